Source: an optimization exercise on an open RTL-to-GDS flow (aim: a short achievable clock period and few clock cycles). Production flows keep margins and buffers that such runs may drop. Only simulation tests tie the RTL to the original design; equivalence was not proved. Order is by start time. A run may have started before the one above it ended, and the first run may already hold edits. Some runs may be left out. An edit can pass the tests and still lose a function that they never use. Power is estimated from default activity; no workload was simulated.

`design.v`:
```
`default_nettype none
package avr_pkg;
	typedef enum logic [4:0] {
		OP_NOP,
		OP_ADD,
		OP_ADC,
		OP_SUB,
		OP_SBC,
		OP_SUBI,
		OP_SBCI,
		OP_AND,
		OP_ANDI,
		OP_OR,
		OP_ORI,
		OP_EOR,
		OP_MOV,
		OP_LDI,
		OP_SWAP,
		OP_LSR,
		OP_CP,
		OP_CPI,
		OP_RJMP,
		OP_BRANCH,  
		OP_LOAD,    
		OP_STORE    
	} opcode_t;
	typedef enum logic [1:0] {
		PC_HOLD,
		PC_STEP,
		PC_REL
	} pc_sel_t;
	typedef enum logic {
		MS_ADDR,  
		MS_DATA   
	} mem_state_t;
endpackage
`default_nettype wire
`timescale 1ns/1ps
`default_nettype none
module avr_pfx_add #(
	parameter int W = 16
) (
	input  wire [W-1:0]  a,
	input  wire [W-1:0]  b,
	input  wire          cin,
	output logic [W-1:0] s,
	output logic [W:0]   c
);
	logic [W-1:0] g, p, gn, pn;
	always_comb begin
		g = a & b;
		p = a ^ b;
		for (int d = 1; d < W; d = d * 2) begin
			gn = g;
			pn = p;
			for (int i = d; i < W; i++) begin
				gn[i] = g[i] | (p[i] & g[i-d]);
				pn[i] = p[i] & p[i-d];
			end
			g = gn;
			p = pn;
		end
		c[0] = cin;
		for (int i = 0; i < W; i++)
			c[i+1] = g[i] | (p[i] & cin);
		s = a ^ b ^ c[W-1:0];
	end
endmodule
module avr_alu (
	input  wire [7:0]  a,
	input  wire [7:0]  b,
	input  wire        sub,
	input  wire        usec,
	input  wire        c_in,       
	input  wire        sel_add,
	input  wire        sel_and,
	input  wire        sel_or,
	input  wire        sel_eor,
	input  wire        sel_mov,
	input  wire        sel_movld,
	input  wire        sel_swap,
	input  wire        sel_lsr,
	input  wire [7:0]  ld_data,
	output logic [7:0] res,
	output logic [7:0] flags
);
	logic [7:0] bx, g, p, gn, pn;
	logic [8:0] c;
	logic [7:0] sum;
	logic       cin, fl_c, fl_h, fl_v;
	always_comb begin
		bx  = b ^ {8{sub}};
		cin = sub ^ (usec & c_in);
		g = a & bx;
		p = a ^ bx;
		for (int d = 1; d < 8; d = d * 2) begin
			gn = g;
			pn = p;
			for (int i = d; i < 8; i++) begin
				gn[i] = g[i] | (p[i] & g[i-d]);
				pn[i] = p[i] & p[i-d];
			end
			g = gn;
			p = pn;
		end
		c[0] = cin;
		for (int i = 0; i < 8; i++)
			c[i+1] = g[i] | (p[i] & cin);
		sum = a ^ bx ^ c[7:0];
		res = ({8{sel_add}}   & sum)
		    | ({8{sel_and}}   & (a & b))
		    | ({8{sel_or}}    & (a | b))
		    | ({8{sel_eor}}   & (a ^ b))
		    | ({8{sel_mov}}   & b)
		    | ({8{sel_movld}} & ld_data)
		    | ({8{sel_swap}}  & {a[3:0], a[7:4]})
		    | ({8{sel_lsr}}   & {1'b0, a[7:1]});
		fl_c = sel_lsr ? a[0] : (c[8] ^ sub);
		fl_h = c[4] ^ sub;
		fl_v = sel_lsr ? a[0]
		     : sel_add ? ((a[7] & bx[7] & ~sum[7]) | (~a[7] & ~bx[7] & sum[7]))
		     : 1'b0;
		flags = 8'd0;
		flags[0] = fl_c;
		flags[1] = (res == 8'd0);
		flags[2] = res[7];
		flags[3] = fl_v;
		flags[4] = res[7] ^ fl_v;
		flags[5] = fl_h;
	end
endmodule
module avr_target (
	input  wire [15:0]  pc1,
	input  wire [15:0]  inst,
	output logic [15:0] t_rjmp,
	output logic [15:0] t_br
);
	logic [7:0]  lr_s;
	logic [8:0]  lr_c;
	avr_pfx_add #(.W(8)) lr (.a(pc1[7:0]), .b(inst[7:0]), .cin(1'b0), .s(lr_s), .c(lr_c));
	logic [16:0][7:0] hr;    
	genvar j;
	generate
		for (j = 0; j < 17; j++) begin : g_hr
			avr_pfx_add #(.W(8)) a (.a(pc1[15:8]), .b(8'(j - 8)), .cin(1'b0), .s(hr[j]), .c());
		end
	endgenerate
	logic [3:0]  lb_s;
	logic [4:0]  lb_c;
	avr_pfx_add #(.W(4)) lb (.a(pc1[3:0]), .b(inst[6:3]), .cin(1'b0), .s(lb_s), .c(lb_c));
	logic [8:0][11:0] hb;    
	generate
		for (j = 0; j < 9; j++) begin : g_hb
			avr_pfx_add #(.W(12)) a (.a(pc1[15:4]), .b(12'(j - 4)), .cin(1'b0), .s(hb[j]), .c());
		end
	endgenerate
	logic [3:0] kr;
	logic [2:0] kb;
	logic [7:0]  hr0, hr1;
	logic [11:0] hb0, hb1;
	logic [15:0][7:0]  hra, hrb;
	logic [7:0][11:0]  hba, hbb;
	always_comb begin
		for (int i = 0; i < 16; i++) begin
			hra[i] = hr[i];
			hrb[i] = hr[i+1];
		end
		for (int i = 0; i < 8; i++) begin
			hba[i] = hb[i];
			hbb[i] = hb[i+1];
		end
		kr  = inst[11:8] ^ 4'b1000;    
		kb  = inst[9:7] ^ 3'b100;      
		hr0 = hra[kr];
		hr1 = hrb[kr];
		hb0 = hba[kb];
		hb1 = hbb[kb];
		t_rjmp = {lr_c[8] ? hr1 : hr0, lr_s};
		t_br   = {lb_c[4] ? hb1 : hb0, lb_s};
	end
endmodule
`default_nettype wire
`default_nettype none
module avr_mux2 #(
	parameter int W = 8
) (
	input  wire [W-1:0]  a,    
	input  wire [W-1:0]  b,
	input  wire          s,
	output logic [W-1:0] y
);
	assign y = s ? a : b;
endmodule
module avr_ptr_add (
	input  wire [15:0]  ptr,
	input  wire [5:0]   q,
	output logic [15:0] sum
);
	logic [7:0] lo, hi1;
	logic [8:0] lc;
	avr_pfx_add #(.W(8)) la (.a(ptr[7:0]),  .b({2'b00, q}), .cin(1'b0), .s(lo),  .c(lc));
	avr_pfx_add #(.W(8)) ha (.a(ptr[15:8]), .b(8'd0),       .cin(1'b1), .s(hi1), .c());
	assign sum = {lc[8] ? hi1 : ptr[15:8], lo};
endmodule
`default_nettype wire
`timescale 1ns/1ps
`default_nettype none
module avr_core (
	input  wire                    CLK,
	input  wire                    RST,
	output logic [16-1:0] prog_addr,
	input  wire [16-1:0]  prog_data,
	output logic [16-1:0] data_addr,
	output logic [8-1:0] data_wdata,
	output logic                   data_we,
	input  wire [8-1:0]  data_rdata
);
	localparam int NB = 8;   
	logic [31:0][7:0] rf;
	logic [7:0]  sreg;
	logic [15:0] fpc;        
	logic [15:0] fpc_o;      
	logic        d_valid;    
	logic        d_bpred;    
	logic [15:0] d_pc;       
	logic [15:0] d_pc1;      
	logic        e_wait;     
	logic        e_wa, e_wb; 
	logic        e_alu;      
	logic        e_ld;       
	logic        e_st;       
	logic [4:0]  e_dst;
	logic        e_ysel;     
	logic [5:0]  e_q;        
	logic [7:0]  e_fmask;    
	logic        e_sub, e_usec;
	logic        e_sel_add, e_sel_and, e_sel_or, e_sel_eor, e_sel_mov, e_sel_swap, e_sel_lsr;
	logic        e_movld;    
	logic [7:0]  e_a, e_b;
	logic        e_cf;       
	logic        e_isbr;     
	logic        e_bp;       
	logic [2:0]  e_bs;
	logic        e_bset;
	logic [11:0] e_off;
	logic [15:0] e_pc, e_pc1;
	logic        w_ld;
	logic        w_res;      
	logic [7:0]  res_q;
	logic [4:0]  w_dst;
	logic [31:0] w_oh;       
	logic        w_p28, w_p29, w_p30, w_p31;
	logic [7:0]  w_val;      
	assign w_val = w_ld ? data_rdata : res_q;
	logic [15:0] daddr_q;
	logic [7:0]  dwdata_q;
	logic        dwe_q;
	logic [NB-1:0]       bt_v;
	logic [NB-1:0][15:0] bt_tag, bt_tgt;
	logic [NB-1:0][1:0]  bt_ctr;
	logic [2:0]          bt_ptr;
	assign prog_addr  = fpc_o;
	assign data_addr  = daddr_q;
	assign data_wdata = dwdata_q;
	assign data_we    = dwe_q;
	logic [7:0] alu_res, newf;
	logic       e_run;       
	assign e_run = ~e_wait;
	avr_alu alu0 (
		.a         (e_a),
		.b         (e_b),
		.sub       (e_sub),
		.usec      (e_usec),
		.c_in      (sreg[0]),
		.sel_add   (e_sel_add),
		.sel_and   (e_sel_and),
		.sel_or    (e_sel_or),
		.sel_eor   (e_sel_eor),
		.sel_mov   (e_sel_mov & ~e_movld),
		.sel_movld (e_movld),
		.sel_swap  (e_sel_swap),
		.sel_lsr   (e_sel_lsr),
		.ld_data   (data_rdata),
		.res       (alu_res),
		.flags     (newf)
	);
	logic        e_cond, e_taken, e_mis;
	logic [15:0] e_tgt, e_fix;
	assign e_cond  = (sreg[e_bs] == e_bset);
	assign e_taken = e_cf & (~e_isbr | e_cond);
	assign e_mis   = e_run & (e_taken ^ e_bp);
	avr_pfx_add #(.W(16)) etg (.a(e_pc1),
		.b(e_isbr ? {{9{e_off[9]}}, e_off[9:3]} : {{4{e_off[11]}}, e_off[11:0]}),
		.cin(1'b0), .s(e_tgt), .c());
	assign e_fix = e_taken ? e_tgt : e_pc1;
	logic [15:0] inst;
	assign inst = prog_data;
	logic dv;        
	assign dv = d_valid & ~e_mis;
	logic i_rr, i_imm, i_ldi, i_swap, i_lsr, i_ld, i_st, i_rjmp, i_br;
	logic i_add, i_adc, i_sub, i_sbc, i_cp, i_and, i_eor, i_or, i_mov;
	logic i_cpi, i_sbci, i_subi, i_ori, i_andi;
	always_comb begin
		i_add  = inst[15:10] == 6'b000011;
		i_sbc  = inst[15:10] == 6'b000010;
		i_cp   = inst[15:10] == 6'b000101;
		i_sub  = inst[15:10] == 6'b000110;
		i_adc  = inst[15:10] == 6'b000111;
		i_and  = inst[15:10] == 6'b001000;
		i_eor  = inst[15:10] == 6'b001001;
		i_or   = inst[15:10] == 6'b001010;
		i_mov  = inst[15:10] == 6'b001011;
		i_cpi  = inst[15:12] == 4'h3;
		i_sbci = inst[15:12] == 4'h4;
		i_subi = inst[15:12] == 4'h5;
		i_ori  = inst[15:12] == 4'h6;
		i_andi = inst[15:12] == 4'h7;
		i_ldi  = inst[15:12] == 4'hE;
		i_swap = (inst[15:9] == 7'b1001010) && (inst[3:0] == 4'b0010);
		i_lsr  = (inst[15:9] == 7'b1001010) && (inst[3:0] == 4'b0110);
		i_ld   = (inst[15:14] == 2'b10) && !inst[12] && !inst[9];
		i_st   = (inst[15:14] == 2'b10) && !inst[12] && inst[9];
		i_rjmp = inst[15:12] == 4'hC;
		i_br   = inst[15:11] == 5'b11110;
		i_rr   = i_add | i_sbc | i_cp | i_sub | i_adc | i_and | i_eor | i_or | i_mov;
		i_imm  = i_cpi | i_sbci | i_subi | i_ori | i_andi;
	end
	logic        ra_hi;
	logic [4:0]  ra, rb;
	assign ra_hi = i_imm | i_ldi | inst[8];
	assign ra = {ra_hi, inst[7:4]};
	assign rb = {inst[9], inst[3:0]};
	logic use_a, use_b_ld, use_ptr;
	assign use_a    = (i_rr & ~i_mov) | i_imm | i_swap | i_lsr | i_st;
	assign use_b_ld = i_rr & ~i_mov;     
	assign use_ptr  = i_ld | i_st;
	logic       w_any;
	logic [7:0] ra_lo_v, ra_hi_v, ra_val, rb_val;
	assign w_any = w_ld | w_res;
	always_comb begin
		ra_lo_v = (w_any && w_dst == {1'b0, inst[7:4]}) ? w_val : rf[{1'b0, inst[7:4]}];
		ra_hi_v = (w_any && w_dst == {1'b1, inst[7:4]}) ? w_val : rf[{1'b1, inst[7:4]}];
		ra_val  = ra_hi ? ra_hi_v : ra_lo_v;
		rb_val  = (w_any && w_dst == rb) ? w_val : rf[rb];
	end
	logic [15:0] y_ptr, z_ptr, y_sum, z_sum, daddr_n, wait_addr, y_wsum, z_wsum;
	logic [5:0]  dq;
	assign y_ptr = {w_p29 ? w_val : rf[29], w_p28 ? w_val : rf[28]};
	assign z_ptr = {w_p31 ? w_val : rf[31], w_p30 ? w_val : rf[30]};
	assign dq    = {inst[13], inst[11:10], inst[2:0]};
	avr_ptr_add ya (.ptr(y_ptr), .q(dq), .sum(y_sum));
	avr_ptr_add za (.ptr(z_ptr), .q(dq), .sum(z_sum));
	assign daddr_n = inst[3] ? y_sum : z_sum;
	avr_ptr_add yw (.ptr(y_ptr), .q(e_q), .sum(y_wsum));
	avr_ptr_add zw (.ptr(z_ptr), .q(e_q), .sum(z_wsum));
	assign wait_addr = e_ysel ? y_wsum : z_wsum;
	logic [7:0] wait_sdata;
	assign wait_sdata = (w_any && w_dst == e_dst) ? w_val : rf[e_dst];
	logic hz_ld, hz_alu, stall, ptr_hit;
	logic wa, wb;
	assign ptr_hit = (e_dst[4:2] == 3'b111) && (e_dst[1] == ~inst[3]);
	assign wa      = e_ld & use_a & (e_dst == ra);
	assign wb      = e_ld & use_b_ld & (e_dst == rb);
	assign hz_ld   = wa | wb | (e_ld & use_ptr & ptr_hit);
	assign hz_alu  = e_alu & ((i_st & (e_dst == ra)) | (use_ptr & ptr_hit));
	assign stall   = dv & (hz_ld | hz_alu);
	logic fwd_a, fwd_b;
	assign fwd_a = e_alu & (e_dst == ra);
	assign fwd_b = e_alu & (e_dst == rb);
	logic [7:0] fmask;
	always_comb begin
		if (i_add | i_adc | i_sub | i_sbc | i_cp | i_cpi | i_sbci | i_subi)
			fmask = 8'b0011_1111;
		else if (i_and | i_eor | i_or | i_ori | i_andi)
			fmask = 8'b0001_1110;
		else if (i_lsr)
			fmask = 8'b0001_1111;
		else
			fmask = 8'b0000_0000;
	end
	logic [NB-1:0] bhit_v;
	logic          bhit;
	logic [15:0]   btgt;
	always_comb begin
		btgt = '0;
		for (int i = 0; i < NB; i++) begin
			bhit_v[i] = bt_v[i] & bt_ctr[i][1] & (bt_tag[i] == fpc);
			btgt = btgt | ({16{bhit_v[i]}} & bt_tgt[i]);
		end
		bhit = |bhit_v;
	end
	logic [15:0] fpc_inc, seqb;
	avr_pfx_add #(.W(16)) finc (.a(fpc), .b(16'd0), .cin(1'b1), .s(fpc_inc), .c());
	assign seqb = bhit ? btgt : fpc_inc;
	logic s_fix, s_seq, s_fall;
	assign s_fix  = ~RST & e_mis;
	assign s_fall = ~RST & ~e_mis & d_valid & stall;    
	assign s_seq  = ~RST & ~e_mis & ~(d_valid & stall);
	logic [15:0] fpc_n;
	assign fpc_n = ({16{s_fix}} & e_fix) | ({16{s_seq}} & seqb) | ({16{s_fall}} & d_pc1);
	always_ff @(posedge CLK) begin
		fpc <= fpc_n;
		if (RST) begin
			fpc_o   <= '0;
			d_valid <= 1'b0;
			d_bpred <= 1'b0;
		end else begin
			fpc_o   <= fpc_n;
			d_valid <= s_seq;
			d_bpred <= s_seq & bhit;
		end
		d_pc  <= fpc;
		d_pc1 <= fpc_inc;
	end
	logic ldi_we;
	assign ldi_we = dv & i_ldi;    
	logic w_ld_n, w_res_n, ldi_kill;
	assign ldi_kill = ldi_we & (ra == e_dst);
	assign w_res_n  = e_alu & e_run & ~ldi_kill;
	assign w_ld_n   = e_ld & e_run & ~ldi_kill;
	always_ff @(posedge CLK) begin
		if (RST) begin
			e_wait  <= 1'b0;
			e_alu   <= 1'b0;
			e_ld    <= 1'b0;
			e_st    <= 1'b0;
			e_fmask <= '0;
			e_cf    <= 1'b0;
			e_bp    <= 1'b0;
			w_ld    <= 1'b0;
			w_res   <= 1'b0;
			dwe_q   <= 1'b0;
		end else if (e_wait) begin
			e_wait  <= 1'b0;
			w_ld    <= 1'b0;
			w_res   <= 1'b0;
			dwe_q   <= e_st;
		end else begin
			e_wait  <= stall;
			e_alu   <= dv & ((i_rr & ~i_cp) | i_sbci | i_subi | i_ori | i_andi | i_swap | i_lsr);
			e_ld    <= dv & i_ld;
			e_st    <= dv & i_st;
			e_fmask <= dv ? fmask : 8'd0;
			e_cf    <= dv & (i_rjmp | i_br);
			e_bp    <= dv & d_bpred;
			w_ld    <= w_ld_n;
			w_res   <= w_res_n;
			dwe_q   <= dv & i_st & ~stall;
		end
	end
	logic [7:0] ea_other, eb_other, ea_n, eb_n;
	logic       ea_fwd, eb_fwd;
	assign ea_fwd   = ~e_wait & fwd_a;
	assign eb_fwd   = ~e_wait & ~i_imm & fwd_b;
	assign ea_other = e_wait ? (e_wa ? data_rdata : e_a) : ra_val;
	assign eb_other = e_wait ? (e_wb ? data_rdata : e_b) : (i_imm ? {inst[11:8], inst[3:0]} : rb_val);
	avr_mux2 #(.W(8)) ma (.a(alu_res), .b(ea_other), .s(ea_fwd), .y(ea_n));
	avr_mux2 #(.W(8)) mb (.a(alu_res), .b(eb_other), .s(eb_fwd), .y(eb_n));
	always_ff @(posedge CLK) begin
		e_a <= ea_n;
		e_b <= eb_n;
		if (e_wait) begin
			daddr_q  <= wait_addr;
			dwdata_q <= wait_sdata;
		end else begin
			e_wa       <= wa;
			e_wb       <= wb;
			e_dst      <= ra;
			e_ysel     <= inst[3];
			e_q        <= dq;
			e_sub      <= i_sub | i_sbc | i_cp | i_cpi | i_sbci | i_subi;
			e_usec     <= i_adc | i_sbc | i_sbci;
			e_sel_add  <= i_add | i_adc | i_sub | i_sbc | i_cp | i_cpi | i_sbci | i_subi;
			e_sel_and  <= i_and | i_andi;
			e_sel_or   <= i_or | i_ori;
			e_sel_eor  <= i_eor;
			e_sel_mov  <= i_mov;
			e_movld    <= i_mov & e_ld & (e_dst == rb);
			e_sel_swap <= i_swap;
			e_sel_lsr  <= i_lsr;
			e_bs       <= inst[2:0];
			e_bset     <= ~inst[10];
			e_off      <= inst[11:0];
			e_pc       <= d_pc;
			e_pc1      <= d_pc1;
			e_isbr     <= inst[13];    
			daddr_q    <= daddr_n;
			dwdata_q   <= ra_val;
		end
		w_dst <= e_dst;
		res_q <= alu_res;
		for (int i = 0; i < 32; i++)
			w_oh[i] <= (w_ld_n | w_res_n) & (e_dst == 5'(i));
		w_p28 <= (w_ld_n | w_res_n) & (e_dst == 5'd28);
		w_p29 <= (w_ld_n | w_res_n) & (e_dst == 5'd29);
		w_p30 <= (w_ld_n | w_res_n) & (e_dst == 5'd30);
		w_p31 <= (w_ld_n | w_res_n) & (e_dst == 5'd31);
	end
	logic          u_tk;
	logic [NB-1:0] u_match;
	assign u_tk = e_taken;
	always_comb
		for (int i = 0; i < NB; i++)
			u_match[i] = bt_v[i] & (bt_tag[i] == e_pc);
	always_ff @(posedge CLK) begin
		if (RST) begin
			bt_v   <= '0;
			bt_ptr <= '0;
		end else if (e_cf & e_run) begin
			if (|u_match) begin
				for (int i = 0; i < NB; i++)
					if (u_match[i]) begin
						if (u_tk && bt_ctr[i] != 2'b11)
							bt_ctr[i] <= bt_ctr[i] + 2'd1;
						else if (!u_tk && bt_ctr[i] != 2'b00)
							bt_ctr[i] <= bt_ctr[i] - 2'd1;
					end
			end else if (u_tk) begin
				bt_v[bt_ptr]   <= 1'b1;
				bt_tag[bt_ptr] <= e_pc;
				bt_tgt[bt_ptr] <= e_tgt;
				bt_ctr[bt_ptr] <= 2'b10;
				bt_ptr         <= bt_ptr + 3'd1;
			end
		end
	end
	always_ff @(posedge CLK) begin
		if (RST)
			sreg <= '0;
		else if (e_run)
			sreg <= (sreg & ~e_fmask) | (newf & e_fmask);
	end
	always_ff @(posedge CLK) begin
		for (int i = 0; i < 32; i++) begin
			if (RST)
				rf[i] <= '0;
			else if (ldi_we && ra == 5'(i))
				rf[i] <= {inst[11:8], inst[3:0]};
			else if (w_oh[i])
				rf[i] <= w_val;
		end
	end
endmodule
`default_nettype wire
```
`run.sh`:
```
#!/bin/bash
# synth_recipe.tcl (not shown) runs the flow's synth.tcl, then flattens the netlist and writes it again
# the make line also repeats each setting of config.mk as NAME=value (left out here)
make -C /OpenROAD-flow-scripts/flow DESIGN_CONFIG=/design/flow/config.mk WORK_HOME=/design/flow/orfs CLKGATE_MAP_FILE= SYNTH_SCRIPT=/design/flow/synth_recipe.tcl finish
```
`config.mk`:
```
export PLATFORM = sky130hd
export DESIGN_NAME = avr_core
export DESIGN_NICKNAME = avr_core
export VERILOG_FILES = /design/flow/design.v
export SDC_FILE = /design/flow/constraint.sdc
export NUM_CORES = 4
export LEC_CHECK = 0
export CAP_MARGIN = 20
export CORE_MARGIN = 2
export CORE_UTILIZATION = 40
export SETUP_SLACK_MARGIN = 5
export SLEW_MARGIN = 20
export SYNTH_HIERARCHICAL = 1
export SYNTH_MINIMUM_KEEP_SIZE = 0
export TNS_END_PERCENT = 100
```
`constraint.sdc`:
```
create_clock -name core_clock -period 7.5 [get_ports {CLK}]
set_input_delay 1.5000 -clock core_clock [delete_from_list [all_inputs] [get_ports {CLK}]]
set_output_delay 1.5000 -clock core_clock [all_outputs]
set_load 0.01 [all_outputs]
```
==> flow_metrics.tcl, run 1 <==
set metrics [dict create \
    ant_nets 0 \
    drc 0 \
    status "no timing/DRC/antenna violations" \
    combPwrFrac 0.345 \
    finalCriticalPeriod_ps 3381 \
    max_cap_violations 0 \
    worst_pin_slew_ps 1088 \
    clock_latency_ps 700 \
    switching_share 0.3473 \
    synth.avg_cell_area_um2 10.19 \
    ios 67 \
    rsz0062_at_grt "yes" \
    p_switching_w 0.005071 \
    dr_total_vias 43410 \
    drive_gt1_frac 0.3369 \
    tritoncts "built" \
    gp_congestion 0.8976 \
    dr.max_layer_used "met5" \
    grt_pass1_wl_um 272800 \
    die_h_um 350.0 \
    rows 126 \
    final_core_util 0.5431 \
    setup_viol 0 \
    antenna_found_initial 6 \
    portBuffers 66 \
    clockRootBuffer "clkbuf_16" \
    power_density_mw_per_mm2 227.1 \
    grt_usage 0.2983 \
    critPathCaptureType "register" \
    die_w_um 350.0 \
    drt-met1-wl_um 76210 \
    peakVddDrop_uv 217.6 \
    wirelength_um 193300 \
    coreArea_mm2 0.1184 \
    internal_power_w 0.009530 \
    nets 5280 \
    slew_headroom 0.2734 \
    grt_overflow_total 0 \
    fin_tns_setup_ps 0 \
    drt_iter0_markers 5833 \
    syn_inst 4698 \
    syn_area_mm2 0.04787 \
    die_area_mm2 0.1225 \
    critPathMaxFanout 8 \
    route.detailed.wl_per_inst_um 28.46 \
    ctsHtreeMaxLevel 3 \
    required_ps 8030 \
    leakage_nw 23.99 \
    clk_pin_slew_worst_paths_ps 60 \
    arrival_ps 3910 \
    cts_buffer_depth 3 \
    start_util 0.4044 \
    wl_met3_um 24180 \
    worstHoldPathType "reg -> reg" \
    area_growth_pct 34.30 \
    slew_viol_final 0 \
    yosys_warnings 10 \
    path_class "in -> reg" \
    wl_met2_um 83380 \
    period_share 0.4508 \
    hold_violations 0 \
    vias_per_cell 6.390 \
    start_kind "input pin" \
    seqPwrFrac 0.346 \
    drt-pass1-iter-count 8 \
    grt_max_degree 109 \
    hpwlAfterDp_um 108800 \
    cts_made_buffers 89 \
    grt_pass1_vias 40190 \
    max_freq_mhz 295.7 \
    final.setup_skew_ps 36.03 \
    clkPwrFrac 0.309 \
    clock_sinks 767 \
]
timing repair:
item / CTS / global route
pin swaps: 216 / 248
endpoints found under the setup margin: 975 / 818
setup buffers: 296 / 109
gates resized for setup: 1008 / 415
gates cloned: 79 / 21
hold buffers: 0 / 0
state kept, by name, indices dropped and copies added, names as in the netlist, 16 cells and up, named ones only:
| name | count |
|---|---|
| w_oh | 32 |
| bt_tgt | 128 |
| e_pc1 | 16 |
| bt_ctr | 16 |
| daddr_q | 16 |
| d_pc | 16 |
| d_pc1 | 16 |
| rf | 256 |
| e_pc | 16 |
| bt_tag | 128 |
| fpc_o | 16 |
| fpc | 16 |
path summary, 6_finish.rpt:
path / from / end / slack, ps / cells after the start
setup / recovery: data_rdata[4] / daddr_q[8] / 4120 / 11
hold / removal: d_pc[10] / e_pc[10] / 400 / 0
setup reg to reg: fpc[13] / fpc_o[4] / 4290 / 8
hold reg to reg: d_pc[10] / e_pc[10] / 400 / 0
metal layers:
layer | GRT usage | vias to the layer above
met5 | 0 | -
met4 | 0.1152 | 8
met3 | 0.07729 | 633
met2 | 0.4439 | 2904
met1 | 0.4139 | 21480
li1 | - | 18390
worst max-delay path, cell delays in order:
cell and delay [ps]:
buf_2 180, mux2i_4 100, buf_12 160, a21oi_2 280, ha_2 370, nand2_1 120, nor2_1 110, a211o_4 440
mux2_4 330, a211oi_2 220, a21oi_1 60
area by class of cell:
class / count / area [um^2]
antenna: 4 / 10.01
multi-input combinational: 3491 / 31410
clock inverter: 36 / 407.9
fill: 9759 / 54100
timing repair inverter: 1 / 16.27
timing repair buffer: 643 / 8630
clock buffer: 131 / 2566
inverter: 120 / 490.5
tap: 1600 / 2002
sequential: 767 / 18770
power groups by stage:
stage	Clock [W]	Combinational, W	Sequential [W]
after detailed placement	0	0.00312	0.00520
after CTS	0.00453	0.00438	0.00502
after floorplan	0	0.00234	0.00487
after global routing	0.00470	0.00527	0.00506
after global placement	0	0.00310	0.00520
final	0.00452	0.00504	0.00505
cells in the final DEF, fill, tap and decap left out, drive strengths merged, types with 107 or more instances in the layout:
cell    count
clkbuf    148
dfxtp     436
mux2i     107
nor2      419
ha        130
xor2      192
a21oi     277
o21ai     206
xnor2     174
nand2     382
mux4      240
inv       121
edfxtp    331
a22o      188
buf       609
a211oi    174
per-stage QoR:
stage / total power (W) / hold WS, ps / cells / setup WS, ps / instance area (um^2)
6_report: 0.01460 / 400.7 / 6793 / 4119 / 64300
5_1_grt: 0.01503 / 399.5 / 6790 / 4053 / 64290
4_1_cts: 0.01392 / 393.1 / 6659 / 4159 / 61120
3_5_place_dp: 0.008326 / 388.7 / 6117 / 2401 / 50420
3_3_place_gp: 0.008299 / 385.6 / 6115 / 2437 / 50410
2_1_floorplan: 0.007215 / 346.2 / 4771 / 3653 / 49320
Testbench counts, summed over its fixed seeds: cycles 46,834.
==> run 2: changes to the inputs <==
--- a/design.v
+++ b/design.v
@@ -205,2 +205,27 @@
 `default_nettype wire
+`default_nettype none
+module avr_dtarget (
+	input  wire [15:0]  pc1,
+	input  wire [15:0]  inst,
+	output logic [15:0] t_rjmp,
+	output logic [15:0] t_br
+);
+	logic [7:0] lr, lb, hr0, hr1, hp, hm;
+	logic [8:0] lr_c, lb_c;
+	avr_pfx_add #(.W(8)) alr (.a(pc1[7:0]), .b(inst[7:0]), .cin(1'b0), .s(lr), .c(lr_c));
+	avr_pfx_add #(.W(8)) alb (.a(pc1[7:0]), .b({inst[9], inst[9:3]}), .cin(1'b0), .s(lb), .c(lb_c));
+	avr_pfx_add #(.W(8)) ahr0 (.a(pc1[15:8]), .b({{4{inst[11]}}, inst[11:8]}), .cin(1'b0), .s(hr0), .c());
+	avr_pfx_add #(.W(8)) ahr1 (.a(pc1[15:8]), .b({{4{inst[11]}}, inst[11:8]}), .cin(1'b1), .s(hr1), .c());
+	avr_pfx_add #(.W(8)) ahp (.a(pc1[15:8]), .b(8'd0), .cin(1'b1), .s(hp), .c());
+	avr_pfx_add #(.W(8)) ahm (.a(pc1[15:8]), .b(8'hFF), .cin(1'b0), .s(hm), .c());
+	always_comb begin
+		t_rjmp = {lr_c[8] ? hr1 : hr0, lr};
+		case ({inst[9], lb_c[8]})
+			2'b01:   t_br = {hp, lb};
+			2'b10:   t_br = {hm, lb};
+			default: t_br = {pc1[15:8], lb};
+		endcase
+	end
+endmodule
+`default_nettype wire
 `timescale 1ns/1ps
@@ -222,6 +247,11 @@
 	logic [15:0] fpc_o;      
-	logic        d_valid;    
-	logic        d_bpred;    
-	logic [15:0] d_pc;       
-	logic [15:0] d_pc1;      
+	logic        r_valid;    
+	logic        r_bpred;    
+	logic [15:0] r_pc;       
+	logic [15:0] r_pc1;      
+	logic [15:0] ir;         
+	logic        d_valid;
+	logic        d_bpred;
+	logic [15:0] d_pc;
+	logic [15:0] d_pc1;
 	logic        e_wait;     
@@ -229,2 +259,4 @@
 	logic        e_alu;      
+	logic        e_ldi;      
+	logic        e_l28, e_l29, e_l30, e_l31;    
 	logic        e_ld;       
@@ -240,3 +272,4 @@
 	logic        e_cf;       
-	logic        e_isbr;     
+	logic        e_chk;      
+	logic        e_tk_d;     
 	logic        e_bp;       
@@ -244,3 +277,3 @@
 	logic        e_bset;
-	logic [11:0] e_off;
+	logic [15:0] e_tgt;      
 	logic [15:0] e_pc, e_pc1;
@@ -287,14 +320,11 @@
 	logic        e_cond, e_taken, e_mis;
-	logic [15:0] e_tgt, e_fix;
+	logic [15:0] e_fix;
 	assign e_cond  = (sreg[e_bs] == e_bset);
-	assign e_taken = e_cf & (~e_isbr | e_cond);
-	assign e_mis   = e_run & (e_taken ^ e_bp);
-	avr_pfx_add #(.W(16)) etg (.a(e_pc1),
-		.b(e_isbr ? {{9{e_off[9]}}, e_off[9:3]} : {{4{e_off[11]}}, e_off[11:0]}),
-		.cin(1'b0), .s(e_tgt), .c());
-	assign e_fix = e_taken ? e_tgt : e_pc1;
+	assign e_taken = e_chk ? e_cond : e_tk_d;
+	assign e_mis   = e_run & e_chk & (e_cond ^ e_bp);
+	assign e_fix   = e_cond ? e_tgt : e_pc1;
 	logic [15:0] inst;
-	assign inst = prog_data;
+	assign inst = ir;
 	logic dv;        
-	assign dv = d_valid & ~e_mis;
+	assign dv = d_valid & ~e_mis & ~e_wait;
 	logic i_rr, i_imm, i_ldi, i_swap, i_lsr, i_ld, i_st, i_rjmp, i_br;
@@ -340,11 +370,16 @@
 	always_comb begin
-		ra_lo_v = (w_any && w_dst == {1'b0, inst[7:4]}) ? w_val : rf[{1'b0, inst[7:4]}];
-		ra_hi_v = (w_any && w_dst == {1'b1, inst[7:4]}) ? w_val : rf[{1'b1, inst[7:4]}];
+		ra_lo_v = (w_ld && w_dst == {1'b0, inst[7:4]}) ? data_rdata :
+		          (w_res && w_dst == {1'b0, inst[7:4]}) ? res_q : rf[{1'b0, inst[7:4]}];
+		ra_hi_v = (w_ld && w_dst == {1'b1, inst[7:4]}) ? data_rdata :
+		          (w_res && w_dst == {1'b1, inst[7:4]}) ? res_q : rf[{1'b1, inst[7:4]}];
 		ra_val  = ra_hi ? ra_hi_v : ra_lo_v;
-		rb_val  = (w_any && w_dst == rb) ? w_val : rf[rb];
+		rb_val  = (w_ld && w_dst == rb) ? data_rdata : (w_res && w_dst == rb) ? res_q : rf[rb];
 	end
-	logic [15:0] y_ptr, z_ptr, y_sum, z_sum, daddr_n, wait_addr, y_wsum, z_wsum;
+	function automatic logic [7:0] pbyte(input logic e_l, input logic w_p, input logic [7:0] r);
+		pbyte = e_l ? e_b : ((w_p & w_res) ? res_q : r);
+	endfunction
+	logic [15:0] y_ptr, z_ptr, y_sum, z_sum, daddr_n;
 	logic [5:0]  dq;
-	assign y_ptr = {w_p29 ? w_val : rf[29], w_p28 ? w_val : rf[28]};
-	assign z_ptr = {w_p31 ? w_val : rf[31], w_p30 ? w_val : rf[30]};
+	assign y_ptr = {pbyte(e_l29, w_p29, rf[29]), pbyte(e_l28, w_p28, rf[28])};
+	assign z_ptr = {pbyte(e_l31, w_p31, rf[31]), pbyte(e_l30, w_p30, rf[30])};
 	assign dq    = {inst[13], inst[11:10], inst[2:0]};
@@ -353,5 +388,22 @@
 	assign daddr_n = inst[3] ? y_sum : z_sum;
-	avr_ptr_add yw (.ptr(y_ptr), .q(e_q), .sum(y_wsum));
-	avr_ptr_add zw (.ptr(z_ptr), .q(e_q), .sum(z_wsum));
-	assign wait_addr = e_ysel ? y_wsum : z_wsum;
+	logic [7:0]  plo_e, phi_e, lo_e, hi_e1, lo_r, hr1;
+	logic [8:0]  lo_e_c, lo_r_c;
+	logic        lo_ld, hi_ld;
+	logic [15:0] wait_addr;
+	assign plo_e = e_ysel ? ((w_res & w_p28) ? res_q : rf[28]) : ((w_res & w_p30) ? res_q : rf[30]);
+	assign phi_e = e_ysel ? ((w_res & w_p29) ? res_q : rf[29]) : ((w_res & w_p31) ? res_q : rf[31]);
+	assign lo_ld = w_ld & (e_ysel ? w_p28 : w_p30);
+	assign hi_ld = w_ld & (e_ysel ? w_p29 : w_p31);
+	avr_pfx_add #(.W(8)) wle (.a(plo_e),      .b({2'b00, e_q}), .cin(1'b0), .s(lo_e),  .c(lo_e_c));
+	avr_pfx_add #(.W(8)) whe (.a(phi_e),      .b(8'd0),         .cin(1'b1), .s(hi_e1), .c());
+	avr_pfx_add #(.W(8)) wlr (.a(data_rdata), .b({2'b00, e_q}), .cin(1'b0), .s(lo_r),  .c(lo_r_c));
+	avr_pfx_add #(.W(8)) whr (.a(data_rdata), .b(8'd0),         .cin(1'b1), .s(hr1),   .c());
+	always_comb begin
+		if (lo_ld)
+			wait_addr = {lo_r_c[8] ? hi_e1 : phi_e, lo_r};
+		else if (hi_ld)
+			wait_addr = {lo_e_c[8] ? hr1 : data_rdata, lo_e};
+		else
+			wait_addr = {lo_e_c[8] ? hi_e1 : phi_e, lo_e};
+	end
 	logic [7:0] wait_sdata;
@@ -363,4 +415,5 @@
 	assign wb      = e_ld & use_b_ld & (e_dst == rb);
-	assign hz_ld   = wa | wb | (e_ld & use_ptr & ptr_hit);
-	assign hz_alu  = e_alu & ((i_st & (e_dst == ra)) | (use_ptr & ptr_hit));
+	assign hz_ld   = wa | wb | (e_ld & use_ptr & ptr_hit)
+	               | (w_ld & use_ptr & (w_dst[4:2] == 3'b111) & (w_dst[1] == ~inst[3]));
+	assign hz_alu  = e_alu & ~e_ldi & ((i_st & (e_dst == ra)) | (use_ptr & ptr_hit));
 	assign stall   = dv & (hz_ld | hz_alu);
@@ -369,2 +422,12 @@
 	assign fwd_b = e_alu & (e_dst == rb);
+	logic [15:0] d_target, d_redir_addr;
+	logic        can_res, cond_now, tk_d, d_redir;
+	logic [15:0] d_trj, d_tbr;
+	avr_dtarget dtg (.pc1(d_pc1), .inst(inst), .t_rjmp(d_trj), .t_br(d_tbr));
+	assign d_target = inst[13] ? d_tbr : d_trj;    
+	assign can_res  = ~e_fmask[inst[2:0]];
+	assign cond_now = (sreg[inst[2:0]] == ~inst[10]);
+	assign tk_d     = i_rjmp | (i_br & cond_now);
+	assign d_redir  = dv & ((i_rjmp | (i_br & can_res)) ? (tk_d ^ d_bpred) : (~i_br & d_bpred));
+	assign d_redir_addr = (tk_d & (i_rjmp | i_br)) ? d_target : d_pc1;
 	logic [7:0] fmask;
@@ -394,8 +457,10 @@
 	assign seqb = bhit ? btgt : fpc_inc;
-	logic s_fix, s_seq, s_fall;
+	logic s_fix, s_seq, s_fall, s_dred;
 	assign s_fix  = ~RST & e_mis;
-	assign s_fall = ~RST & ~e_mis & d_valid & stall;    
-	assign s_seq  = ~RST & ~e_mis & ~(d_valid & stall);
+	assign s_dred = ~RST & ~e_mis & d_redir;            
+	assign s_fall = ~RST & ~e_mis & stall & ~d_redir;   
+	assign s_seq  = ~RST & ~e_mis & ~stall & ~d_redir;
 	logic [15:0] fpc_n;
-	assign fpc_n = ({16{s_fix}} & e_fix) | ({16{s_seq}} & seqb) | ({16{s_fall}} & d_pc1);
+	assign fpc_n = ({16{s_fix}} & e_fix) | ({16{s_seq}} & seqb) | ({16{s_fall}} & fpc)
+	             | ({16{s_dred}} & d_redir_addr);
 	always_ff @(posedge CLK) begin
@@ -404,18 +469,26 @@
 			fpc_o   <= '0;
-			d_valid <= 1'b0;
-			d_bpred <= 1'b0;
+			r_valid <= 1'b0;    
+			r_bpred <= 1'b0;
 		end else begin
 			fpc_o   <= fpc_n;
-			d_valid <= s_seq;
-			d_bpred <= s_seq & bhit;
+			r_valid <= s_seq;
+			r_bpred <= s_seq & bhit;
+		end
+		r_pc  <= fpc;
+		r_pc1 <= fpc_inc;
+		if (RST || e_mis || d_redir) begin
+			d_valid <= 1'b0;
+		end else if (!e_wait) begin
+			d_valid <= r_valid;
+		end
+		if (!e_wait) begin
+			ir      <= prog_data;
+			d_bpred <= r_bpred;
+			d_pc    <= r_pc;
+			d_pc1   <= r_pc1;
 		end
-		d_pc  <= fpc;
-		d_pc1 <= fpc_inc;
 	end
-	logic ldi_we;
-	assign ldi_we = dv & i_ldi;    
-	logic w_ld_n, w_res_n, ldi_kill;
-	assign ldi_kill = ldi_we & (ra == e_dst);
-	assign w_res_n  = e_alu & e_run & ~ldi_kill;
-	assign w_ld_n   = e_ld & e_run & ~ldi_kill;
+	logic w_ld_n, w_res_n;
+	assign w_res_n  = e_alu & e_run;
+	assign w_ld_n   = e_ld & e_run;
 	always_ff @(posedge CLK) begin
@@ -424,2 +497,7 @@
 			e_alu   <= 1'b0;
+			e_ldi   <= 1'b0;
+			e_l28   <= 1'b0;
+			e_l29   <= 1'b0;
+			e_l30   <= 1'b0;
+			e_l31   <= 1'b0;
 			e_ld    <= 1'b0;
@@ -428,2 +506,3 @@
 			e_cf    <= 1'b0;
+			e_chk   <= 1'b0;
 			e_bp    <= 1'b0;
@@ -439,3 +518,8 @@
 			e_wait  <= stall;
-			e_alu   <= dv & ((i_rr & ~i_cp) | i_sbci | i_subi | i_ori | i_andi | i_swap | i_lsr);
+			e_alu   <= dv & ((i_rr & ~i_cp) | i_sbci | i_subi | i_ori | i_andi | i_swap | i_lsr | i_ldi);
+			e_ldi   <= dv & i_ldi;
+			e_l28   <= dv & i_ldi & (ra == 5'd28);
+			e_l29   <= dv & i_ldi & (ra == 5'd29);
+			e_l30   <= dv & i_ldi & (ra == 5'd30);
+			e_l31   <= dv & i_ldi & (ra == 5'd31);
 			e_ld    <= dv & i_ld;
@@ -444,2 +528,3 @@
 			e_cf    <= dv & (i_rjmp | i_br);
+			e_chk   <= dv & i_br & ~can_res;
 			e_bp    <= dv & d_bpred;
@@ -453,5 +538,5 @@
 	assign ea_fwd   = ~e_wait & fwd_a;
-	assign eb_fwd   = ~e_wait & ~i_imm & fwd_b;
+	assign eb_fwd   = ~e_wait & ~(i_imm | i_ldi) & fwd_b;
 	assign ea_other = e_wait ? (e_wa ? data_rdata : e_a) : ra_val;
-	assign eb_other = e_wait ? (e_wb ? data_rdata : e_b) : (i_imm ? {inst[11:8], inst[3:0]} : rb_val);
+	assign eb_other = e_wait ? (e_wb ? data_rdata : e_b) : ((i_imm | i_ldi) ? {inst[11:8], inst[3:0]} : rb_val);
 	avr_mux2 #(.W(8)) ma (.a(alu_res), .b(ea_other), .s(ea_fwd), .y(ea_n));
@@ -476,3 +561,3 @@
 			e_sel_eor  <= i_eor;
-			e_sel_mov  <= i_mov;
+			e_sel_mov  <= i_mov | i_ldi;
 			e_movld    <= i_mov & e_ld & (e_dst == rb);
@@ -482,8 +567,8 @@
 			e_bset     <= ~inst[10];
-			e_off      <= inst[11:0];
+			e_tgt      <= d_target;
+			e_tk_d     <= tk_d;
 			e_pc       <= d_pc;
 			e_pc1      <= d_pc1;
-			e_isbr     <= inst[13];    
 			daddr_q    <= daddr_n;
-			dwdata_q   <= ra_val;
+			dwdata_q   <= (e_ldi && e_dst == ra) ? e_b : ra_val;
 		end
@@ -536,4 +621,2 @@
 				rf[i] <= '0;
-			else if (ldi_we && ra == 5'(i))
-				rf[i] <= {inst[11:8], inst[3:0]};
 			else if (w_oh[i])
--- a/config.mk
+++ b/config.mk
@@ -14,2 +14,2 @@
 export SYNTH_MINIMUM_KEEP_SIZE = 0
-export TNS_END_PERCENT = 100
+export TNS_END_PERCENT = 10
==> flow_metrics.tcl, run 2 <==
set metrics [dict create \
    ios 67 \
    slowest_stage "or4_4" \
    ant_nets 0 \
    critPathCaptureType "register" \
    cts_made_buffers 97 \
    portBuffers 66 \
    hold_violations 0 \
    p_switching_w 0.005406 \
    regMostFlops "rf" \
    grt_pass1_wl_um 259500 \
    clk_pin_slew_worst_paths_ps 70 \
    internal_power_w 0.01041 \
    syn_inst 4769 \
    rsz0062_at_grt "yes" \
    max_freq_mhz 312.9 \
    critPathMaxFanout 13 \
    required_ps 7950 \
    max_cap_violations 0 \
    die_area_mm2 0.1325 \
    peakVddDrop_uv 182.0 \
    dr_total_vias 42560 \
    final_cell_mix "420 x nor2_1, 410 x dfxtp_1, 395 x edfxtp_1, 302 x a211oi_1, 289 x a22o_1" \
    top_regs "rf (256), bt_tag (128), bt_tgt (128)" \
    vias_per_cell 6.215 \
    die_h_um 364.0 \
    die_w_um 364.0 \
    whs_ps 347.1 \
    multi_input_area_mm2 0.03081 \
    cp_num_buf_inv 7 \
    clock_latency_ps 750 \
    drt_iter0_markers 5232 \
    period_share 0.4261 \
    seqPwrFrac 0.371 \
    tritoncts "built" \
    hold_buffers 0 \
    power_w 0.01581 \
    drc 0 \
    grt_pass1_vias 39120 \
    nets 5229 \
    worstPathCellList "buf_12, buf_12, xnor2_4, and4_1, nand4_1, o22ai_2, or4_4, nor2b_4, nand2_4, clkinvlp_4, buf_12, buf_16, buf_4, buf_16" \
    layout_commonest_cell "nor2_1" \
    combPwrFrac 0.306 \
    yosys_warnings 11 \
    worst_pin_slew_ps 1151 \
    status "no timing/DRC/antenna violations" \
    finalCriticalPeriod_ps 3196 \
    largest_reg_flops 256 \
    cts_buffer_depth 3 \
    fin_tns_setup_ps 0 \
    route.detailed.wl_per_inst_um 26.59 \
    wirelength_um 182100 \
    rows 132 \
    ff_latch_area_mm2 0.02080 \
    path_class "reg -> reg" \
    nFillCells 11510 \
    worstHoldPathType "reg -> reg" \
    slew_viol_final 0 \
    grt_overflow_total 0 \
    crit_top_cell "buf_12" \
    grt_max_degree 159 \
    gp_congestion 0.9437 \
    clkPwrFrac 0.324 \
    hpwlAfterDp_um 110100 \
    syn_area_mm2 0.05185 \
    switching_share 0.3419 \
    final.setup_skew_ps 81.18 \
    power_density_mw_per_mm2 249.9 \
    drt-pass1-iter-count 6 \
    cpPeakStageDelay_ps 540 \
    arrival_ps 3650 \
    setup_viol 0 \
    synth.avg_cell_area_um2 10.87 \
    drive_gt1_frac 0.2439 \
    antenna_cells 0 \
    clockRootBuffer "clkbuf_16" \
    area_growth_pct 22.04 \
    critPathTopFamily "simple AND/OR/NAND/NOR gates" \
    start_kind "register" \
    antenna_found_initial 8 \
    ctsHtreeMaxLevel 3 \
    start_util 0.4015 \
    slew_headroom 0.2300 \
    coreArea_mm2 0.1292 \
    clock_sinks 838 \
    leakage_nw 23.06 \
    grt_usage 0.2590 \
]
-- run 2: cell type report --
class,instances,area share
Clock inverter,50,0.01095
Sequential cell,838,0.3287
Inverter,176,0.01080
Tap cell,1742,0.03444
Clock buffer,132,0.04393
Multi-Input combinational cell,3452,0.4869
Timing Repair Buffer,457,0.08429
-- run 2: final timing paths --
path | start | endpoint | slack [ps] | depth (start not counted)
max | e_pc[10] | bt_tag[78] | 4300 | 14
min | r_pc1[10] | d_pc1[10] | 350 | 0
max reg2reg | e_pc[10] | bt_tag[78] | 4300 | 14
min reg2reg | r_pc1[10] | d_pc1[10] | 350 | 0
-- run 2: repair_timing --
item / CTS / global route
gates resized for setup: 289 / 275
setup buffers: 137 / 113
pin swaps: 29 / 57
gates cloned: 27 / 26
endpoints found under the setup margin: 917 / 836
-- run 2: metal layers --
layer	part of all wire	vias up	track usage
li1	-	18740	-
met1	0.43	21070	0.3816
met2	0.43	2373	0.3820
met3	0.10	377	0.04662
met4	0.035	2	0.08435
met5	0.000071	-	0
-- run 2: through the flow --
stage	instance area, um^2	utilization	setup slack (ps)	std cells
final	63280	0.4900	4304	6847
after global placement	54150	0.4192	2798	6358
after global routing	63280	0.4900	4247	6847
after detailed placement	54240	0.4200	2712	6362
after CTS	60660	0.4697	4343	6708
after floorplan	52280	-	1359	4871
-- run 2: power groups by stage --
stage | combinational [W] | sequential [W] | clock (W)
final | 0.00484 | 0.00586 | 0.00512
after global routing | 0.00515 | 0.00590 | 0.00534
after CTS | 0.00449 | 0.00583 | 0.00517
after detailed placement | 0.00383 | 0.00607 | 0
after global placement | 0.00378 | 0.00606 | 0
after floorplan | 0.00316 | 0.00552 | 0
Testbench counts for the RTL of run 2, summed over its fixed seeds: cycles 48,337.
==> run 3: changes to the inputs <==
--- a/design.v
+++ b/design.v
@@ -89,3 +89,4 @@
 	logic [7:0] sum;
-	logic       cin, fl_c, fl_h, fl_v;
+	logic       cin, fl_c, fl_h, fl_v, z_add;
+	logic [7:0] zt;
 	always_comb begin
@@ -124,3 +125,9 @@
 		flags[0] = fl_c;
-		flags[1] = (res == 8'd0);
+		zt = {a[6:0] | bx[6:0], cin};
+		z_add = ((a ^ bx) == zt);
+		flags[1] = (sel_add & z_add)
+		                   | (sel_and & ((a & b) == 8'd0))
+		                   | (sel_or  & ((a | b) == 8'd0))
+		                   | (sel_eor & ((a ^ b) == 8'd0))
+		                   | (sel_lsr & (a[7:1] == 7'd0));
 		flags[2] = res[7];
@@ -424,5 +431,5 @@
 	logic        can_res, cond_now, tk_d, d_redir;
-	logic [15:0] d_trj, d_tbr;
-	avr_dtarget dtg (.pc1(d_pc1), .inst(inst), .t_rjmp(d_trj), .t_br(d_tbr));
-	assign d_target = inst[13] ? d_tbr : d_trj;    
+	logic [15:0] r_trj, r_tbr, d_tgt_q;
+	avr_dtarget rtg (.pc1(r_pc1), .inst(prog_data), .t_rjmp(r_trj), .t_br(r_tbr));
+	assign d_target = d_tgt_q;
 	assign can_res  = ~e_fmask[inst[2:0]];
@@ -485,2 +492,3 @@
 			ir      <= prog_data;
+			d_tgt_q <= prog_data[13] ? r_tbr : r_trj;    
 			d_bpred <= r_bpred;
@@ -584,7 +592,9 @@
 	logic          u_tk;
-	logic [NB-1:0] u_match;
-	assign u_tk = e_taken;
+	logic [NB-1:0] u_match, d_match;
 	always_comb
 		for (int i = 0; i < NB; i++)
-			u_match[i] = bt_v[i] & (bt_tag[i] == e_pc);
+			d_match[i] = bt_v[i] & (bt_tag[i] == d_pc);
+	always_ff @(posedge CLK)
+		if (!e_wait) u_match <= d_match;
+	assign u_tk = e_taken;
 	always_ff @(posedge CLK) begin
==> flow_metrics.tcl, run 3 <==
set metrics [dict create \
    final_core_util 0.4806 \
    regMostFlops "rf" \
    antenna_found_initial 3 \
    nFillCells 11690 \
    vias_per_cell 6.118 \
    path_class "reg -> reg" \
    slew_headroom 0.2066 \
    drive_gt1_frac 0.2139 \
    peakVddDrop_uv 229.9 \
    whs_ps 397.7 \
    rsz0062_at_grt "yes" \
    met1_usage 0.3607 \
    final_cell_mix "419 x dfxtp_1, 419 x edfxtp_1, 392 x nor2_1, 320 x nand2_1, 292 x a211oi_1" \
    hold_violations 0 \
    worstHoldPathType "reg -> reg" \
    ios 67 \
    max_cap_violations 0 \
    start_kind "register" \
    ant_nets 0 \
    grt_pass1_vias 39620 \
    critPathCaptureType "register" \
    status "no timing/DRC/antenna violations" \
    clock_sinks 862 \
    setup_viol 0 \
    cts_buffer_depth 3 \
    nets 5269 \
    required_ps 8120 \
    yosys_warnings 11 \
    worst_pin_slew_ps 1186 \
    wirelength_um 176900 \
    final.setup_skew_ps 67.89 \
    internal_power_w 0.01017 \
    leakage_nw 22.73 \
    finalCriticalPeriod_ps 3099 \
    cts_made_buffers 95 \
    syn_inst 4918 \
    synth.avg_cell_area_um2 10.63 \
    pre_cts_slack_ps 2986 \
    p_switching_w 0.005277 \
    die_w_um 365.5 \
    grt_max_degree 114 \
    max_freq_mhz 322.7 \
    arrival_ps 3720 \
    largest_reg_flops 256 \
    rows 132 \
    tritoncts "built" \
    top_regs "rf (256), bt_tag (128), bt_tgt (128)" \
    clkPwrFrac 0.319 \
    area_growth_pct 19.23 \
    combPwrFrac 0.268 \
    seqPwrFrac 0.413 \
    grt_usage 0.2569 \
    period_share 0.4132 \
    switching_share 0.3416 \
    start_util 0.4031 \
    clockRootBuffer "clkbuf_16" \
    portBuffers 66 \
    setup_ws_ps 4401 \
    ctsHtreeMaxLevel 3 \
    hpwlAfterDp_um 111700 \
    grt.met3_usage 0.05059 \
    drt_iter0_markers 4313 \
    met2_usage 0.3945 \
    drt-pass1-iter-count 8 \
    coreArea_mm2 0.1296 \
    grt_overflow_total 0 \
    grt_pass1_wl_um 259500 \
    fin_tns_setup_ps 0 \
    clk_pin_slew_worst_paths_ps 60 \
    die_area_mm2 0.1336 \
    drc 0 \
    syn_area_mm2 0.05227 \
    slew_viol_final 0 \
    dr_total_vias 42110 \
    clock_latency_ps 750 \
    place_area_mm2 0.05470 \
    power_density_mw_per_mm2 247.9 \
    route.detailed.wl_per_inst_um 25.70 \
    critPathMaxFanout 9 \
    gp_congestion 0.9166 \
    die_h_um 365.5 \
    gr-max-usage-layer "met2" \
    fin_area_mm2 0.06231 \
]
[run 3: cell count changes in the layout (fill, tap and decap cells not counted), sizes merged, moves of 20 or more]
cell,previous run,this run
a22o,289,133
buf,367,245
clkdlybuf4s50,28,6
edfxtp,395,419
inv,180,160
nand2,186,354
nand2b,16,51
nor2,435,397
nor2b,29,57
nor3,89,57
o21ai,104,284
[run 3: metal layers]
metal / up-vias / share of wire
li1: 18730 / -
met1: 20970 / 0.43
met2: 2035 / 0.45
met3: 371 / 0.087
met4: 2 / 0.035
met5: - / 0.000062
[run 3: per-stage QoR]
step / power, W / std cells
after global routing: 0.01602 / 6881
final: 0.01545 / 6883
after global placement: 0.009973 / 6508
after CTS: 0.01508 / 6797
after floorplan: 0.008695 / 5020
after detailed placement: 0.01000 / 6510
[run 3: timing repair]
| action | in CTS | in global routing |
|---|---|---|
| pin swaps | 40 | 100 |
| cloned | 26 | 11 |
| endpoints found under the setup margin | 936 | 764 |
| setup buffers | 83 | 71 |
| gates resized for setup | 320 | 292 |
| hold buffers | 0 | 0 |
[run 3: critical path: stages, from the launching register on]
cell,delay [ps]
edfxtp_1,340
buf_6,180
buf_16,190
mux2i_1,260
or2_2,150
o2111ai_2,170
or4b_1,540
nand3b_1,150
nand2b_4,150
a211oi_4,60
buf_12,160
buf_12,140
buf_16,140
a221o_1,310
[run 3: path summary, 6_finish.rpt]
path	start	endpoint	slack (ps)	cells after the start
hold reg to reg	r_pc[8]	d_pc[8]	400	0
setup / recovery	ir[0]	fpc_o[5]	4400	13
hold / removal	r_pc[8]	d_pc[8]	400	0
setup reg to reg	ir[0]	fpc_o[5]	4400	13
[run 3: layout make-up]
class	count	area (um^2)	area share
Multi-Input combinational cell	3621	30930	0.4963
Sequential cell	862	21510	0.3451
Timing Repair Buffer	321	3820	0.06130
Clock buffer	124	2638	0.04233
Tap cell	1742	2180	0.03498
Clock inverter	54	635.6	0.01020
Inverter	157	603.1	0.009678
Antenna cell	2	5.005	0.00008031
[run 3: power by group through the flow]
| stage | registers, W | logic (W) | clock network [W] |
|---|---|---|---|
| floorplan | 0.00577 | 0.00292 | 0 |
| global placement | 0.00642 | 0.00355 | 0 |
| detailed placement | 0.00642 | 0.00358 | 0 |
| CTS | 0.00634 | 0.00377 | 0.00497 |
| global route | 0.00641 | 0.00447 | 0.00515 |
| finish | 0.00639 | 0.00414 | 0.00492 |
Testbench counts for the RTL of run 3, summed over its fixed seeds: cycles 48,337.
==> run 4: changes to the inputs <==
--- a/design.v
+++ b/design.v
@@ -334,2 +334,5 @@
 	assign inst = ir;
+	logic w_ld_n, w_res_n;    
+	assign w_res_n  = ~RST & e_alu & e_run;
+	assign w_ld_n   = ~RST & e_ld & e_run;
 	logic dv;        
@@ -364,2 +367,34 @@
 	end
+	logic [15:0] pd;
+	assign pd = prog_data;
+	logic p_imm, p_ldi, p_rr, p_mov, p_st, p_ld, p_swap, p_lsr, p_br, p_rjmp;
+	always_comb begin
+		p_rr   = (pd[15:11] == 5'b00001) | (pd[15:10] == 6'b000101) | (pd[15:11] == 5'b00011)
+		       | (pd[15:12] == 4'b0010);
+		p_mov  = pd[15:10] == 6'b001011;
+		p_imm  = (pd[15:12] == 4'h3) | (pd[15:14] == 2'b01);
+		p_ldi  = pd[15:12] == 4'hE;
+		p_swap = (pd[15:9] == 7'b1001010) && (pd[3:0] == 4'b0010);
+		p_lsr  = (pd[15:9] == 7'b1001010) && (pd[3:0] == 4'b0110);
+		p_ld   = (pd[15:14] == 2'b10) && !pd[12] && !pd[9];
+		p_st   = (pd[15:14] == 2'b10) && !pd[12] && pd[9];
+		p_rjmp = pd[15:12] == 4'hC;
+		p_br   = pd[15:11] == 5'b11110;
+	end
+	logic [4:0] p_ra, p_rb;
+	logic       p_use_a, p_use_b_ld, p_use_ptr;
+	assign p_ra       = {p_imm | p_ldi | pd[8], pd[7:4]};
+	assign p_rb       = {pd[9], pd[3:0]};
+	assign p_use_a    = (p_rr & ~p_mov) | p_imm | p_swap | p_lsr | p_st;
+	assign p_use_b_ld = p_rr & ~p_mov;
+	assign p_use_ptr  = p_ld | p_st;
+	function automatic logic p_ptrhit(input logic [4:0] dst);
+		p_ptrhit = (dst[4:2] == 3'b111) && (dst[1] == ~pd[3]);
+	endfunction
+	logic d_alu;    
+	assign d_alu = (i_rr & ~i_cp) | i_sbci | i_subi | i_ori | i_andi | i_swap | i_lsr | i_ldi;
+	logic [4:0] d_ra;
+	logic [7:0] d_soh;
+	logic       d_isbr, d_isrj;
+	logic       q_hz, q_whz, q_wa, q_wb, q_fwa, q_fwb, q_elf, q_canres, q_wha, q_whb;
 	logic        ra_hi;
@@ -377,8 +412,6 @@
 	always_comb begin
-		ra_lo_v = (w_ld && w_dst == {1'b0, inst[7:4]}) ? data_rdata :
-		          (w_res && w_dst == {1'b0, inst[7:4]}) ? res_q : rf[{1'b0, inst[7:4]}];
-		ra_hi_v = (w_ld && w_dst == {1'b1, inst[7:4]}) ? data_rdata :
-		          (w_res && w_dst == {1'b1, inst[7:4]}) ? res_q : rf[{1'b1, inst[7:4]}];
-		ra_val  = ra_hi ? ra_hi_v : ra_lo_v;
-		rb_val  = (w_ld && w_dst == rb) ? data_rdata : (w_res && w_dst == rb) ? res_q : rf[rb];
+		ra_lo_v = '0;
+		ra_hi_v = '0;
+		ra_val  = (w_ld && q_wha) ? data_rdata : (w_res && q_wha) ? res_q : rf[d_ra];
+		rb_val  = (w_ld && q_whb) ? data_rdata : (w_res && q_whb) ? res_q : rf[rb];
 	end
@@ -419,22 +452,38 @@
 	logic wa, wb;
-	assign ptr_hit = (e_dst[4:2] == 3'b111) && (e_dst[1] == ~inst[3]);
-	assign wa      = e_ld & use_a & (e_dst == ra);
-	assign wb      = e_ld & use_b_ld & (e_dst == rb);
-	assign hz_ld   = wa | wb | (e_ld & use_ptr & ptr_hit)
-	               | (w_ld & use_ptr & (w_dst[4:2] == 3'b111) & (w_dst[1] == ~inst[3]));
-	assign hz_alu  = e_alu & ~e_ldi & ((i_st & (e_dst == ra)) | (use_ptr & ptr_hit));
-	assign stall   = dv & (hz_ld | hz_alu);
+	assign ptr_hit = 1'b0;
+	assign wa      = q_wa;
+	assign wb      = q_wb;
+	assign hz_ld   = q_hz | (w_ld & q_whz);
+	assign hz_alu  = 1'b0;
+	assign stall   = dv & hz_ld;
 	logic fwd_a, fwd_b;
-	assign fwd_a = e_alu & (e_dst == ra);
-	assign fwd_b = e_alu & (e_dst == rb);
+	assign fwd_a = q_fwa;
+	assign fwd_b = q_fwb;
 	logic [15:0] d_target, d_redir_addr;
 	logic        can_res, cond_now, tk_d, d_redir;
-	logic [15:0] r_trj, r_tbr, d_tgt_q;
-	avr_dtarget rtg (.pc1(r_pc1), .inst(prog_data), .t_rjmp(r_trj), .t_br(r_tbr));
-	assign d_target = d_tgt_q;
-	assign can_res  = ~e_fmask[inst[2:0]];
-	assign cond_now = (sreg[inst[2:0]] == ~inst[10]);
-	assign tk_d     = i_rjmp | (i_br & cond_now);
-	assign d_redir  = dv & ((i_rjmp | (i_br & can_res)) ? (tk_d ^ d_bpred) : (~i_br & d_bpred));
-	assign d_redir_addr = (tk_d & (i_rjmp | i_br)) ? d_target : d_pc1;
+	logic [7:0] r_lr, r_lb, r_hr0, r_hr1, r_hp, r_hm;
+	logic [8:0] r_lr_c, r_lb_c;
+	avr_pfx_add #(.W(8)) tlr  (.a(r_pc1[7:0]),  .b(pd[7:0]),                   .cin(1'b0), .s(r_lr),  .c(r_lr_c));
+	avr_pfx_add #(.W(8)) tlb  (.a(r_pc1[7:0]),  .b({pd[9], pd[9:3]}),          .cin(1'b0), .s(r_lb),  .c(r_lb_c));
+	avr_pfx_add #(.W(8)) thr0 (.a(r_pc1[15:8]), .b({{4{pd[11]}}, pd[11:8]}),   .cin(1'b0), .s(r_hr0), .c());
+	avr_pfx_add #(.W(8)) thr1 (.a(r_pc1[15:8]), .b({{4{pd[11]}}, pd[11:8]}),   .cin(1'b1), .s(r_hr1), .c());
+	avr_pfx_add #(.W(8)) thp  (.a(r_pc1[15:8]), .b(8'd0),                      .cin(1'b1), .s(r_hp),  .c());
+	avr_pfx_add #(.W(8)) thm  (.a(r_pc1[15:8]), .b(8'hFF),                     .cin(1'b0), .s(r_hm),  .c());
+	logic [7:0] t_lo, t_h0, t_h1, t_hm, t_hz;
+	logic       t_c, t_isbr, t_neg;
+	always_comb begin
+		if (!t_isbr)
+			d_target = {t_c ? t_h1 : t_h0, t_lo};
+		else if (t_c && !t_neg)
+			d_target = {t_h1, t_lo};
+		else if (!t_c && t_neg)
+			d_target = {t_hm, t_lo};
+		else
+			d_target = {t_hz, t_lo};
+	end
+	assign can_res  = q_canres;
+	assign cond_now = (|(sreg & d_soh)) == ~inst[10];
+	assign tk_d     = d_isrj | (d_isbr & cond_now);
+	assign d_redir  = dv & ((d_isrj | (d_isbr & can_res)) ? (tk_d ^ d_bpred) : (~d_isbr & d_bpred));
+	assign d_redir_addr = tk_d ? d_target : d_pc1;
 	logic [7:0] fmask;
@@ -492,3 +541,26 @@
 			ir      <= prog_data;
-			d_tgt_q <= prog_data[13] ? r_tbr : r_trj;    
+			d_ra    <= p_ra;
+			d_soh   <= 8'd1 << pd[2:0];
+			d_isbr  <= p_br;
+			d_isrj  <= p_rjmp;
+			q_hz    <= dv & ((i_ld & ((p_use_a & (p_ra == ra)) | (p_use_b_ld & (p_rb == ra))
+			                         | (p_use_ptr & p_ptrhit(ra))))
+			               | (d_alu & ~i_ldi & ((p_st & (p_ra == ra)) | (p_use_ptr & p_ptrhit(ra)))));
+			q_wa    <= dv & i_ld & p_use_a & (p_ra == ra);
+			q_wb    <= dv & i_ld & p_use_b_ld & (p_rb == ra);
+			q_fwa   <= dv & d_alu & (p_ra == ra);
+			q_fwb   <= dv & d_alu & (p_rb == ra);
+			q_elf   <= dv & i_ldi & (p_ra == ra);
+			q_canres <= ~|((dv ? fmask : 8'd0) & (8'd1 << pd[2:0]));
+			q_wha   <= (w_ld_n | w_res_n) & (p_ra == e_dst);
+			q_whb   <= (w_ld_n | w_res_n) & (p_rb == e_dst);
+			q_whz   <= w_ld_n & p_use_ptr & p_ptrhit(e_dst);
+			t_isbr  <= pd[13];    
+			t_lo    <= pd[13] ? r_lb : r_lr;
+			t_c     <= pd[13] ? r_lb_c[8] : r_lr_c[8];
+			t_neg   <= pd[9];
+			t_h0    <= r_hr0;
+			t_h1    <= pd[13] ? r_hp : r_hr1;
+			t_hm    <= r_hm;
+			t_hz    <= r_pc1[15:8];
 			d_bpred <= r_bpred;
@@ -498,5 +570,2 @@
 	end
-	logic w_ld_n, w_res_n;
-	assign w_res_n  = e_alu & e_run;
-	assign w_ld_n   = e_ld & e_run;
 	always_ff @(posedge CLK) begin
@@ -580,3 +649,3 @@
 			daddr_q    <= daddr_n;
-			dwdata_q   <= (e_ldi && e_dst == ra) ? e_b : ra_val;
+			dwdata_q   <= q_elf ? e_b : ra_val;
 		end
==> flow_metrics.tcl, run 4 <==
set metrics [dict create \
    status "no timing/DRC/antenna violations" \
    tritoncts "built" \
    nets 5462 \
    setup_viol 0 \
    ios 67 \
    rsz0062_at_grt "yes" \
    grt_pass1_wl_um 272300 \
    critPathTopFamily "multiplexers" \
    clk_pin_slew_worst_paths_ps 60 \
    slew_viol_final 0 \
    route.detailed.wl_per_inst_um 26.33 \
    die_area_mm2 0.1379 \
    max_freq_mhz 327.0 \
    nFillCells 12120 \
    die_w_um 371.4 \
    synth.avg_cell_area_um2 10.65 \
    antenna_found_initial 9 \
    clock_sinks 897 \
    syn_inst 5071 \
    switching_share 0.3298 \
    max_cap_violations 0 \
    worstPathCellList "buf_6, buf_12, clkbuf_16, mux4_2, mux4_2, mux2i_2, a221oi_1, a221o_1, mux2_4" \
    vias_per_cell 6.156 \
    clkPwrFrac 0.323 \
    slowest_stage "mux4_2" \
    combPwrFrac 0.259 \
    fin_tns_setup_ps 0 \
    top_regs "rf (256), bt_tag (128), bt_tgt (128)" \
    required_ps 8080 \
    grt_overflow_total 0 \
    critPathMaxFanout 6 \
    cts_buffer_depth 3 \
    finalCriticalPeriod_ps 3058 \
    gp_congestion 0.9403 \
    ant_nets 0 \
    grt_usage 0.2613 \
    regMostFlops "rf" \
    yosys_warnings 10 \
    ctsHtreeMaxLevel 3 \
    portBuffers 66 \
    worst_pin_slew_ps 1074 \
    pre_cts_slack_ps 2982 \
    syn_area_mm2 0.05399 \
    clockRootBuffer "clkbuf_16" \
    power_density_mw_per_mm2 239.6 \
    setup_ws_ps 4442 \
    wirelength_um 187100 \
    drive_gt1_frac 0.2200 \
    p_switching_w 0.005096 \
    grt_pass1_vias 41880 \
    cpPeakStageDelay_ps 510 \
    slew_headroom 0.2822 \
    die_h_um 371.4 \
    layout_commonest_cell "edfxtp_1" \
    drt-pass1-iter-count 8 \
    hold_buffers 0 \
    critPathCaptureType "register" \
    place_area_mm2 0.05655 \
    clock_latency_ps 730 \
    fin_area_mm2 0.06448 \
    internal_power_w 0.01035 \
    path_class "reg -> reg" \
    drt_iter0_markers 4769 \
    crit_top_cell "mux4_2" \
    start_util 0.4035 \
    hpwlAfterDp_um 118900 \
    worstHoldPathType "reg -> reg" \
    arrival_ps 3640 \
    rows 134 \
    cp_num_buf_inv 3 \
    coreArea_mm2 0.1338 \
    drc 0 \
    final.setup_skew_ps 43.10 \
    start_kind "register" \
    seqPwrFrac 0.418 \
    area_growth_pct 19.43 \
    hold_violations 0 \
    final_cell_mix "455 x edfxtp_1, 417 x dfxtp_1, 406 x nor2_1, 294 x nand2_1, 279 x a211oi_1" \
    leakage_nw 23.28 \
    period_share 0.4078 \
    grt_max_degree 96 \
    dr_total_vias 43750 \
    cts_made_buffers 97 \
    largest_reg_flops 256 \
    peakVddDrop_uv 174.8 \
]
-- run 4: final timing paths --
check | start | endpoint | slack (ps) | depth (start not counted)
max | ir[0] | e_b[6] | 4440 | 9
min | r_pc[8] | d_pc[8] | 400 | 0
max reg2reg | ir[0] | e_b[6] | 4440 | 9
min reg2reg | r_pc[8] | d_pc[8] | 400 | 0
-- run 4: area by class of cell --
cell class                      instances  area (um^2)  area share
Clock buffer                          145         2845     0.04413
Multi-Input combinational cell       3727        31680      0.4913
Sequential cell                       897        22560      0.3499
Timing Repair Buffer                  362         4111     0.06376
Antenna cell                            2        5.005  0.00007762
Inverter                              168        641.9    0.009954
Tap cell                             1768         2212     0.03431
Clock inverter                         38        421.7    0.006539
-- run 4: worst reg2reg max path: stages (launching register included) --
cell and delay, ps:
edfxtp_1 390, buf_6 120, buf_12 160, clkbuf_16 200
mux4_2 510, mux4_2 510, mux2i_2 320, a221oi_1 150
a221o_1 310, mux2_4 260
-- run 4: what timing repair did --
| item | CTS | global route |
|---|---|---|
| hold endpoints to repair | 0 | 0 |
| setup buffers | 103 | 65 |
| pin swaps | 85 | 53 |
| gates resized for setup | 426 | 177 |
| endpoints found under the setup margin | 861 | 827 |
| cloned | 28 | 16 |
-- run 4: metrics by stage --
step	total power, W	std cells	hold WS, ps	utilization
4_1_cts	0.01531	7024	400.4	0.4705
2_1_floorplan	0.008932	5175	342.7	-
3_5_place_dp	0.01020	6710	388.7	0.4227
6_report	0.01545	7107	402.8	0.4819
5_1_grt	0.01606	7105	404.4	0.4819
3_3_place_gp	0.01016	6710	385.5	0.4227
-- run 4: per-layer routing --
metal,up-vias,global-route usage,wire length (um)
met5,-,0,77
met4,12,0.1062,8528
met3,480,0.05267,18380
met2,2213,0.4155,85230
met1,21610,0.3479,74920
li1,19440,-,-
-- run 4: power groups by stage --
stage	Clock, W	Combinational (W)	Sequential [W]
5_1_grt	0.00524	0.00432	0.00650
4_1_cts	0.00505	0.00382	0.00644
6_report	0.00499	0.00399	0.00646
2_1_floorplan	0	0.00285	0.00609
3_5_place_dp	0	0.00367	0.00653
3_3_place_gp	0	0.00364	0.00652
Testbench counts for the RTL of run 4, summed over its fixed seeds: cycles 48,337.
==> run 5: changes to the inputs <==
--- a/design.v
+++ b/design.v
@@ -463,22 +463,5 @@
 	logic        can_res, cond_now, tk_d, d_redir;
-	logic [7:0] r_lr, r_lb, r_hr0, r_hr1, r_hp, r_hm;
-	logic [8:0] r_lr_c, r_lb_c;
-	avr_pfx_add #(.W(8)) tlr  (.a(r_pc1[7:0]),  .b(pd[7:0]),                   .cin(1'b0), .s(r_lr),  .c(r_lr_c));
-	avr_pfx_add #(.W(8)) tlb  (.a(r_pc1[7:0]),  .b({pd[9], pd[9:3]}),          .cin(1'b0), .s(r_lb),  .c(r_lb_c));
-	avr_pfx_add #(.W(8)) thr0 (.a(r_pc1[15:8]), .b({{4{pd[11]}}, pd[11:8]}),   .cin(1'b0), .s(r_hr0), .c());
-	avr_pfx_add #(.W(8)) thr1 (.a(r_pc1[15:8]), .b({{4{pd[11]}}, pd[11:8]}),   .cin(1'b1), .s(r_hr1), .c());
-	avr_pfx_add #(.W(8)) thp  (.a(r_pc1[15:8]), .b(8'd0),                      .cin(1'b1), .s(r_hp),  .c());
-	avr_pfx_add #(.W(8)) thm  (.a(r_pc1[15:8]), .b(8'hFF),                     .cin(1'b0), .s(r_hm),  .c());
-	logic [7:0] t_lo, t_h0, t_h1, t_hm, t_hz;
-	logic       t_c, t_isbr, t_neg;
-	always_comb begin
-		if (!t_isbr)
-			d_target = {t_c ? t_h1 : t_h0, t_lo};
-		else if (t_c && !t_neg)
-			d_target = {t_h1, t_lo};
-		else if (!t_c && t_neg)
-			d_target = {t_hm, t_lo};
-		else
-			d_target = {t_hz, t_lo};
-	end
+	logic [15:0] r_trj, r_tbr, d_tgt_q;
+	avr_dtarget rtg (.pc1(r_pc1), .inst(prog_data), .t_rjmp(r_trj), .t_br(r_tbr));
+	assign d_target = d_tgt_q;
 	assign can_res  = q_canres;
@@ -557,10 +540,3 @@
 			q_whz   <= w_ld_n & p_use_ptr & p_ptrhit(e_dst);
-			t_isbr  <= pd[13];    
-			t_lo    <= pd[13] ? r_lb : r_lr;
-			t_c     <= pd[13] ? r_lb_c[8] : r_lr_c[8];
-			t_neg   <= pd[9];
-			t_h0    <= r_hr0;
-			t_h1    <= pd[13] ? r_hp : r_hr1;
-			t_hm    <= r_hm;
-			t_hz    <= r_pc1[15:8];
+			d_tgt_q <= prog_data[13] ? r_tbr : r_trj;    
 			d_bpred <= r_bpred;
==> flow_metrics.tcl, run 5 <==
set metrics [dict create \
    status "no timing/DRC/antenna violations" \
    crit_start "w_res" \
    cts_made_buffers 97 \
    worst_pin_slew_ps 1014 \
    worstPathCellList "buf_12, nand2_8, mux2i_2, mux2i_1, ha_1, a21oi_1, o21bai_1, and2_1, a211o_4, mux2_4, mux2i_4, o21ai_0" \
    wirelength_um 186800 \
    vias_per_cell 6.160 \
    path_class "reg -> reg" \
    r2r-start "w_res" \
    ff_latch_area_mm2 0.02205 \
    max_cap_violations 0 \
    power_w 0.01606 \
    die_h_um 368.5 \
    drc 0 \
    clockRootBuffer "clkbuf_16" \
    fin_tns_setup_ps 0 \
    grt_pass1_wl_um 268100 \
    power_density_mw_per_mm2 251.1 \
    syn_area_mm2 0.05314 \
    slew_viol_final 0 \
    nets 5376 \
    start_util 0.4037 \
    antenna_found_initial 5 \
    final_cell_mix "438 x edfxtp_1, 421 x dfxtp_1, 411 x nor2_1, 294 x a211oi_1, 262 x nand2_1" \
    yosys_warnings 11 \
    holdCritStartpoint "r_pc[9]" \
    max_freq_mhz 327.9 \
    slowest_stage "dfxtp_4" \
    arrival_ps 3650 \
    clock_sinks 880 \
    ios 67 \
    synth.avg_cell_area_um2 10.70 \
    tritoncts "built" \
    rows 133 \
    worstHoldPathType "reg -> reg" \
    area_growth_pct 20.35 \
    final_cells 7004 \
    coreArea_mm2 0.1316 \
    start_kind "register" \
    multi_input_area_mm2 0.03102 \
    period_share 0.4066 \
    largest_reg_flops 256 \
    cp_num_buf_inv 1 \
    die_w_um 368.5 \
    leakage_nw 23.56 \
    whs_ps 402.9 \
    drt_iter0_markers 5166 \
    grt_usage 0.2592 \
    drt-pass1-iter-count 6 \
    top_regs "rf (256), bt_tag (128), bt_tgt (128)" \
    critPathMaxFanout 8 \
    nFillCells 11760 \
    grt_overflow_total 0 \
    cts_buffer_depth 3 \
    final.setup_skew_ps 43.46 \
    ant_nets 0 \
    final_core_util 0.4859 \
    slew_headroom 0.3239 \
    route.detailed.wl_per_inst_um 26.67 \
    portBuffers 66 \
    hpwlAfterDp_um 115400 \
    required_ps 8100 \
    peakVddDrop_uv 227.1 \
    ctsHtreeMaxLevel 3 \
    critPathCaptureType "register" \
    clock_latency_ps 730 \
    layout_commonest_cell "edfxtp_1" \
    finalCriticalPeriod_ps 3049 \
    drive_gt1_frac 0.2245 \
    cpPeakStageDelay_ps 430 \
    regMostFlops "rf" \
    die_area_mm2 0.1358 \
    critPathTopFamily "multiplexers" \
    setup_viol 0 \
    clk_pin_slew_worst_paths_ps 70 \
    grt_max_degree 195 \
    rsz0062_at_grt "yes" \
    syn_inst 4967 \
    grt_pass1_vias 40280 \
    gp_congestion 0.9291 \
    hold_violations 0 \
    dp_cells 6573 \
    hold_buffers 0 \
    dr_total_vias 43140 \
]
==> run 5: timing repair <==
action | 4_1_cts | 5_1_grt
setup endpoints to repair | 1015 | 797
pin swaps | 26 | 65
setup buffers | 74 | 122
cloned | 30 | 19
endpoints found under the hold margin | 0 | 0
gates resized for setup | 335 | 336
==> run 5: report_power, final <==
part	switching [W]	internal (W)	total, W	leakage (nW)
Sequential	0.000677	0.00560	0.00627	7.89
Combinational	0.00259	0.00205	0.00464	14.0
Clock	0.00218	0.00297	0.00515	1.69
==> run 5: worst register-to-register path, stage by stage (launching register included) <==
cell,delay [ps]
dfxtp_4,430
buf_12,190
nand2_8,80
mux2i_2,270
mux2i_1,150
ha_1,330
a21oi_1,130
o21bai_1,80
and2_1,190
a211o_4,400
mux2_4,340
mux2i_4,220
o21ai_0,110
==> run 5: path summary, 6_finish.rpt <==
kind,cells after the start,endpoint,slack (ps)
setup / recovery,12,daddr_q[14],4450
hold / removal,0,d_pc[9],400
setup reg to reg,12,daddr_q[14],4450
hold reg to reg,0,d_pc[9],400
==> run 5: metrics by stage <==
| stage | setup slack, ps | area [um^2] |
|---|---|---|
| finish | 4451 | 63960 |
| global route | 4332 | 63960 |
| CTS | 4488 | 61130 |
| detailed placement | 2655 | 55470 |
| global placement | 2719 | 55470 |
| floorplan | 1466 | 53560 |
==> run 5: routing by layer <==
layer / GRT usage / vias to the layer above / part of all wire
li1: - / 19110 / -
met1: 0.3523 / 21150 / 0.40
met2: 0.4120 / 2375 / 0.45
met3: 0.04540 / 510 / 0.093
met4: 0.09835 / 4 / 0.050
met5: 0 / - / 0.00014
==> run 5: layout make-up <==
class	count	share of cell area
multi-input cells	3641	0.4849
flip-flops and latches	880	0.3448
repair buffers	383	0.07274
clock buffers	126	0.04318
well taps	1755	0.03433
clock inverters	57	0.01019
inverters	161	0.009742
diodes	1	0.00003913
Testbench counts for the RTL of run 5, summed over its fixed seeds: cycles 48,337.
==> run 6: changes to the inputs <==
--- a/design.v
+++ b/design.v
@@ -463,5 +463,22 @@
 	logic        can_res, cond_now, tk_d, d_redir;
-	logic [15:0] r_trj, r_tbr, d_tgt_q;
-	avr_dtarget rtg (.pc1(r_pc1), .inst(prog_data), .t_rjmp(r_trj), .t_br(r_tbr));
-	assign d_target = d_tgt_q;
+	logic [7:0] r_lr, r_lb, r_hr0, r_hr1, r_hp, r_hm;
+	logic [8:0] r_lr_c, r_lb_c;
+	avr_pfx_add #(.W(8)) tlr  (.a(r_pc1[7:0]),  .b(pd[7:0]),                   .cin(1'b0), .s(r_lr),  .c(r_lr_c));
+	avr_pfx_add #(.W(8)) tlb  (.a(r_pc1[7:0]),  .b({pd[9], pd[9:3]}),          .cin(1'b0), .s(r_lb),  .c(r_lb_c));
+	avr_pfx_add #(.W(8)) thr0 (.a(r_pc1[15:8]), .b({{4{pd[11]}}, pd[11:8]}),   .cin(1'b0), .s(r_hr0), .c());
+	avr_pfx_add #(.W(8)) thr1 (.a(r_pc1[15:8]), .b({{4{pd[11]}}, pd[11:8]}),   .cin(1'b1), .s(r_hr1), .c());
+	avr_pfx_add #(.W(8)) thp  (.a(r_pc1[15:8]), .b(8'd0),                      .cin(1'b1), .s(r_hp),  .c());
+	avr_pfx_add #(.W(8)) thm  (.a(r_pc1[15:8]), .b(8'hFF),                     .cin(1'b0), .s(r_hm),  .c());
+	logic [7:0] t_lo, t_h0, t_h1, t_hm, t_hz;
+	logic       t_c, t_isbr, t_neg;
+	always_comb begin
+		if (!t_isbr)
+			d_target = {t_c ? t_h1 : t_h0, t_lo};
+		else if (t_c && !t_neg)
+			d_target = {t_h1, t_lo};
+		else if (!t_c && t_neg)
+			d_target = {t_hm, t_lo};
+		else
+			d_target = {t_hz, t_lo};
+	end
 	assign can_res  = q_canres;
@@ -540,3 +557,10 @@
 			q_whz   <= w_ld_n & p_use_ptr & p_ptrhit(e_dst);
-			d_tgt_q <= prog_data[13] ? r_tbr : r_trj;    
+			t_isbr  <= pd[13];    
+			t_lo    <= pd[13] ? r_lb : r_lr;
+			t_c     <= pd[13] ? r_lb_c[8] : r_lr_c[8];
+			t_neg   <= pd[9];
+			t_h0    <= r_hr0;
+			t_h1    <= pd[13] ? r_hp : r_hr1;
+			t_hm    <= r_hm;
+			t_hz    <= r_pc1[15:8];
 			d_bpred <= r_bpred;
==> flow/run.sh (new file) <==
#!/bin/bash
# The standard layout, except that cell sizing may swap a cell for one of a
# different footprint (MATCH_CELL_FOOTPRINT=0), so the port buffers and other
# delay cells the flow places can be sized up on critical paths.
set -euo pipefail
bash standard.sh MATCH_CELL_FOOTPRINT=0 finish > orfs_make.log 2>&1
==> standard.sh (new file) <==
#!/bin/bash
# synth_recipe.tcl (not shown) runs the flow's synth.tcl, then flattens the netlist and writes it again
# the make line also repeats each setting of config.mk as NAME=value (left out here)
make -C /OpenROAD-flow-scripts/flow DESIGN_CONFIG=/design/flow/config.mk WORK_HOME=/design/flow/orfs CLKGATE_MAP_FILE= SYNTH_SCRIPT=/design/flow/synth_recipe.tcl "${@:-finish}"
removed: run.sh
==> flow_metrics.tcl, run 6 <==
set metrics [dict create \
    status "no timing/DRC/antenna violations" \
    drt-met1-wl_um 75210 \
    power_density_mw_per_mm2 240.5 \
    grt_usage 0.2576 \
    drc 0 \
    area_growth_pct 18.33 \
    drt-pass1-iter-count 8 \
    worstHoldPathType "reg -> reg" \
    synth.avg_cell_area_um2 10.65 \
    path_class "reg -> reg" \
    syn_inst 5071 \
    final.setup_skew_ps 36.29 \
    antenna_found_initial 12 \
    syn_area_mm2 0.05399 \
    clockRootBuffer "clkbuf_16" \
    fin_area_mm2 0.06389 \
    tritoncts "built" \
    grt_max_degree 93 \
    wl_met2_um 85200 \
    portBuffers 66 \
    critPathMaxFanout 18 \
    dr_total_vias 43360 \
    route.detailed.wl_per_inst_um 26.16 \
    largest_reg_flops 256 \
    max_freq_mhz 323.8 \
    nFillCells 12100 \
    drt_iter0_markers 4725 \
    final_core_util 0.4775 \
    rsz0062_at_grt "yes" \
    cts_made_buffers 97 \
    start_kind "register" \
    grt_pass1_wl_um 269100 \
    period_share 0.4117 \
    grt_overflow_total 0 \
    ff_latch_area_mm2 0.02256 \
    wirelength_um 185200 \
    setup_viol 0 \
    die_h_um 371.4 \
    finalCriticalPeriod_ps 3088 \
    hold_violations 0 \
    vias_per_cell 6.124 \
    final_cell_mix "455 x edfxtp_1, 418 x dfxtp_1, 407 x nor2_1, 298 x nand2_1, 281 x a211oi_1" \
    clk_pin_slew_worst_paths_ps 60 \
    slew_headroom 0.3208 \
    grt_pass1_vias 41230 \
    cts_buffer_depth 3 \
    final_cells 7079 \
    ant_nets 0 \
    required_ps 8080 \
    regMostFlops "rf" \
    arrival_ps 3670 \
    drive_gt1_frac 0.2101 \
    hpwlAfterDp_um 118500 \
    clock_sinks 897 \
    peakVddDrop_uv 203.3 \
    dp_cells 6713 \
    start_util 0.4035 \
    coreArea_mm2 0.1338 \
    layout_commonest_cell "edfxtp_1" \
    yosys_warnings 10 \
    dr.max_layer_used "met5" \
    rows 134 \
    place_area_mm2 0.05657 \
    max_cap_violations 0 \
    top_regs "rf (256), bt_tag (128), bt_tgt (128)" \
    worst_pin_slew_ps 1019 \
    nets 5434 \
    ios 67 \
    leakage_nw 23.51 \
    critPathCaptureType "register" \
    multi_input_area_mm2 0.03146 \
    ctsHtreeMaxLevel 3 \
    gp_congestion 0.9169 \
    slew_viol_final 0 \
    wl_met3_um 16910 \
    fin_tns_setup_ps 0 \
    clock_latency_ps 720 \
    die_w_um 371.4 \
    die_area_mm2 0.1379 \
]
## run 6: final timing paths
kind / from / slack (ps) / endpoint / cells after the start
setup / recovery: ir[0] / 4410 / e_b[2] / 8
hold / removal: r_pc[11] / 400 / d_pc[11] / 0
setup reg to reg: ir[0] / 4410 / e_b[2] / 8
hold reg to reg: r_pc[11] / 400 / d_pc[11] / 0
## run 6: layout make-up
cell class                 count  share of cell area
sequential                   897              0.3531
inverter                     168             0.01005
multi-input combinational   3726              0.4924
antenna                        4           0.0001567
clock inverter                46            0.007128
timing repair buffer         335             0.05895
tap                         1768             0.03462
clock buffer                 135             0.04359
## run 6: where the power goes
part           switching (W)  internal, W
Clock                0.00215      0.00281
Sequential          0.000683      0.00578
Combinational        0.00225      0.00169
## run 6: layer usage
metal,GRT usage,up-vias
met2,0.4094,2082
met3,0.05300,427
li1,-,19370
met1,0.3441,21470
met4,0.1006,12
met5,0,-
## run 6: critical path, stage by stage, from the launching register on
cell and delay [ps]:
edfxtp_1 380, buf_12 150, clkbuf_16 220, mux4_2 530
mux4_2 560, mux2i_2 370, a221oi_1 140, a221o_1 300
mux2_4 270
## run 6: metrics by stage
step / hold slack, ps / total power, W / setup WS (ps)
after floorplan: 342.7 / 0.008932 / 1449
after detailed placement: 388.7 / 0.01020 / 2936
after global placement: 386.3 / 0.01015 / 3050
final: 401.8 / 0.01537 / 4412
after CTS: 402.2 / 0.01518 / 4439
after global routing: 407.9 / 0.01598 / 4344
## run 6: repair_timing
item                                    4_1_cts  5_1_grt
pin swaps                                    43       62
resized for setup                           326      204
endpoints found under the setup margin      835      762
hold buffers                                  0        0
cloned                                       22       13
setup buffers                                69       77
Testbench counts for the RTL of run 6, summed over its fixed seeds: cycles 48,337.
==> run 7: changes to the inputs <==
--- a/design.v
+++ b/design.v
@@ -249,3 +249,3 @@
 );
-	localparam int NB = 8;   
+	localparam int NB = 16;  
 	logic [31:0][7:0] rf;
@@ -300,3 +300,3 @@
 	logic [NB-1:0][1:0]  bt_ctr;
-	logic [2:0]          bt_ptr;
+	logic [3:0]          bt_ptr;
 	assign prog_addr  = fpc_o;
@@ -686,3 +686,3 @@
 				bt_ctr[bt_ptr] <= 2'b10;
-				bt_ptr         <= bt_ptr + 3'd1;
+				bt_ptr         <= bt_ptr + 4'd1;
 			end
==> run.sh (new file) <==
#!/bin/bash
# synth_recipe.tcl (not shown) runs the flow's synth.tcl, then flattens the netlist and writes it again
# the make line also repeats each setting of config.mk as NAME=value (left out here)
make -C /OpenROAD-flow-scripts/flow DESIGN_CONFIG=/design/flow/config.mk WORK_HOME=/design/flow/orfs CLKGATE_MAP_FILE= SYNTH_SCRIPT=/design/flow/synth_recipe.tcl finish
removed: flow/run.sh
removed: standard.sh
==> flow_metrics.tcl, run 7 <==
set metrics [dict create \
    status "no timing/DRC/antenna violations" \
    met1_usage 0.3511 \
    dp_cells 8190 \
    nets 6621 \
    setup_viol 0 \
    grt_overflow_total 0 \
    route.detailed.wl_per_inst_um 29.11 \
    required_ps 8160 \
    area_growth_pct 21.56 \
    max_cap_violations 0 \
    hpwlAfterDp_um 149200 \
    peakVddDrop_uv 224.3 \
    power_density_mw_per_mm2 251.0 \
    finalCriticalPeriod_ps 3101 \
    ios 67 \
    critPathCaptureType "register" \
    critPathMaxFanout 8 \
    syn_area_mm2 0.06957 \
    slew_headroom 0.3237 \
    gr-max-usage-layer "met2" \
    hold_violations 0 \
    drc 0 \
    path_class "reg -> reg" \
    final_cell_mix "735 x edfxtp_1, 435 x xnor2_1, 432 x a22o_1, 411 x nor2_1, 408 x dfxtp_1" \
    syn_inst 6070 \
    portBuffers 66 \
    grt.met3_usage 0.05444 \
    final_cells 8850 \
    clockRootBuffer "clkbuf_16" \
    cts_made_buffers 136 \
    die_h_um 421.0 \
    start_kind "register" \
    grt_max_degree 163 \
    leakage_nw 30.03 \
    grt_pass1_vias 52480 \
    die_area_mm2 0.1773 \
    rows 153 \
    tritoncts "built" \
    worst_pin_slew_ps 1012 \
    start_util 0.4015 \
    setup_ws_ps 4399 \
    coreArea_mm2 0.1732 \
    cts_buffer_depth 3 \
    vias_per_cell 6.327 \
    clock_sinks 1186 \
    wirelength_um 257600 \
    seqPwrFrac 0.393 \
    die_w_um 421.0 \
    clk_pin_slew_worst_paths_ps 60 \
    layout_commonest_cell "edfxtp_1" \
    grt_usage 0.2699 \
    synth.avg_cell_area_um2 11.46 \
    worstHoldPathType "reg -> reg" \
    max_freq_mhz 322.4 \
    final.setup_skew_ps 54.95 \
    top_regs "bt_tag (256), bt_tgt (256), rf (256)" \
    antenna_found_initial 6 \
    p_switching_w 0.007410 \
    ctsHtreeMaxLevel 4 \
    pre_cts_slack_ps 3043 \
    arrival_ps 3760 \
    drt-pass1-iter-count 6 \
    switching_share 0.3491 \
    met2_usage 0.4264 \
    gp_congestion 0.9031 \
    final_core_util 0.4881 \
    clock_latency_ps 810 \
    clkPwrFrac 0.308 \
    slew_viol_final 0 \
    grt_pass1_wl_um 359200 \
    internal_power_w 0.01382 \
    yosys_warnings 10 \
    period_share 0.4135 \
    ant_nets 0 \
    drt_iter0_markers 7261 \
    dr_total_vias 56000 \
    drive_gt1_frac 0.2474 \
    rsz0062_at_grt "yes" \
    combPwrFrac 0.299 \
]
-- run 7: critical path, stage by stage, from the launching register on --
cell and delay (ps):
dfxtp_4 400, buf_12 180, buf_12 160, buf_6 110
xnor2_2 100, nand4_1 100, or4_4 440, nor4_4 270
buf_4 180, buf_12 160, nor4_4 60, nand4_1 190
buf_6 160, or3_4 280, o221ai_1 150
-- run 7: cell type report --
| type | count | area (um^2) |
|---|---|---|
| fillers | 15190 | 88680 |
| well taps | 2325 | 2909 |
| inverters | 169 | 641.9 |
| multi-input cells | 4303 | 37730 |
| repair buffers | 617 | 7801 |
| clock buffers | 187 | 3779 |
| flip-flops and latches | 1186 | 31190 |
| clock inverters | 58 | 500.5 |
| diodes | 5 | 12.51 |
-- run 7: metal layers --
metal	routed length [um]	vias to the layer above
met1	97250	27820
li1	-	23860
met4	15730	2
met5	52	-
met2	116800	3503
met3	27770	821
-- run 7: power by group through the flow --
stage | Combinational [W] | Clock (W) | Sequential (W)
2_1_floorplan | 0.00378 | 0 | 0.00787
6_report | 0.00634 | 0.00655 | 0.00833
4_1_cts | 0.00540 | 0.00659 | 0.00829
3_3_place_gp | 0.00507 | 0 | 0.00843
5_1_grt | 0.00661 | 0.00684 | 0.00837
3_5_place_dp | 0.00514 | 0 | 0.00844
-- run 7: worst paths after layout --
path,from,cells after the start,endpoint,slack [ps]
worst min register to register,r_pc[7],0,d_pc[7],400
worst max register to register,fpc[2],14,fpc[2],4400
worst max-delay path,fpc[2],14,fpc[2],4400
worst min-delay path,r_pc[7],0,d_pc[7],400
-- run 7: through the flow --
step	TNS [ps]	total power, W	area [um^2]	hold WS (ps)
2_1_floorplan	-1220200	0.01165	70010	342.7
3_3_place_gp	0	0.01350	72520	386.7
3_5_place_dp	0	0.01358	72600	389.5
4_1_cts	0	0.02028	80410	402.6
5_1_grt	0	0.02183	84560	405.7
6_report	0	0.02123	84570	400.7
-- run 7: repair_timing --
| action | in CTS | in global routing |
|---|---|---|
| hold endpoints to repair | 0 | 0 |
| resized for setup | 366 | 378 |
| pin swaps | 31 | 84 |
| gates cloned | 51 | 35 |
| setup buffers | 107 | 214 |
| endpoints found under the setup margin | 1541 | 1472 |
| hold buffers | 0 | 0 |
Testbench counts for the RTL of run 7, summed over its fixed seeds: cycles 48,209.

port drivers added, routing unchanged:
No port has a modelled driver above. Below, the same layouts with a new extraction and two added sets of constraints.
Step 1 sets driving cells, clkbuf_16 on the clock port and buf_2 on the other inputs (assumed; they add their load-dependent delay and slew).
Step 2 times the ports against the registers' clock, not the clock port: input delays grow and output delays shrink by t, the midpoint of the rising clock arrivals with the driver on.
Three values: no drivers, after step 1, after step 2; two values: the first two.
run | shift t [ns] | setup slack, ns | worst hold slack (ns) | worst setup path at the end | cell pins on the clock port's net
run 1 | 0.762 | 4.119 / 3.736 / 2.974 | 0.401 / 0.401 / 0.401 | input to register | 1
run 2 | 0.786 | 4.304 / 4.303 / 3.767 | 0.347 / 0.347 / 0.347 | input to register | 1
run 3 | 0.792 | 4.401 / 4.401 / 3.734 | 0.398 / 0.398 / 0.398 | input to register | 1
run 4 | 0.785 | 4.442 / 4.442 / 3.720 | 0.403 / 0.403 / 0.403 | input to register | 1
run 5 | 0.802 | 4.451 / 4.451 / 3.742 | 0.403 / 0.403 / 0.403 | input to register | 1
run 6 | 0.781 | 4.412 / 4.412 / 3.631 | 0.402 / 0.402 / 0.402 | input to register | 1
run 7 | 0.873 | 4.399 / 4.399 / 3.700 | 0.401 / 0.401 / 0.401 | input to register | 1
After both steps setup and hold are still met in every run listed. For run 1, which loses most, drivers alone change the setup slack by -0.383 ns; drivers and shift together by -1.145 ns.
